This design comes from an exercise in tuning for small area on the open sky130 flow, not from production work.
RTL that was checked went through simulation tests only; none was proved equivalent to the original.
Order is by start time. A run may have started before the one above it ended, and the first run may already hold edits.
Not every run is shown, and edits may drop behaviour that the tests do not exercise.
No functional check of the RTL was part of run 5. No driver is modelled on the clock port, so clocking that relies on it looks cheaper here than on a real chip.

$ cat constraint.sdc
create_clock -name core_clock -period 10.0 [get_ports {clk}]
set_input_delay 2.0000 -clock core_clock [delete_from_list [all_inputs] [get_ports {clk}]]
set_output_delay 2.0000 -clock core_clock [all_outputs]
set_load 0.01 [all_outputs]
$ cat run.sh
#!/bin/bash
# synth_recipe.tcl (not shown) runs the flow's synth.tcl, then flattens the netlist and writes it again
# the make line also repeats each setting of config.mk as NAME=value (left out here)
make -C /OpenROAD-flow-scripts/flow DESIGN_CONFIG=/design/flow/config.mk WORK_HOME=/design/flow/orfs CLKGATE_MAP_FILE= SYNTH_SCRIPT=/design/flow/synth_recipe.tcl finish
$ cat config.mk
export PLATFORM = sky130hd
export DESIGN_NAME = postfix_expression_evaluator
export DESIGN_NICKNAME = postfix_expression_evaluator
export VERILOG_FILES = /design/flow/design.v
export SDC_FILE = /design/flow/constraint.sdc
export NUM_CORES = 4
export LEC_CHECK = 0
export CAP_MARGIN = 20
export CORE_MARGIN = 2
export CORE_UTILIZATION = 40
export SLEW_MARGIN = 20
$ cat design.v
package pfx_pkg;
	localparam int WORD_W = 32;
	localparam int STACK_DEPTH_DEF = 16;
	localparam int MAX_DIGITS_DEF  = 4;
	localparam logic [7:0] CH_ZERO = 8'h30;
	localparam logic [7:0] CH_NINE = 8'h39;
	localparam logic [7:0] CH_MUL  = 8'h2A;
	localparam logic [7:0] CH_ADD  = 8'h2B;
	localparam logic [7:0] CH_SUB  = 8'h2D;
	localparam logic [7:0] CH_DIV  = 8'h2F;
	typedef enum logic [2:0] {
		ERR_NONE      = 3'd0,
		ERR_OVERFLOW  = 3'd1,
		ERR_UNDERFLOW = 3'd2,
		ERR_DIVZERO   = 3'd3,
		ERR_TOOLONG   = 3'd4
	} pfx_err_t;
	typedef struct packed {
		logic accept;
		logic op_exec;
		logic op_write;
		logic drain_load;
	} pfx_cmd_t;
	typedef struct packed {
		logic op_go;
		logic op_is_div;
		logic div_zero;
		logic div_done;
		logic out_free;
		logic drain_last;
	} pfx_status_t;
endpackage
module pfx_div (
	input  logic                         clk,
	input  logic                         arst_n,
	input  logic                         start,
	input  logic [pfx_pkg::WORD_W-1:0]   dividend,
	input  logic [pfx_pkg::WORD_W-1:0]   divisor,
	output logic                         done,
	output logic [pfx_pkg::WORD_W-1:0]   quotient
);
	localparam int WW = pfx_pkg::WORD_W;
	localparam int SW = $clog2(WW);
	logic          busy_q;
	logic          done_q;
	logic          neg_q;
	logic [SW-1:0] step_q;
	logic [WW-1:0] rem_q;
	logic [WW-1:0] quo_q;
	logic [WW-1:0] dvs_q;
	logic [WW-1:0] mag_a;
	logic [WW-1:0] mag_b;
	logic [WW:0]   shifted;
	logic [WW+1:0] diff;
	logic          fits;
	assign mag_a = dividend[WW-1] ? (WW'(0) - dividend) : dividend;
	assign mag_b = divisor[WW-1] ? (WW'(0) - divisor) : divisor;
	assign shifted = {rem_q, quo_q[WW-1]};
	assign diff    = {1'b0, shifted} - {2'b00, dvs_q};
	assign fits    = !diff[WW+1];
	always_ff @(posedge clk or negedge arst_n) begin
		if (!arst_n) begin
			busy_q <= 1'b0;
			done_q <= 1'b0;
			step_q <= '0;
		end else begin
			done_q <= 1'b0;
			if (start) begin
				busy_q <= 1'b1;
				step_q <= '0;
			end else if (busy_q) begin
				step_q <= step_q + 1'b1;
				if (step_q == SW'(WW - 1)) begin
					busy_q <= 1'b0;
					done_q <= 1'b1;
				end
			end
		end
	end
	always_ff @(posedge clk) begin
		if (start) begin
			rem_q <= '0;
			quo_q <= mag_a;
			dvs_q <= mag_b;
			neg_q <= dividend[WW-1] ^ divisor[WW-1];
		end else if (busy_q) begin
			rem_q <= fits ? diff[WW-1:0] : shifted[WW-1:0];
			quo_q <= {quo_q[WW-2:0], fits};
		end
	end
	assign done     = done_q;
	assign quotient = neg_q ? (WW'(0) - quo_q) : quo_q;
endmodule
module pfx_dp #(
	parameter int STACK_DEPTH = pfx_pkg::STACK_DEPTH_DEF,
	parameter int MAX_DIGITS  = pfx_pkg::MAX_DIGITS_DEF
) (
	input  logic                        clk,
	input  logic                        arst_n,
	input  pfx_pkg::pfx_cmd_t           cmd,
	output pfx_pkg::pfx_status_t        status,
	input  logic [7:0]                  char_code,
	input  logic                        out_stall,
	output logic                        out_valid,
	output logic signed [31:0]          stack_value,
	output logic                        stack_empty,
	output logic [2:0]                  error_code,
	output logic                        final_entry
);
	localparam int WW = pfx_pkg::WORD_W;
	localparam int AW = $clog2(STACK_DEPTH);
	localparam int CW = $clog2(STACK_DEPTH + 1);
	localparam int PW = $clog2(10 ** MAX_DIGITS);
	localparam int DW = $clog2(MAX_DIGITS + 1);
	typedef enum logic [1:0] {OP_MUL, OP_ADD, OP_SUB, OP_DIV} op_t;
	logic [CW-1:0]     cnt_q;
	logic [PW-1:0]     pending_q;
	logic [DW-1:0]     dcnt_q;
	pfx_pkg::pfx_err_t err_q;
	op_t               op_q;
	logic              out_valid_q;
	logic [WW-1:0]     res_q;
	logic [WW-1:0]     top_rd_q;
	logic [WW-1:0]     nxt_rd_q;
	logic [WW-1:0]     value_q;
	logic              empty_q;
	logic              final_q;
	logic [2:0]        error_q;
	logic [WW-1:0]     stack_mem [STACK_DEPTH];
	logic              is_digit;
	logic              is_op;
	logic              is_sep;
	logic              full;
	logic              cnt_ge2;
	logic              digits_room;
	logic [3:0]        digit_val;
	logic [PW+3:0]     pend_x10;
	op_t               op_dec;
	logic              push_en;
	logic              wr_en;
	logic [AW-1:0]     wr_addr;
	logic [WW-1:0]     wr_data;
	logic [AW-1:0]     top_addr;
	logic [AW-1:0]     nxt_addr;
	logic              div_zero;
	logic              div_start;
	logic              div_done;
	logic [WW-1:0]     div_quot;
	logic              drain_last;
	logic              out_free;
	logic              err_set;
	pfx_pkg::pfx_err_t err_new;
	assign is_digit = (char_code >= pfx_pkg::CH_ZERO) && (char_code <= pfx_pkg::CH_NINE);
	assign is_op    = (char_code == pfx_pkg::CH_MUL) || (char_code == pfx_pkg::CH_ADD) ||
	                  (char_code == pfx_pkg::CH_SUB) || (char_code == pfx_pkg::CH_DIV);
	assign is_sep   = !is_digit && !is_op;
	assign digit_val   = char_code[3:0];
	assign pend_x10    = (PW+4)'({pending_q, 3'b000}) + (PW+4)'({pending_q, 1'b0}) +
	                     (PW+4)'(digit_val);
	assign digits_room = dcnt_q < DW'(MAX_DIGITS);
	always_comb begin
		op_dec = OP_ADD;
		if (char_code == pfx_pkg::CH_MUL) begin
			op_dec = OP_MUL;
		end else if (char_code == pfx_pkg::CH_SUB) begin
			op_dec = OP_SUB;
		end else if (char_code == pfx_pkg::CH_DIV) begin
			op_dec = OP_DIV;
		end
	end
	assign full       = cnt_q == CW'(STACK_DEPTH);
	assign cnt_ge2    = cnt_q >= CW'(2);
	assign drain_last = cnt_q <= CW'(1);
	assign top_addr   = AW'(cnt_q - CW'(1));
	assign nxt_addr   = AW'(cnt_q - CW'(2));
	assign push_en = cmd.accept && is_sep && (dcnt_q != '0) && !full;
	assign wr_en   = push_en || cmd.op_write;
	assign wr_addr = push_en ? AW'(cnt_q) : nxt_addr;
	assign wr_data = push_en ? WW'(pending_q) : res_q;
	always_ff @(posedge clk) begin
		if (wr_en) begin
			stack_mem[wr_addr] <= wr_data;
		end
		top_rd_q <= stack_mem[top_addr];
		nxt_rd_q <= stack_mem[nxt_addr];
	end
	assign div_zero  = top_rd_q == '0;
	assign div_start = cmd.op_exec && (op_q == OP_DIV) && !div_zero;
	pfx_div u_div (
		.clk      (clk),
		.arst_n   (arst_n),
		.start    (div_start),
		.dividend (nxt_rd_q),
		.divisor  (top_rd_q),
		.done     (div_done),
		.quotient (div_quot)
	);
	always_comb begin
		err_set = 1'b0;
		err_new = pfx_pkg::ERR_NONE;
		if (cmd.accept && is_digit && !digits_room) begin
			err_set = 1'b1;
			err_new = pfx_pkg::ERR_TOOLONG;
		end else if (cmd.accept && is_op && !cnt_ge2) begin
			err_set = 1'b1;
			err_new = pfx_pkg::ERR_UNDERFLOW;
		end else if (cmd.accept && is_sep && (dcnt_q != '0) && full) begin
			err_set = 1'b1;
			err_new = pfx_pkg::ERR_OVERFLOW;
		end else if (cmd.op_exec && (op_q == OP_DIV) && div_zero) begin
			err_set = 1'b1;
			err_new = pfx_pkg::ERR_DIVZERO;
		end
	end
	assign out_free = !out_valid_q || !out_stall;
	always_ff @(posedge clk or negedge arst_n) begin
		if (!arst_n) begin
			cnt_q       <= '0;
			pending_q   <= '0;
			dcnt_q      <= '0;
			err_q       <= pfx_pkg::ERR_NONE;
			op_q        <= OP_ADD;
			out_valid_q <= 1'b0;
		end else begin
			if (err_set && (err_q == pfx_pkg::ERR_NONE)) begin
				err_q <= err_new;
			end
			if (cmd.accept) begin
				if (is_digit) begin
					if (digits_room) begin
						pending_q <= PW'(pend_x10);
						dcnt_q    <= dcnt_q + 1'b1;
					end
				end else if (is_op) begin
					op_q <= op_dec;
				end else if (dcnt_q != '0) begin
					if (!full) begin
						cnt_q <= cnt_q + 1'b1;
					end
					pending_q <= '0;
					dcnt_q    <= '0;
				end
			end
			if (cmd.op_write) begin
				cnt_q <= cnt_q - 1'b1;
			end
			if (cmd.drain_load) begin
				out_valid_q <= 1'b1;
			end else if (!out_stall) begin
				out_valid_q <= 1'b0;
			end
			if (cmd.drain_load) begin
				if (drain_last) begin
					cnt_q     <= '0;
					pending_q <= '0;
					dcnt_q    <= '0;
					err_q     <= pfx_pkg::ERR_NONE;
				end else begin
					cnt_q <= cnt_q - 1'b1;
				end
			end
		end
	end
	always_ff @(posedge clk) begin
		if (cmd.op_exec) begin
			case (op_q)
				OP_MUL: res_q <= nxt_rd_q * top_rd_q;
				OP_ADD: res_q <= nxt_rd_q + top_rd_q;
				OP_SUB: res_q <= nxt_rd_q - top_rd_q;
				OP_DIV: res_q <= res_q;
			endcase
		end else if (div_done) begin
			res_q <= div_quot;
		end
	end
	always_ff @(posedge clk) begin
		if (cmd.drain_load) begin
			value_q <= (cnt_q == '0) ? '0 : top_rd_q;
			empty_q <= cnt_q == '0;
			final_q <= drain_last;
			error_q <= err_q;
		end
	end
	assign out_valid   = out_valid_q;
	assign stack_value = value_q;
	assign stack_empty = empty_q;
	assign error_code  = error_q;
	assign final_entry = final_q;
	assign status.op_go      = is_op && cnt_ge2;
	assign status.op_is_div  = op_q == OP_DIV;
	assign status.div_zero   = div_zero;
	assign status.div_done   = div_done;
	assign status.out_free   = out_free;
	assign status.drain_last = drain_last;
endmodule
module pfx_ctrl (
	input  logic                  clk,
	input  logic                  arst_n,
	input  logic                  in_valid,
	input  logic                  end_of_text,
	output logic                  in_stall,
	input  pfx_pkg::pfx_status_t  status,
	output pfx_pkg::pfx_cmd_t     cmd
);
	typedef enum logic [2:0] {
		S_IDLE,
		S_OP_EXEC,
		S_DIV_WAIT,
		S_OP_WRITE,
		S_DRAIN_RD,
		S_DRAIN_LD
	} state_t;
	state_t state_q;
	logic   eot_q;
	always_ff @(posedge clk or negedge arst_n) begin
		if (!arst_n) begin
			state_q <= S_IDLE;
			eot_q   <= 1'b0;
		end else begin
			case (state_q)
				S_IDLE: begin
					if (in_valid) begin
						eot_q <= end_of_text;
						if (status.op_go) begin
							state_q <= S_OP_EXEC;
						end else if (end_of_text) begin
							state_q <= S_DRAIN_RD;
						end
					end
				end
				S_OP_EXEC: begin
					if (status.op_is_div && status.div_zero) begin
						state_q <= eot_q ? S_DRAIN_RD : S_IDLE;
					end else if (status.op_is_div) begin
						state_q <= S_DIV_WAIT;
					end else begin
						state_q <= S_OP_WRITE;
					end
				end
				S_DIV_WAIT: begin
					if (status.div_done) begin
						state_q <= S_OP_WRITE;
					end
				end
				S_OP_WRITE: begin
					state_q <= eot_q ? S_DRAIN_RD : S_IDLE;
				end
				S_DRAIN_RD: begin
					state_q <= S_DRAIN_LD;
				end
				S_DRAIN_LD: begin
					if (status.out_free) begin
						state_q <= status.drain_last ? S_IDLE : S_DRAIN_RD;
					end
				end
				default: begin
					state_q <= S_IDLE;
				end
			endcase
		end
	end
	assign in_stall       = state_q != S_IDLE;
	assign cmd.accept     = (state_q == S_IDLE) && in_valid;
	assign cmd.op_exec    = state_q == S_OP_EXEC;
	assign cmd.op_write   = state_q == S_OP_WRITE;
	assign cmd.drain_load = (state_q == S_DRAIN_LD) && status.out_free;
endmodule
module postfix_expression_evaluator #(
	parameter int STACK_DEPTH = pfx_pkg::STACK_DEPTH_DEF,
	parameter int MAX_DIGITS  = pfx_pkg::MAX_DIGITS_DEF
) (
	input  logic               clk,
	input  logic               arst_n,
	input  logic               in_valid,
	output logic               in_stall,
	input  logic [7:0]         char_code,
	input  logic               end_of_text,
	output logic               out_valid,
	input  logic               out_stall,
	output logic signed [31:0] stack_value,
	output logic               stack_empty,
	output logic [2:0]         error_code,
	output logic               final_entry
);
	pfx_pkg::pfx_cmd_t    cmd;
	pfx_pkg::pfx_status_t status;
	pfx_ctrl u_ctrl (
		.clk         (clk),
		.arst_n      (arst_n),
		.in_valid    (in_valid),
		.end_of_text (end_of_text),
		.in_stall    (in_stall),
		.status      (status),
		.cmd         (cmd)
	);
	pfx_dp #(
		.STACK_DEPTH (STACK_DEPTH),
		.MAX_DIGITS  (MAX_DIGITS)
	) u_dp (
		.clk         (clk),
		.arst_n      (arst_n),
		.cmd         (cmd),
		.status      (status),
		.char_code   (char_code),
		.out_stall   (out_stall),
		.out_valid   (out_valid),
		.stack_value (stack_value),
		.stack_empty (stack_empty),
		.error_code  (error_code),
		.final_entry (final_entry)
	);
endmodule
==> results of run 1 <==
==> cell type report <==
| cell class | count | area share |
|---|---|---|
| flip-flops and latches | 781 | 0.368 |
| repair buffers | 149 | 0.0210 |
| clock inverters | 39 | 0.00882 |
| clock buffers | 115 | 0.0380 |
| diodes | 2 | 0.0000826 |
| well taps | 1794 | 0.0370 |
| inverters | 451 | 0.0279 |
| multi-input cells | 2938 | 0.499 |
==> synthesized netlist by cell type, types with 8 or more instances <==
cell        n  area, µm²
edfxtp_1  646      19400
inv_1     451       1690
nand2_1   422       1580
fa_1      412       8250
and2_1    332       2080
mux4_2    320       7210
clkbuf_1  241        905
ha_1      226       2830
xnor2_1   173       1520
nor2_1    157        589
o21ai_0   141        706
a21oi_1   119        596
dfxtp_1    96       1920
xor2_1     92        806
nor2b_1    50        313
nor3_1     47        235
dfrtp_1    38        951
a21o_1     36        270
mux2i_1    35        350
nand3_1    33        165
nand2b_1   31        194
a211oi_1   30        225
buf_1      26       97.6
o31ai_1    25        188
a31oi_1    24        150
o21a_1     20        150
or3_1      19        119
and3_1     16        100
o211ai_1   16        120
nand4_1    13       81.3
or4_1      13       97.6
or2_2      12       75.1
a22oi_1     8       60.1
nand3b_1    8       60.1
==> per-stage QoR <==
step / hold slack (ns) / setup WS (ns)
floorplan: 0.442 / 2.93
global placement: 0.464 / 1.95
detailed placement: 0.464 / 2.02
CTS: 0.477 / 1.97
global route: 0.498 / 1.62
finish: 0.489 / 2.02
==> state kept, by name, summed over array words and instances (netlist names) <==
name / count
u_dp.u_div.step_q: 5
u_dp.error_q: 3
u_dp.empty_q: 1
u_dp.op_q: 2
u_dp.top_rd_q: 32
u_dp.u_div.busy_q: 1
u_dp.cnt_q: 5
u_dp.u_div.neg_q: 1
u_ctrl.eot_q: 1
u_dp.stack_mem: 512
u_dp.out_valid_q: 1
u_dp.u_div.rem_q: 32
u_dp.err_q: 3
u_dp.u_div.dvs_q: 32
u_ctrl.state_q: 3
u_dp.nxt_rd_q: 32
u_dp.value_q: 32
u_dp.pending_q: 14
u_dp.dcnt_q: 3
u_dp.res_q: 32
u_dp.u_div.done_q: 1
u_dp.final_q: 1
u_dp.u_div.quo_q: 32
==> kinds of logic (layout without fill, tap and decap cells) <==
| logic type | Yosys count | after routing |
|---|---|---|
| and+or+nand+nor | 1180 | 1180 |
| DFF | 781 | 781 |
| buffers and inverters | 723 | 754 |
| adders and majority gates | 638 | 638 |
| AOI/OAI and AO/OA | 499 | 499 |
| muxes | 356 | 356 |
| xor gates and xnor gates | 265 | 265 |
| other | 0 | 2 |
==> how the worst min path moves through the flow <==
stage                   from               to  slack (ns)
3_5_place_dp   u_dp.err_q[2]  u_dp.error_q[2]        0.46
4_1_cts        u_dp.err_q[2]  u_dp.error_q[2]        0.48
6_report       u_dp.err_q[2]  u_dp.error_q[2]        0.49
2_1_floorplan  u_dp.err_q[2]  u_dp.error_q[2]        0.44
5_1_grt        u_dp.err_q[2]  u_dp.error_q[2]        0.50
3_3_place_gp   u_dp.err_q[2]  u_dp.error_q[2]        0.46
==> layer usage <==
metal  share of wire  up-vias  track usage
met5        0.000081        -            0
met4           0.029        2       0.0651
met3           0.064      222       0.0306
met2            0.49     1198        0.357
met1            0.42    18200        0.291
li1                -    15500            -
==> critical path, stage by stage, from the launching register on <==
cell and delay [ns]:
dfxtp_1 0.97, buf_4 0.43, nand2_1 0.13, fa_1 0.41
inv_1 0.08, fa_1 0.45, fa_1 0.53, inv_1 0.05
fa_1 0.47, inv_1 0.04, ha_1 0.26, ha_1 0.30
fa_1 0.51, fa_1 0.44, ha_1 0.33, o21ai_0 0.16
o21bai_1 0.10, a2111oi_0 0.29, a21oi_1 0.11, and2_1 0.21
a41oi_1 0.53, o221ai_1 0.26, a41oi_1 0.31, mux2i_1 0.23
a211oi_1 0.06
==> key figures, run 1 <==
Die
  – Core area: 137,000 µm²
  – Initial Utilization: 0.402
  – Die H: 375 µm
  – # rows: 136
  – Io pins: 52
  – Die area: 141,000 µm²
  – Die span in x: 375 µm

Timing
  – Worst slew margin: 0.258
  – Max Freq: 125 MHz
  – Setup Viol. Count Final: 0
  – Min cycle time layout: 7.98 ns
  – Measured slew at the worst slew-check pin: 1.11 ns
  – RSZ-0062 raised after global routing: no
  – Fin. max-slew vios: 0
  – Clock skew: 0.0582 ns
  – Fin crit share: 0.798
  – Endpoints failing hold: 0
  – TNS Setup: 0 ns

Setup path
  – Reg-to-Reg Start: u_dp.nxt_rd_q[3]
  – Worst Reg-to-Reg Cells: 24
  – Worst setup path start: u_dp.nxt_rd_q[3]
  – CP max FO: 19
  – Crit path DAT: 8.38 ns
  – R2R Setup Slk: 2.02 ns
  – Setup Crit Path Kind: reg2reg
  – Required @ worst endpoint: 10.39 ns
  – CP Capture Type: flop
  – CP Launch Type: flop
  – Reg-to-Reg End: u_dp.res_q[30]
  – Crit path to: u_dp.res_q[30]

Routing
  – Final WL: 149,000 µm
  – DRT Pass-1 Iters: 5
  – 1st-iter DRT viols: 3,172
  – Via density: 5.59
  – Drt drc: 0
  – Vias after detailed routing: 35,100
  – Avg WL per Cell: 23.7 µm
  – Post-route ant nets: 0

Layout
  – Nets: 5,056
  – Util after Layout: 0.442
  – Fill cells: 12,400
  – Layout area overhead: 10.0%
  – Sequential cell area: 22,300 µm²
  – Share of cells above drive strength 1: 0.135
  – Multi-input gate area: 30,200 µm²
  – Post-route insts no fill: 6,269
  – Commonest cells after routing, fill and taps aside: 646 x edfxtp_1, 450 x inv_1, 422 x nand2_1, 412 x fa_1, 332 x and2_1
  – Most common cell after layout, fill and taps aside: edfxtp_1
  – Finished Cell Area: 60,600 µm²

Placement
  – Post-DP Area: 57,700 µm²
  – Gpl congestion: 0.902
  – HPWL Detailed: 99,400 µm
  – Post-Place Cells: 6,112
  – IO buf count: 51

Logic synthesis
  – Post-synthesis adder-cell area fraction: 0.201
  – Xor/xnor share of the synthesized area: 0.0421
  – Post-synth ARST share: 0.0499
  – Fraction of the yosys area taken by sequential cells: 0.405
  – Largest family of logic cells by synthesized area: adder cells
  – Yosys reg bits: 781
  – Post-synthesis simple-gate area fraction: 0.108
  – Synth Net Count: 5,093
  – Mapped Area: 55,100 µm²
  – Yosys cell types: 79
  – Syn Area/Cell: 12.4 µm²
  – Top FF cell, synth: edfxtp_1
  – Cells after Synth: 4,442
  – Compound-Gate Fraction of Synth Area: 0.0573
  – Number of synthesized flops with an enable pin: 646
  – Yosys warns: 3
  – Mux cell area share after synthesis: 0.137

Min path
  – Worst hold path depth: 0
  – Worst hold path type: reg2reg

Clock network
  – Deepest clock path buffer count: 3
  – Post-CTS setup buffers: 0
  – Clock sink total: 781
  – CTS tree: done
  – Cts bufs inserted: 84
  – H-tree depth: 3
  – Cts hold-fix bufs: 0
  – CTS clock-pin slew for the worst setup and hold paths: 0.06 ns
  – Clock latency (worst-skew pair): 0.72 ns
  – Root buffer cell: clkbuf_16
  – CTS resizes: 0

Global routing
  – Number of global-route vias before repair: 36,000
  – First-pass GRT wire length: 227,000 µm
  – Initial antenna violation count: 5
  – Largest net degree at the start of global routing: 115
  – Grt ovf: 0
  – Gr usage total: 0.214

Flow run
  – Max Cap Viol: 0

Status
  – Status: finished clean
Power of run 1 is not shown: default switching activity piles up to over one toggle a cycle in this logic, so the estimate is an artifact.
==> inputs of run 2 (changes only) <==
==> design.v (replaced) <==
module postfix_expression_evaluator #(
	parameter int STACK_DEPTH = 16,
	parameter int MAX_DIGITS  = 4
) (
	input  logic               clk,
	input  logic               arst_n,
	input  logic               in_valid,
	output logic               in_stall,
	input  logic [7:0]         char_code,
	input  logic               end_of_text,
	output logic               out_valid,
	input  logic               out_stall,
	output logic signed [31:0] stack_value,
	output logic               stack_empty,
	output logic [2:0]         error_code,
	output logic               final_entry
);
	localparam logic [3:0] S_IDLE = 4'd0;
	localparam logic [3:0] S_DIG  = 4'd1;   
	localparam logic [3:0] S_PUSH = 4'd2;   
	localparam logic [3:0] S_ADD  = 4'd3;   
	localparam logic [3:0] S_P0   = 4'd4;   
	localparam logic [3:0] S_P1   = 4'd5;   
	localparam logic [3:0] S_IT   = 4'd6;   
	localparam logic [3:0] S_FIN  = 4'd7;   
	localparam logic [3:0] S_LOAD = 4'd8;   
	localparam logic [3:0] S_DW   = 4'd9;   
	localparam logic [3:0] S_OUT  = 4'd10;  
	logic [3:0]  st;
	logic [4:0]  ph;
	logic [4:0]  cnt;
	logic [2:0]  dcnt;
	logic [2:0]  err;
	logic [3:0]  cq;
	logic        eot_q;
	logic [4:0]  it;
	logic        sa, sb, nz, seen, c, dS, dA, xb, qb;
	logic        dl1, dl2, dl3, cA, cB;
	logic [31:0] S;
	logic [15:0] pr;
	logic [31:0] w [16];
	wire ph0  = ph == 5'd0;
	wire ph31 = ph == 5'd31;
	wire st_idle = st == S_IDLE;
	wire st_dig  = st == S_DIG;
	wire st_push = st == S_PUSH;
	wire st_add  = st == S_ADD;
	wire st_p0   = st == S_P0;
	wire st_p1   = st == S_P1;
	wire st_it   = st == S_IT;
	wire st_fin  = st == S_FIN;
	wire st_load = st == S_LOAD;
	wire st_dw   = st == S_DW;
	wire st_out  = st == S_OUT;
	wire [3:0] ia = 4'(cnt - 5'd2);
	wire [3:0] ib = 4'(cnt - 5'd1);
	wire rdA = w[ia][0];
	wire rdB = w[ib][0];
	wire is_div = cq[2];
	wire mulm   = st_it && !is_div;
	wire subf   = st_add ? cq[2] : (qb ^ sb);
	wire ax     = st_add ? rdA : (ph0 ? (is_div & xb) : dS);
	wire by     = mulm ? (xb & rdB) : (rdB ^ subf);
	wire cc     = ph0 ? (!mulm & subf) : c;
	wire sum    = ax ^ by ^ cc;
	wire cout   = (ax & by) | (ax & cc) | (by & cc);
	wire shs  = ph0 ? qb : dA;
	wire nx   = st_p1 ? rdA : shs;
	wire nen  = st_p1 ? (is_div & sa) : (st_fin & (sa ^ sb));
	wire sn   = !ph0 & seen;
	wire nout = nx ^ (nen & sn);
	wire havedig = dcnt != 3'd0;
	wire xm      = pr[0] & havedig;
	wire dbit    = (ph[4:2] == 3'd0) & cq[ph[1:0]];
	wire s1      = dl1 ^ dl3 ^ dbit;
	wire c1      = (dl1 & dl3) | (dl1 & dbit) | (dl3 & dbit);
	wire cAe     = !ph0 & cA;
	wire cBe     = !ph0 & cB;
	wire s2      = s1 ^ cAe ^ cBe;
	wire c2      = (s1 & cAe) | (s1 & cBe) | (cAe & cBe);
	logic       we;
	logic [3:0] wa;
	logic       wbit;
	always_comb begin
		we   = st_push | st_add | st_p1 | st_it | st_fin;
		wa   = st_push ? cnt[3:0] : ia;
		if (st_push)                            wbit = !ph[4] & pr[0];
		else if (st_add || (mulm && it == 5'd31)) wbit = sum;
		else                                    wbit = nout;
	end
	genvar k;
	generate
		for (k = 0; k < 16; k++) begin : g_w
			always_ff @(posedge clk) begin
				w[k] <= {(we && wa == 4'(k)) ? wbit : w[k][0], w[k][31:1]};
			end
		end
	endgenerate
	wire sin = (st_load | st_dw) ? (rdB & (cnt != 5'd0)) : (st_it & sum);
	always_ff @(posedge clk) begin
		if (!st_out) S <= {sin, S[31:1]};
	end
	always_ff @(posedge clk) begin
		pr   <= {(st_dig && !ph[4]) ? s2 : pr[0], pr[15:1]};
		dl1  <= xm;
		dl2  <= dl1;
		dl3  <= dl2;
		cA   <= c1;
		cB   <= c2;
		c    <= cout;
		dS   <= S[0];
		dA   <= rdA;
		seen <= sn | nx;
		nz   <= rdB | (!ph0 & nz);
		if (ph31) begin
			xb <= nout;
			qb <= st_it ? !sum : 1'b1;
			it <= st_it ? it + 5'd1 : 5'd0;
		end
		if (st_p0 && ph31) begin
			sa <= rdA;
			sb <= rdB;
		end
	end
	wire in_digit = (char_code >= 8'h30) && (char_code <= 8'h39);
	wire in_op    = (char_code == 8'h2A) || (char_code == 8'h2B) ||
	                (char_code == 8'h2D) || (char_code == 8'h2F);
	wire accept   = st_idle && ph31 && in_valid;
	wire nz_end   = rdB | nz;
	always_ff @(posedge clk) begin
		if (accept) begin
			cq    <= char_code[3:0];
			eot_q <= end_of_text;
		end
	end
	always_ff @(posedge clk or negedge arst_n) begin
		if (!arst_n) begin
			st   <= S_IDLE;
			ph   <= 5'd0;
			cnt  <= 5'd0;
			dcnt <= 3'd0;
			err  <= 3'd0;
		end else begin
			ph <= ph + 5'd1;
			case (st)
				S_IDLE: begin
					if (accept) begin
						st <= end_of_text ? S_LOAD : S_IDLE;
						if (in_digit) begin
							if (dcnt == 3'(MAX_DIGITS)) begin
								if (err == 3'd0) err <= 3'd4;
							end else begin
								st <= S_DIG;
							end
						end else if (in_op) begin
							if (cnt < 5'd2) begin
								if (err == 3'd0) err <= 3'd2;
							end else begin
								st <= char_code[2] ? (char_code[1] ? S_P0 : S_ADD)
								                   : (char_code[0] ? S_ADD : S_P0);
							end
						end else if (havedig) begin
							if (cnt == 5'd16) begin
								if (err == 3'd0) err <= 3'd1;
								dcnt <= 3'd0;
							end else begin
								st <= S_PUSH;
							end
						end
					end
				end
				S_OUT: begin
					if (!out_stall) begin
						if (cnt <= 5'd1) begin
							cnt  <= 5'd0;
							dcnt <= 3'd0;
							err  <= 3'd0;
							st   <= S_IDLE;
						end else begin
							cnt <= cnt - 5'd1;
							st  <= S_DW;
						end
					end
				end
				default: begin
					if (ph31) begin
						case (st)
							S_DIG: begin
								dcnt <= dcnt + 3'd1;
								st   <= eot_q ? S_LOAD : S_IDLE;
							end
							S_PUSH: begin
								cnt  <= cnt + 5'd1;
								dcnt <= 3'd0;
								st   <= eot_q ? S_LOAD : S_IDLE;
							end
							S_ADD: begin
								cnt <= cnt - 5'd1;
								st  <= eot_q ? S_LOAD : S_IDLE;
							end
							S_P0: begin
								if (is_div && !nz_end) begin
									if (err == 3'd0) err <= 3'd3;
									st <= eot_q ? S_LOAD : S_IDLE;
								end else begin
									st <= S_P1;
								end
							end
							S_P1: st <= S_IT;
							S_IT: begin
								if (it == 5'd31) begin
									if (is_div) begin
										st <= S_FIN;
									end else begin
										cnt <= cnt - 5'd1;
										st  <= eot_q ? S_LOAD : S_IDLE;
									end
								end
							end
							S_FIN: begin
								cnt <= cnt - 5'd1;
								st  <= eot_q ? S_LOAD : S_IDLE;
							end
							S_LOAD: st <= S_OUT;
							S_DW:   st <= S_LOAD;
							default: st <= S_IDLE;
						endcase
					end
				end
			endcase
		end
	end
	assign in_stall    = !(st_idle && ph31);
	assign out_valid   = st_out;
	assign stack_value = S;
	assign stack_empty = cnt == 5'd0;
	assign final_entry = cnt <= 5'd1;
	assign error_code  = err;
endmodule
==> run 2 against run 1 <==
  * Sequential share of layout area is 33 points higher
  * Die area is 72% lower
  * Register-to-register slack better by 3.6 ns
  * Core utilization is 3.9 points higher
  * Clock skew is 0.042 ns lower
  * Global-route usage is 9.2 points lower
  * First-iteration DRC count is 87% lower
  * Maximum frequency is 62% higher
  * Count of clock-buffer cells in the layout is 45 lower
  * Still clean
==> key figures, run 2 <==
Routing
  – Met1 wire length: 11,800 µm (-81%)
  – 1st-iter DRT viols: 403 (-87%)
  – Met3 WL: 1420 µm (-85%)
  – Vias after detailed routing: 7,504 (-79%)
  – Drt drc: 0 (unchanged)
  – Routed met2 length: 9900 µm (-86%)
  – DRT Pass-1 Iters: 5 (unchanged)
  – Top Metal Used: met4
  – Avg WL per Cell: 14.3 µm (-40%)
  – Post-route ant nets: 0 (unchanged)
  – Via density: 4.54 (-19%)
  – Final WL: 23,700 µm (-84%)

Layout
  – Post-route insts no fill: 1,653 (-74%)
  – Nets: 1,133 (-78%)
  – Antenna diodes: 0 (-2)
  – Most common cell after layout, fill and taps aside: dfxtp_1
  – Layout area overhead: 18.4%
  – Share of cells above drive strength 1: 0.0946 (-0.0405)
  – Commonest cells after routing, fill and taps aside: 538 x dfxtp_1, 53 x clkbuf_16, 50 x clkdlybuf4s50_1, 46 x edfxtp_1, 42 x nor2_1
  – Top reg by flops: w
  – Top Registers: w: 512 flops, S: 32 flops, pr: 16 flops
  – Fill cells: 3,262 (-74%)
  – Max reg flops: 512 (unchanged)

Clock network
  – Cts hold-fix bufs: 0 (unchanged)
  – CTS clock-pin slew for the worst setup and hold paths: 0.07 ns (about the same)
  – Deepest clock path buffer count: 3 (unchanged)
  – Clock sink total: 604 (-23%)
  – Post-CTS setup buffers: 0 (unchanged)
  – CTS tree: done
  – Clock latency (worst-skew pair): 0.56 ns (-0.16 ns)
  – Root buffer cell: clkbuf_16
  – Cts bufs inserted: 52 (-38%)
  – H-tree depth: 2 (-1)
  – CTS resizes: 0 (unchanged)

Status
  – Status: finished clean

Timing
  – TNS Setup: 0 ns (unchanged)
  – Final setup margin: 5.07 ns (+3.05 ns)
  – Worst slew margin: 0.272 (+0.0137)
  – Max Freq: 203 MHz (+62%)
  – Min cycle time layout: 4.93 ns (-3.05 ns)
  – Setup Viol. Count Final: 0 (unchanged)
  – Hold slack: 0.316 ns (-0.172 ns)
  – RSZ-0062 raised after global routing: no
  – Fin. max-slew vios: 0 (unchanged)
  – Fin crit share: 0.493 (-0.305)
  – Endpoints failing hold: 0 (unchanged)
  – Clock skew: 0.0157 ns (-0.0424 ns)
  – Measured slew at the worst slew-check pin: 1.09 ns (-0.0256 ns)

Global routing
  – First-pass GRT wire length: 38,500 µm (-83%)
  – Initial antenna violation count: 0 (-5)
  – Gr usage total: 0.122 (-0.0920)
  – Largest net degree at the start of global routing: 36 (-69%)
  – Number of global-route vias before repair: 7,225 (-80%)
  – Grt ovf: 0 (unchanged)

Logic synthesis
  – Number of synthesized flops with an enable pin: 46 (-93%)
  – Syn Area/Cell: 15.1 µm² (+22%)
  – Synth Net Count: 1,050 (-79%)
  – Post-synth top area cell: dfxtp_1
  – Synth area leaders: dfxtp_1 70%, edfxtp_1 9.0%, dfrtp_1 3.3%
  – Post-synth ARST share: 0.0331 (-0.0168)
  – Count leader, synth: dfxtp_1
  – Synth top area share: 0.702 (+0.349)
  – Mapped Area: 15,400 µm² (-72%)
  – Fraction of the yosys area taken by sequential cells: 0.824 (+0.419)
  – Yosys warns: 2 (-1)
  – Yosys reg bits: 604 (-23%)
  – Top FF cell, synth: dfxtp_1
  – Cells after Synth: 1,017 (-77%)
  – Commonest cells post-synth: 538 x dfxtp_1, 46 x edfxtp_1, 42 x nor2_1
  – Yosys cell types: 78 (-1.3%)

Die
  – Die span in x: 200 µm (-47%)
  – Die H: 200 µm (-47%)
  – Initial Utilization: 0.407 (+0.00458)
  – # rows: 71 (-48%)
  – Core area: 37,800 µm² (-72%)
  – Io pins: 52 (unchanged)
  – Die area: 40,000 µm² (-72%)

Placement
  – IO buf count: 51 (unchanged)
  – HPWL Detailed: 14,600 µm (-85%)
  – Post-Place Cells: 1,557 (-75%)
  – Gpl congestion: 0.872 (-3.4%)
  – Setup WS pre-CTS: 5.65 ns (+3.63 ns)

Setup path
  – CP Launch Type: flop
  – CP max FO: 10 (-9)
  – Required @ worst endpoint: 8.00 ns (-2.39 ns)
  – CP Capture Type: output pin
  – R2R Setup Slk: 5.61 ns (+3.59 ns)
  – Reg-to-Reg End: w[0][31]
  – Crit path DAT: 2.93 ns (-5.45 ns)
  – Worst Reg-to-Reg Cells: 14 (-42%)
  – Worst setup path start: cnt[1]
  – Setup Crit Path Kind: reg2out
  – Reg-to-Reg Start: cnt[1]

Min path
  – WHS Endpoint: w[15][0]
  – Worst hold path type: reg2reg
  – Worst hold path depth: 0 (unchanged)
  – Hold_sp: w[15][1]

Flow run
  – Max Cap Viol: 0 (unchanged)
-- run 2: cell types whose count changed after synthesis, moves of 97 or more --
cell,previous run,this run
a21oi_1,119,22
and2_1,332,10
clkbuf_1,241,13
dfxtp_1,96,538
edfxtp_1,646,46
fa_1,412,3
ha_1,226,17
inv_1,451,17
mux4_2,320,1
nand2_1,422,39
nor2_1,157,42
o21ai_0,141,22
xnor2_1,173,6
-- run 2: final cells by class --
| class | count | area [µm²] | area share |
|---|---|---|---|
| inverter | 18 | 67.6 | 0.00372 |
| sequential | 604 | 12700 | 0.696 |
| timing repair buffer | 56 | 543 | 0.0299 |
| clock inverter | 26 | 315 | 0.0173 |
| clock buffer | 70 | 1470 | 0.0809 |
| tap | 511 | 639 | 0.0352 |
| multi-input combinational | 368 | 2490 | 0.137 |
-- run 2: how the worst max path moves through the flow --
stage	endpoint	slack, ns
floorplan	out_valid	5.94
global placement	final_entry	5.72
detailed placement	w[0][31]	5.65
CTS	final_entry	5.03
global route	final_entry	4.93
finish	final_entry	5.07
-- run 2: kinds of logic after synthesis --
family,Yosys count,synth area share
flops,604,0.824
xor+xnor,12,0.00734
mux,14,0.0104
compound gates,133,0.0607
buf+inv,45,0.0136
fa+ha+maj,21,0.0184
simple gates,188,0.0654
-- run 2: routing by layer --
metal  track usage  vias up
met2         0.174      182
li1              -     3653
met3        0.0343       46
met4        0.0442        0
met1         0.177     3623
met5             0        -
-- run 2: worst max-delay path, cell delays in order (launching register included) --
cell and delay (ns):
dfrtp_1 0.50, inv_1 0.26, ha_1 0.33, a21boi_1 0.37, o21a_1 0.31, clkdlybuf4s50_1 0.59
-- run 2: through the flow --
step | area [µm²] | utilization
after CTS | 18200 | 0.482
final | 18200 | 0.482
after floorplan | 15400 | -
after global placement | 16400 | 0.434
after detailed placement | 16400 | 0.434
after global routing | 18200 | 0.482
Power of run 2 is not shown: the default activity estimate is doubtful for this run.
==> inputs of run 3 (changes only) <==
--- a/config.mk
+++ b/config.mk
@@ -8,4 +8,5 @@
 export CAP_MARGIN = 20
 export CORE_MARGIN = 2
 export CORE_UTILIZATION = 40
+export CTS_BUF_LIST = sky130_fd_sc_hd__clkbuf_4
 export SLEW_MARGIN = 20
==> run 3 against run 2 <==
  * Still clean on timing, DRC and antenna
  * Critical path depth unchanged
  * Die area did not move
  * Flip-flop and latch count is the same
  * Count of clock-buffer cells in the layout is 146 higher
  * Maximum frequency is 3.5% lower
==> key figures, run 3 <==
Timing
  – TNS Setup: 0 ns (unchanged)
  – Endpoints failing hold: 0 (unchanged)
  – Setup Viol. Count Final: 0 (unchanged)
  – Fin. max-slew vios: 0 (unchanged)
  – Fin crit share: 0.511 (+0.0178)
  – Clock skew: 0.0464 ns (+0.0306 ns)
  – Worst slew margin: 0.290 (+0.0183)
  – Hold slack: 0.296 ns (-0.0204 ns)
  – Max Freq: 196 MHz (-3.5%)
  – RSZ-0062 raised after global routing: no
  – Min cycle time layout: 5.11 ns (+0.178 ns)
  – Measured slew at the worst slew-check pin: 1.06 ns (-0.0273 ns)

Clock network
  – Cts bufs inserted: 139 (+170%)
  – Post-CTS setup buffers: 0 (unchanged)
  – CTS tree: done
  – CTS resizes: 0 (unchanged)
  – CTS clock-pin slew for the worst setup and hold paths: 0.07 ns (about the same)
  – Root buffer cell: clkbuf_4
  – Deepest clock path buffer count: 3 (unchanged)
  – Clock sink total: 604 (unchanged)
  – Cts hold-fix bufs: 0 (unchanged)
  – H-tree depth: 4 (+2)
  – Clock latency (worst-skew pair): 0.77 ns (+0.21 ns)

Layout
  – Top reg by flops: w
  – Top Registers: w: 512 flops, S: 32 flops, pr: 16 flops
  – Most common cell after layout, fill and taps aside: dfxtp_1
  – Nets: 1,220 (+7.7%)
  – Commonest cells after routing, fill and taps aside: 538 x dfxtp_1, 216 x clkbuf_4, 50 x clkdlybuf4s50_1, 46 x edfxtp_1, 42 x nor2_1
  – Max reg flops: 512 (unchanged)
  – Share of cells above drive strength 1: 0.196 (+0.101)
  – Layout area overhead: 19.2%

Setup path
  – Crit-path cells: inv_1 > ha_1 > a21boi_1 > o21a_1 > clkdlybuf4s50_1
  – CP Launch Type: flop
  – Reg-to-Reg Start: cnt[1]
  – Worst Reg-to-Reg Cells: 14 (unchanged)
  – Crit path max-delay family: buffers and inverters
  – CP Capture Type: output pin
  – R2R Setup Slk: 5.61 ns (about the same)
  – CP max FO: 10 (unchanged)
  – WP depth: 5 (unchanged)
  – WP buf/inv: 2 (unchanged)
  – Worst path slowest cell: clkdlybuf4s50_1
  – Crit path DAT: 3.11 ns (+0.18 ns)
  – Reg-to-Reg End: w[8][31]
  – Slowest stage delay, CP: 0.59 ns (about the same)
  – Setup Crit Path Kind: reg2out
  – Required @ worst endpoint: 8.00 ns (about the same)

Die
  – Core area: 37,800 µm² (unchanged)
  – Die span in x: 200 µm (unchanged)
  – Initial Utilization: 0.407 (unchanged)
  – # rows: 71 (unchanged)
  – Io pins: 52 (unchanged)
  – Die H: 200 µm (unchanged)
  – Die area: 40,000 µm² (unchanged)

Routing
  – Post-route ant nets: 0 (unchanged)
  – Vias after detailed routing: 8,045 (+7.2%)
  – Drt drc: 0 (unchanged)
  – Top Metal Used: met4
  – Met1 wire length: 11,800 µm (+0.55%)
  – Met3 WL: 1480 µm (+4.4%)
  – Via density: 4.45 (-1.9%)
  – Avg WL per Cell: 13.4 µm (-6.3%)
  – DRT Pass-1 Iters: 7 (+2)
  – Final WL: 24,200 µm (+2.4%)
  – Routed met2 length: 10,500 µm (+5.7%)
  – 1st-iter DRT viols: 425 (+5.5%)

Logic synthesis
  – Synth Net Count: 1,050 (unchanged)
  – Synth top area share: 0.702 (unchanged)
  – Yosys reg bits: 604 (unchanged)
  – Syn Area/Cell: 15.1 µm² (unchanged)
  – Yosys cell types: 78 (unchanged)
  – Top FF cell, synth: dfxtp_1
  – Fraction of the yosys area taken by sequential cells: 0.824 (unchanged)
  – Count leader, synth: dfxtp_1
  – Synth area leaders: dfxtp_1 70%, edfxtp_1 9.0%, dfrtp_1 3.3%
  – Commonest cells post-synth: 538 x dfxtp_1, 46 x edfxtp_1, 42 x nor2_1
  – Yosys warns: 2 (unchanged)
  – Post-synth top area cell: dfxtp_1
  – Number of synthesized flops with an enable pin: 46 (unchanged)
  – Mapped Area: 15,400 µm² (unchanged)
  – Post-synth ARST share: 0.0331 (unchanged)
  – Cells after Synth: 1,017 (unchanged)

Min path
  – Worst hold path depth: 0 (unchanged)
  – WHS Endpoint: w[5][8]
  – Hold_sp: w[5][9]
  – Worst hold path type: reg2reg

Flow run
  – Max Cap Viol: 0 (unchanged)

Global routing
  – Gr usage total: 0.128 (+0.00616)
  – First-pass GRT wire length: 40,100 µm (+4.1%)
  – Largest net degree at the start of global routing: 36 (unchanged)
  – Initial antenna violation count: 1 (+1)
  – Grt ovf: 0 (unchanged)
  – Number of global-route vias before repair: 8,100 (+12%)

Status
  – Status: finished clean

Placement
  – Gpl congestion: 0.872 (unchanged)
  – HPWL Detailed: 14,600 µm (unchanged)
  – IO buf count: 51 (unchanged)
## run 3: cell counts after synthesis
No cell type changed its count.
## run 3: worst register-to-register path: cells and delay by family (launching register included)
kind,cells,cell delay (ns)
buffers and inverters,2,0.43
flip-flops,1,0.51
adder cells (fa/ha/maj),2,0.80
AO/OA/AOI/OAI,6,1.68
multiplexers,1,0.25
AND/OR/NAND/NOR,2,0.32
XOR/XNOR,1,0.22
## run 3: per-layer routing
metal / GRT usage / vias to the layer above
li1: - / 3931
met1: 0.169 / 3855
met2: 0.180 / 219
met3: 0.0539 / 40
met4: 0.0653 / 0
met5: 0 / -
## run 3: cells by family after synthesis
family                     Yosys count  share of synthesized area
AOI/OAI and AO/OA                  133                     0.0607
buffers and inverters               45                     0.0136
DFF                                604                      0.824
and+or+nand+nor                    188                     0.0654
xor gates and xnor gates            12                    0.00734
adders and majority gates           21                     0.0184
muxes                               14                     0.0104
## run 3: worst max path at each step
stage                  end   start
3_3_place_gp   final_entry  cnt[1]
6_report       final_entry  cnt[1]
5_1_grt        final_entry  cnt[1]
3_5_place_dp      w[0][31]  cnt[1]
4_1_cts        final_entry  cnt[1]
2_1_floorplan    out_valid   st[2]
## run 3: per-stage QoR
step                      std cells  setup WS (ns)   util  area [µm²]
after global routing           1806           4.67  0.485       18300
after floorplan                1017           5.94      -       15400
after CTS                      1805           4.79  0.485       18300
after global placement         1557           5.72  0.434       16400
after detailed placement       1557           5.65  0.434       16400
final                          1806           4.89  0.485       18300
## run 3: area by class of cell
type / instances / area, µm²
fillers: 3321 / 19500
flip-flops and latches: 604 / 12700
multi-input cells: 368 / 2490
clock buffers: 216 / 1620
well taps: 511 / 639
repair buffers: 56 / 543
clock inverters: 32 / 279
inverters: 18 / 67.6
diodes: 1 / 2.50
Power of run 3 is not shown: the default activity estimate is doubtful for this run.
==> inputs of run 4 (changes only) <==
--- a/config.mk
+++ b/config.mk
@@ -7,6 +7,7 @@
 export LEC_CHECK = 0
 export CAP_MARGIN = 20
 export CORE_MARGIN = 2
-export CORE_UTILIZATION = 40
-export CTS_BUF_LIST = sky130_fd_sc_hd__clkbuf_4
+export CORE_UTILIZATION = 60
+export CTS_BUF_LIST = sky130_fd_sc_hd__clkbuf_8
+export CTS_CLUSTER_SIZE = 24
 export SLEW_MARGIN = 20
==> run 4 against run 3 <==
  * Clock skew decreased by 0.016 ns
  * Die area decreased by 33%
  * Core utilization increased by 22 points
  * Hold slack improved by 0.010 ns
  * Register-to-register slack improved by 0.03 ns
  * Synthesized area unchanged
==> key figures, run 4 <==
Logic synthesis
  – Count leader, synth: dfxtp_1
  – Yosys cell types: 78 (unchanged)
  – Post-synthesis simple-gate area fraction: 0.0654 (unchanged)
  – Xor/xnor share of the synthesized area: 0.00734 (unchanged)
  – Largest family of logic cells by synthesized area: simple AND/OR/NAND/NOR gates
  – Mux cell area share after synthesis: 0.0104 (unchanged)
  – Post-synth ARST share: 0.0331 (unchanged)
  – Top FF cell, synth: dfxtp_1
  – Syn Area/Cell: 15.1 µm² (unchanged)
  – Cells after Synth: 1,017 (unchanged)
  – Post-synth top area cell: dfxtp_1
  – Number of synthesized flops with an enable pin: 46 (unchanged)
  – Synth Net Count: 1,050 (unchanged)
  – Mapped Area: 15,400 µm² (unchanged)
  – Synth top area share: 0.702 (unchanged)
  – Fraction of the yosys area taken by sequential cells: 0.824 (unchanged)
  – Yosys warns: 2 (unchanged)
  – Compound-Gate Fraction of Synth Area: 0.0607 (unchanged)
  – Commonest cells post-synth: 538 x dfxtp_1, 46 x edfxtp_1, 42 x nor2_1
  – Yosys reg bits: 604 (unchanged)
  – Synth area leaders: dfxtp_1 70%, edfxtp_1 9.0%, dfrtp_1 3.3%
  – Post-synthesis adder-cell area fraction: 0.0184 (unchanged)

Setup path
  – Required @ worst endpoint: 8.00 ns (about the same)
  – CP Capture Type: output pin
  – Slowest stage delay, CP: 0.59 ns (about the same)
  – Crit-path cells: inv_1 > ha_1 > a21boi_1 > o21a_1 > clkdlybuf4s50_1
  – R2R Setup Slk: 5.64 ns (+0.03 ns)
  – CP Launch Type: flop
  – CP max FO: 10 (unchanged)
  – Reg-to-Reg Start: cnt[1]
  – Reg-to-Reg End: w[6][31]
  – Worst path slowest cell: clkdlybuf4s50_1
  – Setup Crit Path Kind: reg2out
  – Crit path DAT: 2.95 ns (-0.16 ns)
  – Worst Reg-to-Reg Cells: 14 (unchanged)

Clock network
  – Clock latency (worst-skew pair): 0.60 ns (-0.17 ns)
  – Clock sink total: 604 (unchanged)
  – Root buffer cell: clkbuf_8
  – Post-CTS setup buffers: 0 (unchanged)
  – Cts hold-fix bufs: 0 (unchanged)
  – Cts bufs inserted: 85 (-39%)
  – H-tree depth: 3 (-1)
  – CTS tree: done
  – Deepest clock path buffer count: 3 (unchanged)
  – CTS resizes: 0 (unchanged)
  – CTS clock-pin slew for the worst setup and hold paths: 0.06 ns (about the same)

Layout
  – Share of cells above drive strength 1: 0.107 (-0.0884)
  – Top Registers: w: 512 flops, S: 32 flops, pr: 16 flops
  – Multi-input gate area: 2500 µm² (+0.20%)
  – Fill cells: 1,697 (-49%)
  – Finished Cell Area: 17,700 µm² (-3.1%)
  – Commonest cells after routing, fill and taps aside: 538 x dfxtp_1, 98 x clkbuf_8, 52 x inv_1, 50 x clkdlybuf4s50_1, 46 x edfxtp_1
  – Most common cell after layout, fill and taps aside: dfxtp_1
  – Antenna diodes: 0 (-1)
  – Top reg by flops: w
  – Max reg flops: 512 (unchanged)
  – Sequential cell area: 12,700 µm² (unchanged)
  – Post-route insts no fill: 1,516 (-16%)
  – Nets: 1,162 (-4.8%)
  – Layout area overhead: 15.5%

Global routing
  – First-pass GRT wire length: 37,300 µm (-7.1%)
  – Gr usage total: 0.176 (+0.0475)
  – Number of global-route vias before repair: 7,488 (-7.6%)
  – Initial antenna violation count: 0 (-1)
  – Grt ovf: 0 (unchanged)
  – Largest net degree at the start of global routing: 36 (unchanged)

Timing
  – Worst slew margin: 0.325 (+0.0348)
  – Clock skew: 0.0305 ns (-0.0158 ns)
  – RSZ-0062 raised after global routing: no
  – Endpoints failing hold: 0 (unchanged)
  – Min cycle time layout: 4.95 ns (-0.161 ns)
  – TNS Setup: 0 ns (unchanged)
  – Max Freq: 202 MHz (+3.3%)
  – Fin crit share: 0.495 (-0.0161)
  – Fin. max-slew vios: 0 (unchanged)
  – Measured slew at the worst slew-check pin: 1.01 ns (-0.0457 ns)
  – Setup Viol. Count Final: 0 (unchanged)

Routing
  – 1st-iter DRT viols: 480 (+13%)
  – Post-route ant nets: 0 (unchanged)
  – Via density: 4.96 (+11%)
  – DRT Pass-1 Iters: 6 (-1)
  – Final WL: 22,800 µm (-6.0%)
  – Vias after detailed routing: 7,524 (-6.5%)
  – Avg WL per Cell: 15.0 µm (+12%)
  – Drt drc: 0 (unchanged)

Placement
  – HPWL Detailed: 13,900 µm (-4.7%)
  – Gpl congestion: 0.841 (-3.5%)
  – IO buf count: 51 (unchanged)
  – Post-DP Area: 16,100 µm² (-1.6%)
  – Post-Place Cells: 1,372 (-12%)

Die
  – Die H: 164 µm (-18%)
  – Core area: 25,200 µm² (-33%)
  – # rows: 58 (-18%)
  – Die span in x: 164 µm (-18%)
  – Die area: 26,900 µm² (-33%)
  – Initial Utilization: 0.610 (+0.203)
  – Io pins: 52 (unchanged)

Status
  – Status: finished clean

Min path
  – WHS Endpoint: w[10][0]
  – Worst hold path depth: 0 (unchanged)
  – Worst hold path type: reg2reg
  – Hold_sp: w[10][1]

Flow run
  – Max Cap Viol: 0 (unchanged)
## run 4: cell counts after synthesis
No cell type changed its count.
## run 4: logic make-up after synthesis
kind of cell	after synthesis
adder cells (fa/ha/maj)	21
XOR/XNOR	12
flip-flops	604
buffers and inverters	45
multiplexers	14
AO/OA/AOI/OAI	133
AND/OR/NAND/NOR	188
## run 4: worst max path at each step
stage / from / endpoint / slack, ns
finish: cnt[1] / final_entry / 5.05
global route: cnt[1] / final_entry / 4.88
CTS: cnt[1] / final_entry / 5.02
detailed placement: cnt[1] / final_entry / 5.65
global placement: char_code[5] / st[2] / 5.72
floorplan: st[2] / out_valid / 5.94
## run 4: stage by stage
step	hold WS [ns]	worst slack, ns	utilization
floorplan	0.310	5.94	-
global placement	0.310	5.72	0.641
detailed placement	0.312	5.65	0.641
CTS	0.302	5.02	0.704
global route	0.307	4.88	0.704
finish	0.306	5.05	0.704
## run 4: layer usage
metal  GRT usage  up-vias  wire length (µm)
li1            -     3720                 -
met1       0.249     3540             11200
met2       0.256      211              9730
met3      0.0470       53              1230
met4      0.0766        0               635
met5           0        -                 0
## run 4: cell type report
| class | count | area share |
|---|---|---|
| inverters | 18 | 0.00381 |
| flip-flops and latches | 604 | 0.714 |
| clock inverters | 46 | 0.0133 |
| multi-input cells | 368 | 0.141 |
| well taps | 330 | 0.0233 |
| repair buffers | 52 | 0.0289 |
| clock buffers | 98 | 0.0761 |
## run 4: critical path, delay by kind of cell (launching register included)
kind | cells | cell delay [ns]
flip-flops | 1 | 0.50
adder cells (fa/ha/maj) | 1 | 0.33
buffers and inverters | 2 | 0.85
AO/OA/AOI/OAI | 2 | 0.68
Power of run 4 is not shown: the default activity estimate is doubtful for this run.
==> inputs of run 5 (changes only) <==
--- a/design.v
+++ b/design.v
@@ -52,10 +52,8 @@
 	wire st_load = st == S_LOAD;
 	wire st_dw   = st == S_DW;
 	wire st_out  = st == S_OUT;
-	wire [3:0] ia = 4'(cnt - 5'd2);
-	wire [3:0] ib = 4'(cnt - 5'd1);
-	wire rdA = w[ia][0];
-	wire rdB = w[ib][0];
+	wire rdA = w[1][0];
+	wire rdB = w[0][0];
 	wire is_div = cq[2];
 	wire mulm   = st_it && !is_div;
 	wire subf   = st_add ? cq[2] : (qb ^ sb);
@@ -78,21 +76,22 @@
 	wire cBe     = !ph0 & cB;
 	wire s2      = s1 ^ cAe ^ cBe;
 	wire c2      = (s1 & cAe) | (s1 & cBe) | (cAe & cBe);
-	logic       we;
-	logic [3:0] wa;
-	logic       wbit;
-	always_comb begin
-		we   = st_push | st_add | st_p1 | st_it | st_fin;
-		wa   = st_push ? cnt[3:0] : ia;
-		if (st_push)                            wbit = !ph[4] & pr[0];
-		else if (st_add || (mulm && it == 5'd31)) wbit = sum;
-		else                                    wbit = nout;
+	wire mulz = mulm && it == 5'd31;
+	wire mpush = st_push;
+	wire mpop  = st_add | mulz | st_fin | st_load;
+	wire maw   = (st_p1 | st_it) & !mulz;
+	wire pbit  = !ph[4] & pr[0];
+	wire rbit  = st_load ? rdA : (st_fin ? nout : sum);
+	always_ff @(posedge clk) begin
+		w[0]  <= {mpush ? pbit : (mpop ? rbit : w[0][0]), w[0][31:1]};
+		w[1]  <= {mpush ? w[0][0] : (mpop ? w[2][0] : (maw ? nout : w[1][0])), w[1][31:1]};
+		w[15] <= {mpush ? w[14][0] : w[15][0], w[15][31:1]};
 	end
 	genvar k;
 	generate
-		for (k = 0; k < 16; k++) begin : g_w
+		for (k = 2; k < 15; k++) begin : g_w
 			always_ff @(posedge clk) begin
-				w[k] <= {(we && wa == 4'(k)) ? wbit : w[k][0], w[k][31:1]};
+				w[k] <= {mpush ? w[k-1][0] : (mpop ? w[k+1][0] : w[k][0]), w[k][31:1]};
 			end
 		end
 	endgenerate
==> flow/run.sh (new file) <==
#!/bin/bash
# Standard layout with the clock tree built without dummy loads.
export CTS_ARGS="-sink_clustering_enable -repair_clock_nets -dont_use_dummy_load -buf_list sky130_fd_sc_hd__clkbuf_8"
bash standard.sh > standard.log 2>&1
==> standard.sh (new file) <==
#!/bin/bash
# synth_recipe.tcl (not shown) runs the flow's synth.tcl, then flattens the netlist and writes it again
# the make line also repeats each setting of config.mk as NAME=value (left out here)
make -C /OpenROAD-flow-scripts/flow DESIGN_CONFIG=/design/flow/config.mk WORK_HOME=/design/flow/orfs CLKGATE_MAP_FILE= SYNTH_SCRIPT=/design/flow/synth_recipe.tcl "${@:-finish}"
--- a/config.mk
+++ b/config.mk
@@ -7,7 +7,5 @@
 export LEC_CHECK = 0
 export CAP_MARGIN = 20
 export CORE_MARGIN = 2
-export CORE_UTILIZATION = 60
-export CTS_BUF_LIST = sky130_fd_sc_hd__clkbuf_8
-export CTS_CLUSTER_SIZE = 24
+export CORE_UTILIZATION = 40
 export SLEW_MARGIN = 20
removed: run.sh
==> run 5 against run 4 <==
  * Routed wire length shrank 17%
  * First-iteration DRC count shrank 40%
  * Clock skew grew 0.032 ns
  * Final cell count shrank 1.6%
  * Hold slack lost 0.043 ns
  * Synthesized cell count shrank 11%
  * Maximum frequency shrank 1.8%
  * Die area grew 42%
  * Global-route usage shrank 7.3 points
  * Worst setup slack lost 0.089 ns
  * Flip-flop and latch count is the same
  * Register-to-register slack gained 1.2 ns
  * Critical path type unchanged
  * Largest cell class unchanged
  * Highest routed layer unchanged
==> key figures, run 5 <==
Logic synthesis
  – Cells after Synth: 905 (-11%)
  – Post-synth top area cell: dfxtp_1
  – Commonest cells post-synth: 538 x dfxtp_1, 46 x edfxtp_1, 41 x nand2_1
  – Count leader, synth: dfxtp_1
  – Yosys reg bits: 604 (unchanged)
  – Yosys cell types: 68 (-13%)
  – Synth top area share: 0.734 (+0.0321)
  – Mapped Area: 14,700 µm² (-4.4%)
  – Synth Net Count: 932 (-11%)
  – Yosys warns: 2 (unchanged)
  – Fraction of the yosys area taken by sequential cells: 0.862 (+0.0377)
  – Number of synthesized flops with an enable pin: 46 (unchanged)
  – Syn Area/Cell: 16.2 µm² (+7.5%)
  – Top FF cell, synth: dfxtp_1
  – Post-synth ARST share: 0.0331 (unchanged)
  – Synth area leaders: dfxtp_1 73%, edfxtp_1 9.4%, dfrtp_1 3.4%

Timing
  – Fin crit share: 0.503 (+0.00890)
  – Setup Viol. Count Final: 0 (unchanged)
  – Clock skew: 0.0626 ns (+0.0321 ns)
  – Hold slack: 0.263 ns (-0.0434 ns)
  – TNS Setup: 0 ns (unchanged)
  – Max Freq: 199 MHz (-1.8%)
  – RSZ-0062 raised after global routing: no
  – Worst slew margin: 0.316 (-0.00940)
  – Measured slew at the worst slew-check pin: 1.03 ns (+0.0141 ns)
  – Min cycle time layout: 5.03 ns (+0.0890 ns)
  – Fin. max-slew vios: 0 (unchanged)
  – Endpoints failing hold: 0 (unchanged)

Layout
  – Layout area overhead: 14.7%
  – Top reg by flops: w
  – Commonest cells after routing, fill and taps aside: 538 x dfxtp_1, 83 x clkbuf_8, 50 x clkdlybuf4s50_1, 46 x edfxtp_1, 41 x nand2_1
  – Finished Cell Area: 16,800 µm² (-5.0%)
  – Util after Layout: 0.463 (-0.241)
  – Nets: 1,053 (-9.4%)
  – Max reg flops: 512 (unchanged)
  – Most common cell after layout, fill and taps aside: dfxtp_1
  – Top Registers: w: 512 flops, S: 32 flops, pr: 16 flops
  – Antenna diodes: 0 (unchanged)
  – Share of cells above drive strength 1: 0.102 (-0.00552)

Clock network
  – CTS clock-pin slew for the worst setup and hold paths: 0.06 ns (about the same)
  – Clock sink total: 604 (unchanged)
  – CTS resizes: 0 (unchanged)
  – CTS tree: done
  – Cts bufs inserted: 83 (-2.4%)
  – Root buffer cell: clkbuf_8
  – Post-CTS setup buffers: 0 (unchanged)
  – Cts hold-fix bufs: 0 (unchanged)
  – H-tree depth: 3 (unchanged)
  – Deepest clock path buffer count: 3 (unchanged)
  – Clock latency (worst-skew pair): 0.60 ns (about the same)

Placement
  – HPWL Detailed: 10,800 µm (-23%)
  – Gpl congestion: 0.852 (+1.4%)
  – Post-DP Area: 15,700 µm² (-2.8%)
  – IO buf count: 51 (unchanged)

Die
  – Io pins: 52 (unchanged)
  – Die H: 196 µm (+19%)
  – Die span in x: 196 µm (+19%)
  – Die area: 38,200 µm² (+42%)
  – Initial Utilization: 0.404 (-0.206)
  – # rows: 70 (+21%)
  – Core area: 36,300 µm² (+44%)

Setup path
  – WP buf/inv: 2 (unchanged)
  – Setup Crit Path Kind: reg2out
  – CP Capture Type: output pin
  – CP max FO: 36 (+26)
  – CP Launch Type: flop
  – Crit path DAT: 3.03 ns (+0.08 ns)
  – Slowest stage delay, CP: 0.91 ns (+0.32 ns)
  – Crit path max-delay family: flip-flops
  – Worst path slowest cell: dfrtp_1
  – Required @ worst endpoint: 8.00 ns (about the same)
  – Crit-path cells: nand4bb_4 > inv_1 > clkdlybuf4s50_1

Routing
  – Vias after detailed routing: 6,432 (-15%)
  – Via density: 4.31 (-13%)
  – Post-route ant nets: 0 (unchanged)
  – DRT Pass-1 Iters: 6 (unchanged)
  – Top Metal Used: met4
  – Met1 wire length: 10,100 µm (-9.6%)
  – 1st-iter DRT viols: 289 (-40%)
  – Met3 WL: 970 µm (-21%)
  – Avg WL per Cell: 12.7 µm (-16%)
  – Routed met2 length: 7240 µm (-26%)
  – Drt drc: 0 (unchanged)
  – Final WL: 18,900 µm (-17%)

Global routing
  – First-pass GRT wire length: 31,500 µm (-16%)
  – Gr usage total: 0.103 (-0.0730)
  – Largest net degree at the start of global routing: 37 (+2.8%)
  – Grt ovf: 0 (unchanged)
  – Initial antenna violation count: 1 (+1)
  – Number of global-route vias before repair: 6,398 (-15%)

Flow run
  – Max Cap Viol: 0 (unchanged)

Min path
  – Worst hold path type: reg2reg

Status
  – Status: finished clean
run 5: cell types whose count changed after synthesis, sizes merged, moves of 8 or more:
cell / before / now
o21ai: 24 / 32
a21oi: 22 / 9
a31oi: 11 / 2
clkbuf: 14 / 5
nor2: 42 / 19
mux2i: 8 / 18
a22oi: 11 / 1
nor3: 16 / 8
run 5: cell type report:
type | count | area (µm²)
clock buffer | 83 | 1140
fill | 3119 | 19500
inverter | 14 | 52.6
multi-input combinational | 271 | 1890
sequential | 604 | 12700
tap | 468 | 586
timing repair buffer | 52 | 513
run 5: final timing paths:
| path | slack, ns | from | to | cells past startpoint |
|---|---|---|---|---|
| max in group asynchronous | 8.24 | arst_n | cnt[1] | 1 |
| min in group asynchronous | 1.40 | arst_n | dcnt[1] | 1 |
| worst max register to register | 6.80 | st[1] | w[0][31] | 8 |
| worst min register to register | 0.26 | w[12][24] | w[12][23] | 0 |
| worst min-delay path | 0.26 | w[12][24] | w[12][23] | 0 |
| worst max-delay path | 4.97 | st[1] | out_valid | 3 |
run 5: logic make-up after synthesis:
kind of cell / share of synthesized area
AND/OR/NAND/NOR: 0.0518
flip-flops: 0.862
buffers and inverters: 0.00972
AO/OA/AOI/OAI: 0.0400
multiplexers: 0.0184
adder cells (fa/ha/maj): 0.0135
XOR/XNOR: 0.00477
run 5: through the flow:
stage	cells	setup WS, ns
floorplan	905	6.47
global placement	1409	5.58
CTS	1492	4.92
finish	1492	4.97
global route	1492	4.71
detailed placement	1409	5.53
run 5: per-layer routing:
metal	GRT usage	vias to the layer above
li1	-	3231
met1	0.153	3017
met3	0.0321	57
met4	0.0568	0
met5	0	-
met2	0.131	127
run 5: worst register-to-register path, cell delays in order (launching register included):
cell	delay (ns)
dfrtp_1	0.91
and2_1	0.38
nand3_1	0.20
a21oi_1	0.24
mux2i_1	0.26
fa_1	0.51
o21ai_0	0.18
o21ai_0	0.10
a2bb2oi_1	0.31
Power of run 5 is not shown: the default activity estimate is doubtful for this run.
==> inputs of run 6 (changes only) <==
--- a/design.v
+++ b/design.v
@@ -26,6 +26,7 @@
 	localparam logic [3:0] S_LOAD = 4'd8;   
 	localparam logic [3:0] S_DW   = 4'd9;   
 	localparam logic [3:0] S_OUT  = 4'd10;  
+	localparam logic [3:0] S_ROT  = 4'd11;  
 	logic [3:0]  st;
 	logic [4:0]  ph;
 	logic [4:0]  cnt;
@@ -52,6 +53,7 @@
 	wire st_load = st == S_LOAD;
 	wire st_dw   = st == S_DW;
 	wire st_out  = st == S_OUT;
+	wire st_rot  = st == S_ROT;
 	wire rdA = w[1][0];
 	wire rdB = w[0][0];
 	wire is_div = cq[2];
@@ -77,25 +79,23 @@
 	wire s2      = s1 ^ cAe ^ cBe;
 	wire c2      = (s1 & cAe) | (s1 & cBe) | (cAe & cBe);
 	wire mulz = mulm && it == 5'd31;
-	wire mpush = st_push;
-	wire mpop  = st_add | mulz | st_fin | st_load;
-	wire maw   = (st_p1 | st_it) & !mulz;
-	wire pbit  = !ph[4] & pr[0];
-	wire rbit  = st_load ? rdA : (st_fin ? nout : sum);
-	always_ff @(posedge clk) begin
-		w[0]  <= {mpush ? pbit : (mpop ? rbit : w[0][0]), w[0][31:1]};
-		w[1]  <= {mpush ? w[0][0] : (mpop ? w[2][0] : (maw ? nout : w[1][0])), w[1][31:1]};
-		w[15] <= {mpush ? w[14][0] : w[15][0], w[15][31:1]};
+	wire mrot = st_push | st_rot;
+	wire maw  = st_add | st_p1 | st_it | st_fin;
+	wire abit = (st_add | mulz) ? sum : nout;
+	wire tbit = st_push ? (!ph[4] & pr[0]) : w[15][0];
+	always_ff @(posedge clk) begin
+		w[0] <= {mrot ? tbit : w[0][0], w[0][31:1]};
+		w[1] <= {mrot ? w[0][0] : (maw ? abit : w[1][0]), w[1][31:1]};
 	end
 	genvar k;
 	generate
-		for (k = 2; k < 15; k++) begin : g_w
+		for (k = 2; k < 16; k++) begin : g_w
 			always_ff @(posedge clk) begin
-				w[k] <= {mpush ? w[k-1][0] : (mpop ? w[k+1][0] : w[k][0]), w[k][31:1]};
+				w[k] <= {mrot ? w[k-1][0] : w[k][0], w[k][31:1]};
 			end
 		end
 	endgenerate
-	wire sin = (st_load | st_dw) ? (rdB & (cnt != 5'd0)) : (st_it & sum);
+	wire sin = st_load ? (rdB & (cnt != 5'd0)) : (st_it & sum);
 	always_ff @(posedge clk) begin
 		if (!st_out) S <= {sin, S[31:1]};
 	end
@@ -114,7 +114,7 @@
 		if (ph31) begin
 			xb <= nout;
 			qb <= st_it ? !sum : 1'b1;
-			it <= st_it ? it + 5'd1 : 5'd0;
+			it <= (st_it | st_rot) ? it + 5'd1 : 5'd0;
 		end
 		if (st_p0 && ph31) begin
 			sa <= rdA;
@@ -195,7 +195,7 @@
 							end
 							S_ADD: begin
 								cnt <= cnt - 5'd1;
-								st  <= eot_q ? S_LOAD : S_IDLE;
+								st  <= S_ROT;
 							end
 							S_P0: begin
 								if (is_div && !nz_end) begin
@@ -212,16 +212,19 @@
 										st <= S_FIN;
 									end else begin
 										cnt <= cnt - 5'd1;
-										st  <= eot_q ? S_LOAD : S_IDLE;
+										st  <= S_ROT;
 									end
 								end
 							end
 							S_FIN: begin
 								cnt <= cnt - 5'd1;
-								st  <= eot_q ? S_LOAD : S_IDLE;
+								st  <= S_ROT;
+							end
+							S_ROT: begin
+								if (it == 5'd14) st <= eot_q ? S_LOAD : S_IDLE;
 							end
 							S_LOAD: st <= S_OUT;
-							S_DW:   st <= S_LOAD;
+							S_DW:   st <= S_ROT;
 							default: st <= S_IDLE;
 						endcase
 					end
==> flow/run.sh (replaced) <==
#!/bin/bash
# Standard layout; clock tree without dummy loads, ports buffered with the smallest buffer.
export CTS_ARGS="-sink_clustering_enable -repair_clock_nets -dont_use_dummy_load -buf_list sky130_fd_sc_hd__clkbuf_16 -sink_clustering_size 30 -sink_clustering_max_diameter 70"
export BUFFER_PORTS_ARGS="-buffer_cell sky130_fd_sc_hd__buf_1"
bash standard.sh > standard.log 2>&1
--- a/config.mk
+++ b/config.mk
@@ -5,6 +5,7 @@
 export SDC_FILE = /design/flow/constraint.sdc
 export NUM_CORES = 4
 export LEC_CHECK = 0
+export ABC_AREA = 1
 export CAP_MARGIN = 20
 export CORE_MARGIN = 2
 export CORE_UTILIZATION = 40
==> run 6 against run 5 <==
  * Non-clock buffer count stayed put
  * Global-route usage is 0.53 points lower
  * Register-to-register slack improved by 0.53 ns
  * Worst setup slack improved by 0.86 ns
  * Via count fell by 3.0%
  * Still clean
  * Maximum frequency increased by 21%
  * Critical endpoint is now in_stall
  * Count of clock-buffer cells in the layout is 58 lower
  * Final area shrank 5.3%
  * Synthesized area is 0.67% lower
==> key figures, run 6 <==
Clock network
  – CTS clock-pin slew for the worst setup and hold paths: 0.11 ns (+0.05 ns)
  – Clock latency (worst-skew pair): 0.55 ns (-0.05 ns)
  – Cts bufs inserted: 25 (-70%)
  – Cts hold-fix bufs: 0 (unchanged)
  – Deepest clock path buffer count: 3 (unchanged)
  – Post-CTS setup buffers: 0 (unchanged)
  – CTS resizes: 0 (unchanged)
  – CTS tree: done
  – Root buffer cell: clkbuf_16
  – Clock sink total: 604 (unchanged)
  – H-tree depth: 1 (-2)

Logic synthesis
  – Post-synth ARST share: 0.0331 (unchanged)
  – Cells after Synth: 983 (+8.6%)
  – Fraction of the yosys area taken by sequential cells: 0.868 (+0.00584)
  – Synth area leaders: dfxtp_1 74%, edfxtp_1 9.5%, dfrtp_1 3.4%
  – Commonest cells post-synth: 538 x dfxtp_1, 130 x nand2_1, 56 x nor2_1
  – Syn Area/Cell: 14.8 µm² (-8.6%)
  – Number of synthesized flops with an enable pin: 46 (unchanged)
  – Yosys cell types: 43 (-37%)
  – Synth Net Count: 1,011 (+8.5%)
  – Post-synth top area cell: dfxtp_1
  – Count leader, synth: dfxtp_1
  – Yosys warns: 2 (unchanged)
  – Yosys reg bits: 604 (unchanged)
  – Mapped Area: 14,600 µm² (-0.67%)
  – Synth top area share: 0.739 (+0.00497)
  – Top FF cell, synth: dfxtp_1

Setup path
  – Reg-to-Reg Start: ph[0]
  – CP Launch Type: flop
  – Required @ worst endpoint: 8.00 ns (about the same)
  – CP Capture Type: output pin
  – Crit-path cells: ha_1 > nand2_1 > nor2_1 > ha_1 > nand2_1 > buf_1
  – Crit path max-delay family: adder cells
  – WP buf/inv: 1 (-1)
  – Worst path slowest cell: ha_1
  – Worst setup path start: ph[0]
  – Crit path DAT: 2.17 ns (-0.86 ns)
  – Setup Crit Path Kind: reg2out
  – CP max FO: 12 (-67%)
  – Slowest stage delay, CP: 0.53 ns (-0.38 ns)

Timing
  – Endpoints failing hold: 0 (unchanged)
  – TNS Setup: 0 ns (unchanged)
  – Fin crit share: 0.417 (-0.0862)
  – Clock skew: 0.0546 ns (-0.00800 ns)
  – Max Freq: 240 MHz (+21%)
  – Setup Viol. Count Final: 0 (unchanged)
  – Worst slew margin: 0.428 (+0.113)
  – RSZ-0062 raised after global routing: no
  – Measured slew at the worst slew-check pin: 0.854 ns (-0.172 ns)
  – Fin. max-slew vios: 0 (unchanged)
  – Min cycle time layout: 4.17 ns (-0.862 ns)

Layout
  – Commonest cells after routing, fill and taps aside: 538 x dfxtp_1, 130 x nand2_1, 56 x nor2_1, 51 x buf_1, 47 x inv_1
  – Sequential cell area: 12,700 µm² (unchanged)
  – Most common cell after layout, fill and taps aside: dfxtp_1
  – Max reg flops: 512 (unchanged)
  – Multi-input gate area: 1690 µm² (-11%)
  – Share of cells above drive strength 1: 0.0512 (-0.0504)
  – Top Registers: w: 512 flops, S: 32 flops, pr: 16 flops
  – Layout area overhead: 9.33%
  – Antenna diodes: 0 (unchanged)
  – Top reg by flops: w
  – Nets: 1,085 (+3.0%)
  – Fill cells: 3,233 (+3.7%)

Placement
  – HPWL Detailed: 11,400 µm (+5.7%)
  – Gpl congestion: 0.828 (-2.9%)
  – IO buf count: 51 (unchanged)

Die
  – Die span in x: 195 µm (-0.33%)
  – Die area: 38,000 µm² (-0.66%)
  – Die H: 195 µm (-0.33%)
  – Core area: 35,700 µm² (-1.7%)
  – Io pins: 52 (unchanged)
  – # rows: 69 (-1.4%)
  – Initial Utilization: 0.408 (+0.00408)

Routing
  – Avg WL per Cell: 12.1 µm (-4.3%)
  – 1st-iter DRT viols: 253 (-12%)
  – Drt drc: 0 (unchanged)
  – Post-route ant nets: 0 (unchanged)
  – DRT Pass-1 Iters: 4 (-2)
  – Final WL: 18,400 µm (-2.8%)
  – Vias after detailed routing: 6,236 (-3.0%)
  – Via density: 4.11 (-4.6%)

Global routing
  – Largest net degree at the start of global routing: 37 (unchanged)
  – Number of global-route vias before repair: 6,007 (-6.1%)
  – Initial antenna violation count: 0 (-1)
  – Grt ovf: 0 (unchanged)
  – Gr usage total: 0.0975 (-0.00532)
  – First-pass GRT wire length: 30,500 µm (-3.0%)

Status
  – Status: finished clean

Min path
  – Worst hold path type: reg2reg
  – Hold_sp: w[15][19]

Flow run
  – Max Cap Viol: 0 (unchanged)
[run 6: cell count changes after synthesis, sizes merged, moves of 7 or more]
cell | before | now
o21ai | 32 | 22
mux2i | 18 | 0
nor2b | 7 | 0
nor2 | 19 | 67
nand2 | 41 | 135
buf | 11 | 4
inv | 14 | 52
nand3 | 16 | 27
[run 6: path summary, 6_finish.rpt]
path	end	slack (ns)	cells past startpoint
min in group asynchronous	ph[3]	1.42	2
min reg2reg	w[15][18]	0.29	0
min	w[15][18]	0.29	0
max in group asynchronous	cnt[2]	8.29	2
max	in_stall	5.83	6
max reg2reg	S[31]	7.33	11
[run 6: logic make-up (layout without fill, tap and decap cells)]
group	after synthesis	count (layout)	share of synthesized area
adders and majority gates	15	15	0.0144
and+or+nand+nor	250	250	0.0770
DFF	604	604	0.868
AOI/OAI and AO/OA	46	46	0.0179
xor gates and xnor gates	11	11	0.00661
buffers and inverters	57	129	0.0164
[run 6: per-layer routing]
layer	wire length (µm)	vias up	global-route usage	part of all wire
met5	0	-	0	0
met4	531	0	0.0303	0.029
met3	662	28	0.0186	0.036
met2	7060	91	0.138	0.38
met1	10100	2906	0.150	0.55
li1	-	3211	-	-
[run 6: per-stage QoR]
step / std cells / hold slack, ns / instance area [µm²] / util / setup slack, ns
final: 1516 / 0.287 / 15900 / 0.446 / 5.83
after global routing: 1516 / 0.280 / 15900 / 0.446 / 5.68
after CTS: 1516 / 0.281 / 15900 / 0.446 / 5.77
after detailed placement: 1491 / 0.312 / 15300 / 0.429 / 6.39
after global placement: 1491 / 0.310 / 15300 / 0.429 / 6.40
after floorplan: 983 / 0.310 / 14600 / - / 6.77
[run 6: layout make-up]
type | count | share of cell area
Tap cell | 461 | 0.0362
Timing Repair Buffer | 52 | 0.0125
Sequential cell | 604 | 0.794
Inverter | 52 | 0.0124
Multi-Input combinational cell | 322 | 0.106
Clock buffer | 25 | 0.0392
Power of run 6 is not shown: the default activity estimate is doubtful for this run.
==> inputs of run 7 (changes only) <==
==> flow/run.sh (replaced) <==
#!/bin/bash
# Standard layout; clock tree without dummy loads, ports buffered with the smallest buffer.
export CTS_ARGS="-sink_clustering_enable -repair_clock_nets -dont_use_dummy_load -buf_list sky130_fd_sc_hd__clkbuf_8 -sink_clustering_size 20 -sink_clustering_max_diameter 60"
export BUFFER_PORTS_ARGS="-buffer_cell sky130_fd_sc_hd__buf_1"
bash standard.sh > standard.log 2>&1
==> run 7 against run 6 <==
  * Register-to-register slack improved by 0.03 ns
  * Clock skew rose by 0.014 ns
  * Flip-flop and latch count did not move
  * Non-clock buffer count unchanged
  * Synthesized area stayed put
  * Core utilization is 0.25 points lower
  * Final area is 0.56% lower
==> key figures, run 7 <==
Status
  – Status: finished clean

Clock network
  – Clock latency (worst-skew pair): 0.57 ns (+0.02 ns)
  – Clock sink total: 604 (unchanged)
  – CTS clock-pin slew for the worst setup and hold paths: 0.11 ns (about the same)
  – CTS tree: done
  – Cts hold-fix bufs: 0 (unchanged)
  – Post-CTS setup buffers: 0 (unchanged)
  – Root buffer cell: clkbuf_8
  – Deepest clock path buffer count: 3 (unchanged)
  – H-tree depth: 2 (+1)
  – Cts bufs inserted: 39 (+56%)
  – CTS resizes: 0 (unchanged)

Timing
  – Max Freq: 242 MHz (+0.95%)
  – Measured slew at the worst slew-check pin: 0.852 ns (-0.00215 ns)
  – Min cycle time layout: 4.13 ns (-0.0394 ns)
  – TNS Setup: 0 ns (unchanged)
  – RSZ-0062 raised after global routing: no
  – Fin. max-slew vios: 0 (unchanged)
  – Fin crit share: 0.413 (-0.00394)
  – Clock skew: 0.0689 ns (+0.0143 ns)
  – Setup Viol. Count Final: 0 (unchanged)
  – Worst slew margin: 0.430 (+0.00144)
  – Endpoints failing hold: 0 (unchanged)

Layout
  – Share of cells above drive strength 1: 0.0636 (+0.0124)
  – Nets: 1,099 (+1.3%)
  – Top Registers: w: 512 flops, S: 32 flops, pr: 16 flops
  – Antenna diodes: 0 (unchanged)
  – Max reg flops: 512 (unchanged)
  – Layout area overhead: 8.72%
  – Most common cell after layout, fill and taps aside: dfxtp_1
  – Fill cells: 3,241 (+0.25%)
  – Commonest cells after routing, fill and taps aside: 538 x dfxtp_1, 130 x nand2_1, 56 x nor2_1, 51 x buf_1, 47 x inv_1
  – Top reg by flops: w

Setup path
  – Worst path slowest cell: ha_1
  – CP Launch Type: flop
  – Required @ worst endpoint: 8.00 ns (about the same)
  – CP max FO: 12 (unchanged)
  – CP Capture Type: output pin
  – R2R Setup Slk: 7.36 ns (+0.03 ns)
  – Crit-path cells: ha_1 > nand2_1 > nor2_1 > ha_1 > nand2_1 > buf_1
  – Setup Crit Path Kind: reg2out
  – Crit path DAT: 2.13 ns (-0.04 ns)
  – Slowest stage delay, CP: 0.52 ns (about the same)

Logic synthesis
  – Synth Net Count: 1,011 (unchanged)
  – Count leader, synth: dfxtp_1
  – Syn Area/Cell: 14.8 µm² (unchanged)
  – Mapped Area: 14,600 µm² (unchanged)
  – Fraction of the yosys area taken by sequential cells: 0.868 (unchanged)
  – Yosys reg bits: 604 (unchanged)
  – Post-synth top area cell: dfxtp_1
  – Yosys warns: 2 (unchanged)
  – Yosys cell types: 43 (unchanged)
  – Post-synth ARST share: 0.0331 (unchanged)
  – Synth area leaders: dfxtp_1 74%, edfxtp_1 9.5%, dfrtp_1 3.4%
  – Synth top area share: 0.739 (unchanged)
  – Top FF cell, synth: dfxtp_1
  – Cells after Synth: 983 (unchanged)
  – Number of synthesized flops with an enable pin: 46 (unchanged)
  – Commonest cells post-synth: 538 x dfxtp_1, 130 x nand2_1, 56 x nor2_1

Global routing
  – Largest net degree at the start of global routing: 37 (unchanged)
  – First-pass GRT wire length: 31,000 µm (+1.5%)
  – Gr usage total: 0.100 (+0.00262)
  – Initial antenna violation count: 0 (unchanged)
  – Grt ovf: 0 (unchanged)
  – Number of global-route vias before repair: 6,190 (+3.0%)

Die
  – # rows: 69 (unchanged)
  – Initial Utilization: 0.408 (unchanged)
  – Io pins: 52 (unchanged)
  – Core area: 35,700 µm² (unchanged)
  – Die H: 195 µm (unchanged)
  – Die area: 38,000 µm² (unchanged)
  – Die span in x: 195 µm (unchanged)

Min path
  – Worst hold path type: reg2reg

Routing
  – Post-route ant nets: 0 (unchanged)
  – DRT Pass-1 Iters: 5 (+1)
  – 1st-iter DRT viols: 242 (-4.3%)
  – Vias after detailed routing: 6,316 (+1.3%)
  – Final WL: 18,700 µm (+1.7%)
  – Via density: 4.13 (+0.36%)
  – Avg WL per Cell: 12.2 µm (+0.79%)
  – Drt drc: 0 (unchanged)

Placement
  – Gpl congestion: 0.828 (unchanged)
  – IO buf count: 51 (unchanged)
  – HPWL Detailed: 11,400 µm (unchanged)

Flow run
  – Max Cap Viol: 0 (unchanged)
[run 7: cell counts after synthesis]
Identical to the previous run, type by type.
[run 7: layout make-up]
| cell class | count | area, µm² | share of cell area |
|---|---|---|---|
| Sequential cell | 604 | 12700 | 0.798 |
| Multi-Input combinational cell | 322 | 1690 | 0.107 |
| Tap cell | 461 | 577 | 0.0364 |
| Clock buffer | 39 | 537 | 0.0339 |
| Timing Repair Buffer | 52 | 199 | 0.0125 |
| Inverter | 52 | 198 | 0.0125 |
[run 7: per-layer routing]
metal  up-vias  share of wire  global-route usage
met3        41          0.044              0.0243
met5         -              0                   0
met1      2932           0.54               0.150
met2       106           0.39               0.138
met4         0          0.025              0.0379
li1       3237              -                   -
[run 7: stage by stage]
step	util	hold slack [ns]	cell area (µm²)	instances	setup WS (ns)
2_1_floorplan	-	0.310	14600	983	6.77
3_3_place_gp	0.429	0.310	15300	1491	6.40
3_5_place_dp	0.429	0.312	15300	1491	6.39
4_1_cts	0.444	0.256	15900	1530	5.78
5_1_grt	0.444	0.249	15900	1530	5.69
6_report	0.444	0.254	15900	1530	5.87
[run 7: worst paths after layout]
kind                       startpoint       end  cells after the start
setup / recovery                ph[0]  in_stall                      6
hold / removal               w[5][18]  w[5][17]                      0
setup reg to reg                ph[0]     S[31]                     11
hold reg to reg              w[5][18]  w[5][17]                      0
max in group asynchronous      arst_n   dcnt[2]                      2
min in group asynchronous      arst_n     st[3]                      2
[run 7: cell families after synthesis]
kind of cell             count (synthesis)  synth area share
AO/OA/AOI/OAI                           46            0.0179
XOR/XNOR                                11           0.00661
adder cells (fa/ha/maj)                 15            0.0144
buffers and inverters                   57            0.0164
flip-flops                             604             0.868
AND/OR/NAND/NOR                        250            0.0770
[run 7: critical path, delay by kind of cell, from the launching register on]
kind,cells,cell delay (ns)
fa+ha+maj,2,0.73
buf+inv,1,0.17
flops,1,0.41
simple gates,3,0.31
Power of run 7 is not shown: the default activity estimate is doubtful for this run.
==> inputs of run 8 (changes only) <==
--- a/design.v
+++ b/design.v
@@ -132,6 +132,8 @@
 			eot_q <= end_of_text;
 		end
 	end
+	wire in_sep = !in_digit && !in_op;
+	wire done_nx = ph31 && ((st_dig | st_push) || (st_p0 && is_div && !nz_end) || (st_rot && it == 5'd14));
 	always_ff @(posedge clk or negedge arst_n) begin
 		if (!arst_n) begin
 			st   <= S_IDLE;
@@ -141,95 +143,37 @@
 			err  <= 3'd0;
 		end else begin
 			ph <= ph + 5'd1;
-			case (st)
-				S_IDLE: begin
-					if (accept) begin
-						st <= end_of_text ? S_LOAD : S_IDLE;
-						if (in_digit) begin
-							if (dcnt == 3'(MAX_DIGITS)) begin
-								if (err == 3'd0) err <= 3'd4;
-							end else begin
-								st <= S_DIG;
-							end
-						end else if (in_op) begin
-							if (cnt < 5'd2) begin
-								if (err == 3'd0) err <= 3'd2;
-							end else begin
-								st <= char_code[2] ? (char_code[1] ? S_P0 : S_ADD)
-								                   : (char_code[0] ? S_ADD : S_P0);
-							end
-						end else if (havedig) begin
-							if (cnt == 5'd16) begin
-								if (err == 3'd0) err <= 3'd1;
-								dcnt <= 3'd0;
-							end else begin
-								st <= S_PUSH;
-							end
-						end
-					end
+			if (accept) begin
+				if (end_of_text || in_sep) dcnt <= 3'd0;
+				if (in_digit && dcnt == 3'(MAX_DIGITS) && err == 3'd0) err <= 3'd4;
+				if (in_op && cnt < 5'd2 && err == 3'd0) err <= 3'd2;
+				if (in_sep && havedig && cnt == 5'd16 && err == 3'd0) err <= 3'd1;
+				if (in_digit && dcnt != 3'(MAX_DIGITS) && !end_of_text) st <= S_DIG;
+				else if (in_op && cnt >= 5'd2) st <= (char_code[2] ? char_code[1] : !char_code[0]) ? S_P0 : S_ADD;
+				else if (in_sep && havedig && cnt != 5'd16) st <= S_PUSH;
+				else if (end_of_text) st <= S_LOAD;
+			end
+			if (st_out && !out_stall) begin
+				if (cnt <= 5'd1) begin
+					cnt <= 5'd0;
+					err <= 3'd0;
+					st  <= S_IDLE;
+				end else begin
+					st  <= S_DW;
 				end
-				S_OUT: begin
-					if (!out_stall) begin
-						if (cnt <= 5'd1) begin
-							cnt  <= 5'd0;
-							dcnt <= 3'd0;
-							err  <= 3'd0;
-							st   <= S_IDLE;
-						end else begin
-							cnt <= cnt - 5'd1;
-							st  <= S_DW;
-						end
-					end
-				end
-				default: begin
-					if (ph31) begin
-						case (st)
-							S_DIG: begin
-								dcnt <= dcnt + 3'd1;
-								st   <= eot_q ? S_LOAD : S_IDLE;
-							end
-							S_PUSH: begin
-								cnt  <= cnt + 5'd1;
-								dcnt <= 3'd0;
-								st   <= eot_q ? S_LOAD : S_IDLE;
-							end
-							S_ADD: begin
-								cnt <= cnt - 5'd1;
-								st  <= S_ROT;
-							end
-							S_P0: begin
-								if (is_div && !nz_end) begin
-									if (err == 3'd0) err <= 3'd3;
-									st <= eot_q ? S_LOAD : S_IDLE;
-								end else begin
-									st <= S_P1;
-								end
-							end
-							S_P1: st <= S_IT;
-							S_IT: begin
-								if (it == 5'd31) begin
-									if (is_div) begin
-										st <= S_FIN;
-									end else begin
-										cnt <= cnt - 5'd1;
-										st  <= S_ROT;
-									end
-								end
-							end
-							S_FIN: begin
-								cnt <= cnt - 5'd1;
-								st  <= S_ROT;
-							end
-							S_ROT: begin
-								if (it == 5'd14) st <= eot_q ? S_LOAD : S_IDLE;
-							end
-							S_LOAD: st <= S_OUT;
-							S_DW:   st <= S_ROT;
-							default: st <= S_IDLE;
-						endcase
-					end
-				end
-			endcase
+			end
+			if (done_nx) st <= eot_q ? S_LOAD : S_IDLE;
+			if (ph31) begin
+				if (st_dig) dcnt <= dcnt + 3'd1;
+				if (st_push) cnt <= cnt + 5'd1;
+				if (st_rot && it == 5'd14) cnt <= cnt - 5'd1;
+				if (st_p0 && is_div && !nz_end && err == 3'd0) err <= 3'd3;
+				if (st_p0 && !(is_div && !nz_end)) st <= S_P1;
+				if (st_p1) st <= S_IT;
+				if (st_it && it == 5'd31) st <= is_div ? S_FIN : S_ROT;
+				if (st_add || st_fin || st_dw) st <= S_ROT;
+				if (st_load) st <= S_OUT;
+			end
 		end
 	end
 	assign in_stall    = !(st_idle && ph31);
==> flow/run.sh (replaced) <==
#!/bin/bash
# Standard layout; clock tree without dummy loads, ports buffered with the smallest buffer.
export CTS_ARGS="-sink_clustering_enable -repair_clock_nets -dont_use_dummy_load -buf_list sky130_fd_sc_hd__clkbuf_8 -sink_clustering_size 24 -sink_clustering_max_diameter 50"
export BUFFER_PORTS_ARGS="-buffer_cell sky130_fd_sc_hd__buf_1"
bash standard.sh > standard.log 2>&1
==> run 8 against run 7 <==
  * Flip-flop and latch count did not move
  * Maximum frequency is 1.7% lower
  * Routed wire length is 4.9% lower
  * Critical endpoint unchanged
  * Die area is 1.5% lower
  * Still clean on timing, DRC and antenna
  * Final area down 1.3%
  * Worst setup slack worse by 0.073 ns
  * Critical path depth is the same
  * Hold slack worse by 0.0094 ns
==> key figures, run 8 <==
Min path
  – Worst hold path type: reg2reg
  – Hold_sp: w[15][23]

Timing
  – Worst slew margin: 0.452 (+0.0224)
  – Setup Viol. Count Final: 0 (unchanged)
  – Fin crit share: 0.421 (+0.00732)
  – Max Freq: 238 MHz (-1.7%)
  – Clock skew: 0.0672 ns (-0.00171 ns)
  – Fin. max-slew vios: 0 (unchanged)
  – Min cycle time layout: 4.21 ns (+0.0732 ns)
  – Measured slew at the worst slew-check pin: 0.801 ns (-0.0513 ns)
  – TNS Setup: 0 ns (unchanged)
  – Endpoints failing hold: 0 (unchanged)
  – RSZ-0062 raised after global routing: no

Clock network
  – Post-CTS setup buffers: 0 (unchanged)
  – CTS tree: done
  – Cts bufs inserted: 39 (unchanged)
  – Deepest clock path buffer count: 3 (unchanged)
  – Root buffer cell: clkbuf_8
  – H-tree depth: 2 (unchanged)
  – Clock latency (worst-skew pair): 0.54 ns (-0.03 ns)
  – CTS resizes: 0 (unchanged)
  – Clock sink total: 604 (unchanged)
  – Cts hold-fix bufs: 0 (unchanged)
  – CTS clock-pin slew for the worst setup and hold paths: 0.12 ns (about the same)

Logic synthesis
  – Synth top area share: 0.750 (+0.0117)
  – Synth area leaders: dfxtp_1 75%, edfxtp_1 9.6%, dfrtp_1 3.5%
  – Syn Area/Cell: 15.4 µm² (+3.6%)
  – Count leader, synth: dfxtp_1
  – Synth Net Count: 962 (-4.8%)
  – Fraction of the yosys area taken by sequential cells: 0.881 (+0.0138)
  – Yosys reg bits: 604 (unchanged)
  – Yosys cell types: 42 (-2.3%)
  – Commonest cells post-synth: 538 x dfxtp_1, 95 x nand2_1, 48 x inv_1
  – Post-synth top area cell: dfxtp_1
  – Cells after Synth: 934 (-5.0%)
  – Yosys warns: 2 (unchanged)
  – Post-synth ARST share: 0.0331 (unchanged)
  – Top FF cell, synth: dfxtp_1
  – Number of synthesized flops with an enable pin: 46 (unchanged)
  – Mapped Area: 14,400 µm² (-1.6%)

Die
  – # rows: 69 (unchanged)
  – Die area: 37,400 µm² (-1.5%)
  – Die span in x: 193 µm (-0.77%)
  – Core area: 35,500 µm² (-0.72%)
  – Initial Utilization: 0.405 (-0.00344)
  – Die H: 193 µm (-0.77%)
  – Io pins: 52 (unchanged)

Placement
  – Post-DP Area: 15,100 µm² (-1.3%)
  – Gpl congestion: 0.867 (+4.7%)
  – HPWL Detailed: 10,700 µm (-5.9%)
  – IO buf count: 51 (unchanged)

Setup path
  – CP max FO: 15 (+3)
  – Worst setup path start: ph[1]
  – Reg-to-Reg Start: cq[2]
  – Crit path DAT: 2.21 ns (+0.08 ns)
  – Setup Crit Path Kind: reg2out
  – CP Launch Type: flop
  – CP Capture Type: output pin
  – Required @ worst endpoint: 8.00 ns (about the same)

Layout
  – Fill cells: 3,139 (-3.1%)
  – Finished Cell Area: 15,700 µm² (-1.3%)
  – Top Registers: w: 512 flops, S: 32 flops, pr: 16 flops
  – Nets: 1,052 (-4.3%)
  – Share of cells above drive strength 1: 0.0744 (+0.0108)
  – Most common cell after layout, fill and taps aside: dfxtp_1
  – Antenna diodes: 0 (unchanged)
  – Layout area overhead: 9.05%
  – Max reg flops: 512 (unchanged)
  – Top reg by flops: w
  – Commonest cells after routing, fill and taps aside: 538 x dfxtp_1, 95 x nand2_1, 50 x buf_1, 48 x inv_1, 46 x edfxtp_1

Routing
  – Avg WL per Cell: 12.0 µm (-1.9%)
  – Vias after detailed routing: 6,113 (-3.2%)
  – 1st-iter DRT viols: 496 (+100%)
  – Drt drc: 0 (unchanged)
  – DRT Pass-1 Iters: 5 (unchanged)
  – Post-route ant nets: 0 (unchanged)
  – Via density: 4.12 (-0.15%)
  – Final WL: 17,800 µm (-4.9%)

Global routing
  – Grt ovf: 0 (unchanged)
  – First-pass GRT wire length: 30,100 µm (-2.9%)
  – Number of global-route vias before repair: 6,064 (-2.0%)
  – Initial antenna violation count: 0 (unchanged)
  – Largest net degree at the start of global routing: 34 (-8.1%)
  – Gr usage total: 0.0971 (-0.00298)

Status
  – Status: finished clean

Flow run
  – Max Cap Viol: 0 (unchanged)
run 8: changes by cell type in the layout (fill, tap and decap cells not counted), sizes merged, moves of 3 or more:
cell / change
or2: -3
o21ai: +5
nand3: -7
nor2: -18
clkinv: +4
inv: +8
xnor2: -4
nand2: -34
run 8: routing by layer:
metal  wire length (µm)  vias up  track usage
li1                   -     3093            -
met1               9710     2854        0.149
met2               6690      130        0.131
met3                948       36       0.0255
met4                428        0       0.0345
met5                  0        -            0
run 8: cells by family after synthesis:
group | after synthesis | synth area share
adders and majority gates | 15 | 0.0146
xor gates and xnor gates | 8 | 0.00488
AOI/OAI and AO/OA | 54 | 0.0229
buffers and inverters | 67 | 0.0179
muxes | 1 | 0.000697
DFF | 604 | 0.881
and+or+nand+nor | 185 | 0.0575
run 8: path summary, 6_finish.rpt:
check / end / slack (ns) / depth (start not counted)
worst min-delay path: w[15][22] / 0.24 / 0
max in group asynchronous: dcnt[0] / 8.23 / 1
worst min register to register: w[15][22] / 0.24 / 0
min in group asynchronous: cnt[4] / 1.39 / 1
worst max register to register: pr[15] / 6.85 / 8
worst max-delay path: in_stall / 5.79 / 6
run 8: layout make-up:
cell class | count | area (µm²) | area share
Clock buffer | 39 | 537 | 0.0343
Inverter | 64 | 241 | 0.0154
Multi-Input combinational cell | 263 | 1450 | 0.0923
Sequential cell | 604 | 12700 | 0.808
Tap cell | 461 | 577 | 0.0369
Timing Repair Buffer | 52 | 200 | 0.0128
run 8: through the flow:
| step | worst slack, ns | util | hold WS, ns | std cells |
|---|---|---|---|---|
| global route | 5.61 | 0.441 | 0.233 | 1483 |
| CTS | 5.72 | 0.441 | 0.242 | 1483 |
| global placement | 6.41 | 0.426 | 0.310 | 1444 |
| floorplan | 6.66 | - | 0.310 | 934 |
| finish | 5.79 | 0.441 | 0.245 | 1483 |
| detailed placement | 6.33 | 0.426 | 0.312 | 1444 |
run 8: worst max-delay path, cell delays in order, from the launching register on:
cell     delay (ns)
dfrtp_1        0.39
ha_1           0.20
nand2_1        0.06
nor2_1         0.10
ha_1           0.60
nand3_1        0.15
buf_1          0.15
Power of run 8 is not shown: the default activity estimate is doubtful for this run.
==> inputs of run 9 (changes only) <==
==> flow/run.sh (replaced) <==
#!/bin/bash
# Standard layout; clock tree without dummy loads, ports buffered with the smallest buffer.
export CTS_ARGS="-sink_clustering_enable -repair_clock_nets -dont_use_dummy_load -buf_list sky130_fd_sc_hd__clkbuf_8 -sink_clustering_size 20 -sink_clustering_max_diameter 60"
export BUFFER_PORTS_ARGS="-buffer_cell sky130_fd_sc_hd__buf_1"
bash standard.sh > standard.log 2>&1
==> run 9 against run 8 <==
  * Global-route usage up 0.050 points
  * Routed wire length up 0.22%
  * Synthesized cell count unchanged
  * Maximum frequency down 0.51%
  * Register-to-register slack worse by 0.02 ns
  * Critical endpoint unchanged
==> key figures, run 9 <==
Logic synthesis
  – Yosys reg bits: 604 (unchanged)
  – Number of synthesized flops with an enable pin: 46 (unchanged)
  – Fraction of the yosys area taken by sequential cells: 0.881 (unchanged)
  – Cells after Synth: 934 (unchanged)
  – Synth top area share: 0.750 (unchanged)
  – Post-synth ARST share: 0.0331 (unchanged)
  – Count leader, synth: dfxtp_1
  – Post-synth top area cell: dfxtp_1
  – Yosys cell types: 42 (unchanged)
  – Commonest cells post-synth: 538 x dfxtp_1, 95 x nand2_1, 48 x inv_1
  – Syn Area/Cell: 15.4 µm² (unchanged)
  – Synth Net Count: 962 (unchanged)
  – Synth area leaders: dfxtp_1 75%, edfxtp_1 9.6%, dfrtp_1 3.5%
  – Top FF cell, synth: dfxtp_1
  – Mapped Area: 14,400 µm² (unchanged)
  – Yosys warns: 2 (unchanged)

Layout
  – Nets: 1,050 (-0.19%)
  – Util after Layout: 0.440 (-0.000776)
  – Antenna diodes: 0 (unchanged)
  – Top reg by flops: w
  – Commonest cells after routing, fill and taps aside: 538 x dfxtp_1, 95 x nand2_1, 50 x buf_1, 48 x inv_1, 46 x edfxtp_1
  – Post-route insts no fill: 1,481 (-0.13%)
  – Most common cell after layout, fill and taps aside: dfxtp_1
  – Top Registers: w: 512 flops, S: 32 flops, pr: 16 flops
  – Layout area overhead: 8.86%
  – Finished Cell Area: 15,600 µm² (-0.18%)
  – Share of cells above drive strength 1: 0.0725 (-0.00181)
  – Max reg flops: 512 (unchanged)

Clock network
  – Post-CTS setup buffers: 0 (unchanged)
  – Cts bufs inserted: 37 (-5.1%)
  – CTS clock-pin slew for the worst setup and hold paths: 0.11 ns (about the same)
  – Deepest clock path buffer count: 3 (unchanged)
  – CTS resizes: 0 (unchanged)
  – Root buffer cell: clkbuf_8
  – CTS tree: done
  – Clock latency (worst-skew pair): 0.55 ns (about the same)
  – Clock sink total: 604 (unchanged)
  – Cts hold-fix bufs: 0 (unchanged)
  – H-tree depth: 2 (unchanged)

Setup path
  – CP max FO: 15 (unchanged)
  – Crit path max-delay family: adder cells
  – Setup Crit Path Kind: reg2out
  – Crit path top cell by count: ha_1
  – Worst path slowest cell: ha_1
  – Reg-to-Reg End: pr[15]
  – Reg-to-Reg Start: cq[2]
  – Worst setup path start: ph[1]
  – Crit path DAT: 2.23 ns (+0.02 ns)
  – R2R Setup Slk: 6.83 ns (-0.02 ns)
  – WP buf/inv: 1 (unchanged)
  – Slowest stage delay, CP: 0.61 ns (about the same)
  – Required @ worst endpoint: 8.00 ns (about the same)
  – Crit-path cells: ha_1 > nand2_1 > nor2_1 > ha_1 > nand3_1 > buf_1
  – CP Launch Type: flop
  – Worst Reg-to-Reg Cells: 8 (unchanged)
  – CP Capture Type: output pin

Die
  – Io pins: 52 (unchanged)
  – Die area: 37,400 µm² (unchanged)
  – Initial Utilization: 0.405 (unchanged)
  – Die H: 193 µm (unchanged)
  – Die span in x: 193 µm (unchanged)
  – # rows: 69 (unchanged)
  – Core area: 35,500 µm² (unchanged)

Placement
  – Post-Place Cells: 1,444 (unchanged)
  – IO buf count: 51 (unchanged)
  – Post-DP Area: 15,100 µm² (unchanged)
  – HPWL Detailed: 10,700 µm (unchanged)
  – Gpl congestion: 0.867 (unchanged)

Min path
  – Worst hold path depth: 0 (unchanged)
  – Hold_sp: w[15][23]
  – Worst hold path type: reg2reg
  – WHS Endpoint: w[15][22]

Routing
  – Top Metal Used: met4
  – Post-route ant nets: 0 (unchanged)
  – Vias after detailed routing: 6,112 (-0.016%)
  – Drt drc: 0 (unchanged)
  – Via density: 4.13 (+0.12%)
  – Routed met2 length: 6670 µm (-0.19%)
  – Avg WL per Cell: 12.0 µm (+0.35%)
  – 1st-iter DRT viols: 408 (-18%)
  – Final WL: 17,800 µm (+0.22%)
  – Met3 WL: 892 µm (-5.9%)
  – DRT Pass-1 Iters: 5 (unchanged)
  – Met1 wire length: 9790 µm (+0.82%)

Timing
  – Fin crit share: 0.423 (+0.00217)
  – TNS Setup: 0 ns (unchanged)
  – Clock skew: 0.0448 ns (-0.0225 ns)
  – Measured slew at the worst slew-check pin: 0.794 ns (-0.00692 ns)
  – RSZ-0062 raised after global routing: no
  – Min cycle time layout: 4.23 ns (+0.0217 ns)
  – Endpoints failing hold: 0 (unchanged)
  – Worst slew margin: 0.457 (+0.00473)
  – Fin. max-slew vios: 0 (unchanged)
  – Setup Viol. Count Final: 0 (unchanged)
  – Max Freq: 237 MHz (-0.51%)

Flow run
  – Max Cap Viol: 0 (unchanged)

Status
  – Status: finished clean

Global routing
  – Grt ovf: 0 (unchanged)
  – First-pass GRT wire length: 30,200 µm (+0.11%)
  – Number of global-route vias before repair: 6,028 (-0.59%)
  – Initial antenna violation count: 0 (unchanged)
  – Gr usage total: 0.0976 (+0.000500)
  – Largest net degree at the start of global routing: 34 (unchanged)
[run 9: stage by stage]
stage / worst slack (ns) / hold slack [ns]
floorplan: 6.66 / 0.310
global placement: 6.41 / 0.310
detailed placement: 6.33 / 0.312
CTS: 5.70 / 0.288
global route: 5.58 / 0.285
finish: 5.77 / 0.289
[run 9: final cells by class]
cell class | instances | area [µm²]
well taps | 461 | 577
repair buffers | 52 | 200
clock buffers | 37 | 509
fillers | 3126 | 19900
multi-input cells | 263 | 1450
flip-flops and latches | 604 | 12700
inverters | 64 | 241
[run 9: how the worst max path moves through the flow]
| stage | to | slack [ns] | cells past startpoint |
|---|---|---|---|
| finish | in_stall | 5.77 | 6 |
| global route | in_stall | 5.58 | 6 |
| CTS | in_stall | 5.70 | 6 |
| detailed placement | in_stall | 6.33 | 6 |
| global placement | in_stall | 6.41 | 6 |
| floorplan | in_stall | 6.66 | 6 |
[run 9: routing by layer]
metal,up-vias,GRT usage
met4,0,0.0387
met5,-,0
met2,143,0.130
met1,2840,0.150
met3,37,0.0235
li1,3092,-
[run 9: worst register-to-register path, cell delays in order (launching register included)]
cell       delay [ns]
edfxtp_1         0.54
inv_1            0.17
a21oi_1          0.15
o21ai_0          0.10
a2111oi_0        0.71
fa_1             0.57
fa_1             0.60
nor2_1           0.06
a21oi_1          0.18
[run 9: kinds of logic (layout without fill, tap and decap cells)]
kind of cell | after synthesis | count (layout) | share of synthesized area
muxes | 1 | 1 | 0.000697
xor gates and xnor gates | 8 | 8 | 0.00488
AOI/OAI and AO/OA | 54 | 54 | 0.0229
and+or+nand+nor | 185 | 185 | 0.0575
buffers and inverters | 67 | 153 | 0.0179
adders and majority gates | 15 | 15 | 0.0146
DFF | 604 | 604 | 0.881
Power of run 9 is not shown: the default activity estimate is doubtful for this run.
==> inputs of run 10 (changes only) <==
==> flow/run.sh (replaced) <==
#!/bin/bash
# Standard layout; clock tree without dummy loads, ports buffered with the smallest buffer.
export CTS_ARGS="-sink_clustering_enable -repair_clock_nets -dont_use_dummy_load -buf_list sky130_fd_sc_hd__clkbuf_16 -sink_clustering_size 36 -sink_clustering_max_diameter 80"
export BUFFER_PORTS_ARGS="-buffer_cell sky130_fd_sc_hd__buf_1"
bash standard.sh > standard.log 2>&1
==> run 10 against run 9 <==
  * Global-route usage is 0.36 points lower
  * Routed wire length fell by 2.0%
  * Die area is the same
  * Final area increased by 0.10%
  * Flip-flop and latch count unchanged
  * Clock skew decreased by 0.0031 ns
  * Synthesized cell count unchanged
  * Critical endpoint unchanged
  * Via count decreased by 1.9%
  * Maximum frequency grew 0.94%
==> key figures, run 10 <==
Status
  – Status: finished clean

Clock network
  – Cts bufs inserted: 21 (-43%)
  – CTS resizes: 0 (unchanged)
  – Clock latency (worst-skew pair): 0.55 ns (about the same)
  – Post-CTS setup buffers: 0 (unchanged)
  – Root buffer cell: clkbuf_16
  – Cts hold-fix bufs: 0 (unchanged)
  – CTS clock-pin slew for the worst setup and hold paths: 0.12 ns (about the same)
  – Deepest clock path buffer count: 3 (unchanged)
  – H-tree depth: 1 (-1)
  – CTS tree: done
  – Clock sink total: 604 (unchanged)

Timing
  – Setup Viol. Count Final: 0 (unchanged)
  – Fin crit share: 0.419 (-0.00393)
  – Endpoints failing hold: 0 (unchanged)
  – Max Freq: 239 MHz (+0.94%)
  – Worst slew margin: 0.458 (+0.000953)
  – RSZ-0062 raised after global routing: no
  – Clock skew: 0.0417 ns (-0.00311 ns)
  – TNS Setup: 0 ns (unchanged)
  – Min cycle time layout: 4.19 ns (-0.0393 ns)
  – Fin. max-slew vios: 0 (unchanged)
  – Measured slew at the worst slew-check pin: 0.793 ns (-0.00139 ns)

Logic synthesis
  – Compound-Gate Fraction of Synth Area: 0.0229 (unchanged)
  – Mapped Area: 14,400 µm² (unchanged)
  – Syn Area/Cell: 15.4 µm² (unchanged)
  – Synth top area share: 0.750 (unchanged)
  – Post-synthesis simple-gate area fraction: 0.0575 (unchanged)
  – Mux cell area share after synthesis: 0.000697 (unchanged)
  – Yosys cell types: 42 (unchanged)
  – Cells after Synth: 934 (unchanged)
  – Post-synthesis adder-cell area fraction: 0.0146 (unchanged)
  – Post-synth top area cell: dfxtp_1
  – Count leader, synth: dfxtp_1
  – Yosys warns: 2 (unchanged)
  – Top FF cell, synth: dfxtp_1
  – Fraction of the yosys area taken by sequential cells: 0.881 (unchanged)
  – Post-synth ARST share: 0.0331 (unchanged)
  – Largest family of logic cells by synthesized area: simple AND/OR/NAND/NOR gates
  – Yosys reg bits: 604 (unchanged)
  – Synth Net Count: 962 (unchanged)
  – Commonest cells post-synth: 538 x dfxtp_1, 95 x nand2_1, 48 x inv_1
  – Synth area leaders: dfxtp_1 75%, edfxtp_1 9.6%, dfrtp_1 3.5%
  – Xor/xnor share of the synthesized area: 0.00488 (unchanged)
  – Number of synthesized flops with an enable pin: 46 (unchanged)

Layout
  – Top reg by flops: w
  – Antenna diodes: 0 (unchanged)
  – Most common cell after layout, fill and taps aside: dfxtp_1
  – Top Registers: w: 512 flops, S: 32 flops, pr: 16 flops
  – Finished Cell Area: 15,600 µm² (+0.10%)
  – Share of cells above drive strength 1: 0.0578 (-0.0148)
  – Util after Layout: 0.441 (+0.000458)
  – Max reg flops: 512 (unchanged)
  – Commonest cells after routing, fill and taps aside: 538 x dfxtp_1, 95 x nand2_1, 50 x buf_1, 48 x inv_1, 46 x edfxtp_1
  – Layout area overhead: 8.97%
  – Nets: 1,034 (-1.5%)

Setup path
  – R2R Setup Slk: 6.87 ns (+0.04 ns)
  – Reg-to-Reg End: pr[15]
  – Crit path top cell by count: ha_1
  – Slowest stage delay, CP: 0.60 ns (about the same)
  – CP Launch Type: flop
  – Reg-to-Reg Start: cq[2]
  – Worst Reg-to-Reg Cells: 8 (unchanged)
  – CP Capture Type: output pin
  – Required @ worst endpoint: 8.00 ns (about the same)
  – Worst path slowest cell: ha_1
  – CP max FO: 15 (unchanged)
  – Crit path DAT: 2.19 ns (-0.04 ns)
  – Crit-path cells: ha_1 > nand2_1 > nor2_1 > ha_1 > nand3_1 > buf_1
  – Setup Crit Path Kind: reg2out

Die
  – Core area: 35,500 µm² (unchanged)
  – Die area: 37,400 µm² (unchanged)
  – Initial Utilization: 0.405 (unchanged)
  – # rows: 69 (unchanged)
  – Die span in x: 193 µm (unchanged)
  – Io pins: 52 (unchanged)
  – Die H: 193 µm (unchanged)

Routing
  – DRT Pass-1 Iters: 5 (unchanged)
  – 1st-iter DRT viols: 466 (+14%)
  – Final WL: 17,500 µm (-2.0%)
  – Post-route ant nets: 0 (unchanged)
  – Met3 WL: 747 µm (-16%)
  – Avg WL per Cell: 11.9 µm (-0.88%)
  – Vias after detailed routing: 5,994 (-1.9%)
  – Drt drc: 0 (unchanged)
  – Top Metal Used: met4
  – Met1 wire length: 9750 µm (-0.39%)
  – Via density: 4.09 (-0.86%)
  – Routed met2 length: 6560 µm (-1.6%)

Global routing
  – Largest net degree at the start of global routing: 37 (+8.8%)
  – First-pass GRT wire length: 29,500 µm (-2.2%)
  – Grt ovf: 0 (unchanged)
  – Gr usage total: 0.0940 (-0.00365)
  – Initial antenna violation count: 0 (unchanged)
  – Number of global-route vias before repair: 5,856 (-2.9%)

Placement
  – Post-DP Area: 15,100 µm² (unchanged)
  – Gpl congestion: 0.867 (unchanged)
  – IO buf count: 51 (unchanged)
  – HPWL Detailed: 10,700 µm (unchanged)

Min path
  – Worst hold path depth: 0 (unchanged)
  – Worst hold path type: reg2reg
  – Hold_sp: w[13][13]
  – WHS Endpoint: w[13][12]

Flow run
  – Max Cap Viol: 0 (unchanged)
## run 10: worst max path at each step
| stage | startpoint | to | slack (ns) | depth (start not counted) |
|---|---|---|---|---|
| floorplan | ph[0] | in_stall | 6.66 | 6 |
| global placement | ph[0] | in_stall | 6.41 | 6 |
| detailed placement | ph[0] | in_stall | 6.33 | 6 |
| CTS | ph[0] | in_stall | 5.76 | 6 |
| global route | ph[1] | in_stall | 5.66 | 6 |
| finish | ph[1] | in_stall | 5.81 | 6 |
## run 10: worst max-delay path, delay by kind of cell (launching register included)
family	cells	cell delay, ns
buffers and inverters	1	0.15
DFF	1	0.40
and+or+nand+nor	3	0.31
adders and majority gates	2	0.80
## run 10: cells by family (layout without fill, tap and decap cells)
logic type                 Yosys count  count (layout)
DFF                                604             604
and+or+nand+nor                    185             185
buffers and inverters               67             137
AOI/OAI and AO/OA                   54              54
adders and majority gates           15              15
xor gates and xnor gates             8               8
muxes                                1               1
## run 10: cell type report
cell class | instances | area [µm²]
Timing Repair Buffer | 52 | 200
Sequential cell | 604 | 12700
Tap cell | 461 | 577
Clock buffer | 21 | 526
Multi-Input combinational cell | 263 | 1450
Fill cell | 3134 | 19800
Inverter | 64 | 241
## run 10: layer usage
| layer | GRT usage | vias up |
|---|---|---|
| met2 | 0.130 | 115 |
| li1 | - | 3061 |
| met1 | 0.150 | 2794 |
| met5 | 0 | - |
| met3 | 0.0171 | 24 |
| met4 | 0.0252 | 0 |
## run 10: through the flow
stage,worst slack (ns),cells,hold slack [ns]
3_3_place_gp,6.41,1444,0.310
3_5_place_dp,6.33,1444,0.312
4_1_cts,5.76,1465,0.309
2_1_floorplan,6.66,934,0.310
5_1_grt,5.66,1465,0.307
6_report,5.81,1465,0.309
Power of run 10 is not shown: the default activity estimate is doubtful for this run.
==> inputs of run 11 (changes only) <==
==> flow/run.sh (replaced) <==
#!/bin/bash
# Standard layout; clock tree without dummy loads, ports buffered with the smallest buffer.
export CTS_ARGS="-sink_clustering_enable -repair_clock_nets -dont_use_dummy_load -buf_list sky130_fd_sc_hd__clkbuf_8 -sink_clustering_size 22 -sink_clustering_max_diameter 45"
export BUFFER_PORTS_ARGS="-buffer_cell sky130_fd_sc_hd__buf_1"
bash standard.sh > standard.log 2>&1
==> run 11 against run 10 <==
  * Synthesized cell count unchanged
  * Synthesized area unchanged
  * Routed wire length increased by 2.9%
  * Critical path type unchanged
  * Register-to-register slack about the same
  * Final area increased by 0.51%
  * Highest routed layer unchanged
  * Non-clock buffer count unchanged
==> key figures, run 11 <==
Timing
  – Fin. max-slew vios: 0 (unchanged)
  – Max Freq: 238 MHz (-0.30%)
  – Measured slew at the worst slew-check pin: 0.789 ns (-0.00332 ns)
  – Min cycle time layout: 4.20 ns (+0.0127 ns)
  – Fin crit share: 0.420 (+0.00127)
  – RSZ-0062 raised after global routing: no
  – TNS Setup: 0 ns (unchanged)
  – Endpoints failing hold: 0 (unchanged)
  – Worst slew margin: 0.460 (+0.00227)
  – Clock skew: 0.0599 ns (+0.0183 ns)
  – Final setup margin: 5.80 ns (-0.0127 ns)
  – Setup Viol. Count Final: 0 (unchanged)

Global routing
  – Largest net degree at the start of global routing: 34 (-8.1%)
  – Number of global-route vias before repair: 6,137 (+4.8%)
  – Initial antenna violation count: 0 (unchanged)
  – Grt ovf: 0 (unchanged)
  – Gr usage total: 0.0976 (+0.00365)
  – First-pass GRT wire length: 30,200 µm (+2.5%)

Routing
  – DRT Pass-1 Iters: 5 (unchanged)
  – Post-route ant nets: 0 (unchanged)
  – 1st-iter DRT viols: 445 (-4.5%)
  – Drt drc: 0 (unchanged)
  – Final WL: 18,000 µm (+2.9%)
  – Via density: 4.14 (+1.2%)
  – Avg WL per Cell: 12.1 µm (+1.3%)
  – Vias after detailed routing: 6,163 (+2.8%)

Setup path
  – Required @ worst endpoint: 8.00 ns (about the same)
  – CP Capture Type: output pin
  – R2R Setup Slk: 6.87 ns (about the same)
  – Crit path DAT: 2.20 ns (about the same)
  – Worst Reg-to-Reg Cells: 8 (unchanged)
  – CP Launch Type: flop
  – CP max FO: 15 (unchanged)
  – Setup Crit Path Kind: reg2out

Clock network
  – Clock latency (worst-skew pair): 0.59 ns (+0.04 ns)
  – Root buffer cell: clkbuf_8
  – Cts hold-fix bufs: 0 (unchanged)
  – Deepest clock path buffer count: 3 (unchanged)
  – CTS clock-pin slew for the worst setup and hold paths: 0.11 ns (about the same)
  – CTS resizes: 0 (unchanged)
  – Cts bufs inserted: 44 (+110%)
  – H-tree depth: 2 (+1)
  – CTS tree: done
  – Clock sink total: 604 (unchanged)
  – Post-CTS setup buffers: 0 (unchanged)

Status
  – Status: finished clean

Logic synthesis
  – Number of synthesized flops with an enable pin: 46 (unchanged)
  – Top FF cell, synth: dfxtp_1
  – Post-synth top area cell: dfxtp_1
  – Synth top area share: 0.750 (unchanged)
  – Yosys reg bits: 604 (unchanged)
  – Syn Area/Cell: 15.4 µm² (unchanged)
  – Fraction of the yosys area taken by sequential cells: 0.881 (unchanged)
  – Post-synth ARST share: 0.0331 (unchanged)
  – Mapped Area: 14,400 µm² (unchanged)
  – Commonest cells post-synth: 538 x dfxtp_1, 95 x nand2_1, 48 x inv_1
  – Cells after Synth: 934 (unchanged)
  – Yosys cell types: 42 (unchanged)
  – Count leader, synth: dfxtp_1
  – Synth Net Count: 962 (unchanged)
  – Yosys warns: 2 (unchanged)
  – Synth area leaders: dfxtp_1 75%, edfxtp_1 9.6%, dfrtp_1 3.5%

Layout
  – Most common cell after layout, fill and taps aside: dfxtp_1
  – Top reg by flops: w
  – Layout area overhead: 9.53%
  – Multi-input gate area: 1450 µm² (unchanged)
  – Top Registers: w: 512 flops, S: 32 flops, pr: 16 flops
  – Sequential cell area: 12,700 µm² (unchanged)
  – Nets: 1,057 (+2.2%)
  – Antenna diodes: 0 (unchanged)
  – Share of cells above drive strength 1: 0.0789 (+0.0211)
  – Util after Layout: 0.443 (+0.00226)
  – Max reg flops: 512 (unchanged)
  – Commonest cells after routing, fill and taps aside: 538 x dfxtp_1, 95 x nand2_1, 50 x buf_1, 48 x inv_1, 46 x edfxtp_1
  – Fill cells: 3,127 (-0.22%)

Die
  – Core area: 35,500 µm² (unchanged)
  – Io pins: 52 (unchanged)
  – Initial Utilization: 0.405 (unchanged)
  – # rows: 69 (unchanged)
  – Die area: 37,400 µm² (unchanged)
  – Die span in x: 193 µm (unchanged)
  – Die H: 193 µm (unchanged)

Min path
  – Worst hold path type: reg2reg
  – Worst hold path depth: 0 (unchanged)

Flow run
  – Max Cap Viol: 0 (unchanged)

Placement
  – Setup WS pre-CTS: 6.33 ns (unchanged)
  – HPWL Detailed: 10,700 µm (unchanged)
  – IO buf count: 51 (unchanged)
  – Gpl congestion: 0.867 (unchanged)
-- run 11: metal layers --
metal	vias to the layer above	routed length, µm	share of wire	GRT usage
li1	3106	-	-	-
met1	2862	9770	0.54	0.147
met2	146	6730	0.37	0.132
met3	49	952	0.053	0.0251
met4	0	515	0.029	0.0404
met5	-	0	0	0
-- run 11: cell families after synthesis --
kind of cell | share of synthesized area
adders and majority gates | 0.0146
AOI/OAI and AO/OA | 0.0229
buffers and inverters | 0.0179
xor gates and xnor gates | 0.00488
and+or+nand+nor | 0.0575
muxes | 0.000697
DFF | 0.881
-- run 11: worst max-delay path, stage by stage, from the launching register on --
cell	delay (ns)
dfrtp_1	0.39
ha_1	0.21
nand2_1	0.06
nor2_1	0.10
ha_1	0.60
nand3_1	0.15
buf_1	0.15
-- run 11: stage by stage --
step / hold WS, ns / instances / instance area (µm²)
floorplan: 0.310 / 934 / 14400
global placement: 0.310 / 1444 / 15100
detailed placement: 0.312 / 1444 / 15100
CTS: 0.254 / 1488 / 15700
global route: 0.239 / 1488 / 15700
finish: 0.254 / 1488 / 15700
-- run 11: cell type report --
type                    instances  share of cell area
clock buffers                  44              0.0385
inverters                      64              0.0154
multi-input cells             263              0.0919
flip-flops and latches        604               0.805
well taps                     461              0.0367
repair buffers                 52              0.0127
-- run 11: final timing paths --
check                          from  endpoint
max in group asynchronous    arst_n    err[2]
setup reg to reg              cq[2]    pr[15]
hold reg to reg            w[7][14]  w[7][13]
min in group asynchronous    arst_n    cnt[4]
setup / recovery              ph[1]  in_stall
hold / removal             w[7][14]  w[7][13]
Power of run 11 is not shown: the default activity estimate is doubtful for this run.

[what the ideal ports hide]
The results above use ideal ports. As a check the final layouts listed here were re-extracted and re-timed, cells and wires unchanged. Step 1 sets driving cells, clkbuf_16 on the clock port and buf_2 on the other inputs (assumed; they add their load-dependent delay and slew). Step 2, shift: input delay + t, output delay - t, t = (earliest + latest rising clock arrival at the registers) / 2. This alone moves slack from input paths to output paths. Three values: ideal ports, drivers, drivers and shift; two values: the first two.
| run | t, ns | setup slack, ns | clock arrival spread, ns |
|---|---|---|---|
| run 1 | 0.758 | 2.017 / 2.017 / 2.017 | 0.065 / 0.065 |
| run 2 | 0.607 | 5.072 / 5.022 / 5.612 | 0.016 / 0.016 |
| run 3 | 0.794 | 4.894 / 4.851 / 5.615 | 0.051 / 0.051 |
| run 4 | 0.637 | 5.055 / 5.009 / 5.639 | 0.034 / 0.034 |
| run 5 | 0.607 | 4.966 / 4.924 / 5.531 | 0.067 / 0.068 |
| run 6 | 0.571 | 5.828 / 5.780 / 6.350 | 0.055 / 0.055 |
| run 7 | 0.575 | 5.868 / 5.823 / 6.398 | 0.074 / 0.074 |
| run 8 | 0.562 | 5.795 / 5.748 / 6.311 | 0.092 / 0.093 |
| run 9 | 0.571 | 5.773 / 5.727 / 6.298 | 0.070 / 0.070 |
| run 10 | 0.571 | 5.812 / 5.767 / 6.338 | 0.044 / 0.044 |
| run 11 | 0.591 | 5.799 / 5.754 / 6.345 | 0.092 / 0.092 |
After both steps setup and hold are still met in every run listed.
